This is an optimization exercise on Yosys and OpenROAD, whose aim is small area, not a production implementation.
RTL that was checked went through simulation tests only; none was proved equivalent to the original.
The runs stand in the order in which they began. Some may have run side by side, so a run need not build on the results above it, and the first need not be the original design.
The series may have gaps, and a smaller design here may also do less where the tests do not look.
Only the layout flow was run in run 1; the RTL was not checked for function there.
Power is estimated from default activity; no workload was simulated. The clock port is modelled as an ideal driver; clocking choices that lean on that would not hold on a real chip.

===== flow/design.v =====
package decode_pkg;
    localparam int WORD_WIDTH     = 32;
    localparam int REG_ADDR_WIDTH = 5;
    localparam int IMM_WIDTH      = 16;
    localparam int REG_COUNT      = 32;
    typedef logic [REG_ADDR_WIDTH-1:0] reg_addr_t;
    typedef logic [WORD_WIDTH-1:0]     word_t;
    typedef enum logic [5:0] {
        OP_SPECIAL = 6'b000000,
        OP_REGIMM  = 6'b000001,
        OP_BEQ     = 6'b000100,
        OP_BNE     = 6'b000101,
        OP_BLEZ    = 6'b000110,
        OP_BGTZ    = 6'b000111,
        OP_ADDI    = 6'b001000,
        OP_ADDIU   = 6'b001001,
        OP_SLTI    = 6'b001010,
        OP_SLTIU   = 6'b001011,
        OP_ANDI    = 6'b001100,
        OP_ORI     = 6'b001101,
        OP_XORI    = 6'b001110,
        OP_LUI     = 6'b001111,
        OP_LB      = 6'b100000,
        OP_LH      = 6'b100001,
        OP_LW      = 6'b100011,
        OP_LBU     = 6'b100100,
        OP_LHU     = 6'b100101,
        OP_SB      = 6'b101000,
        OP_SH      = 6'b101001,
        OP_SW      = 6'b101011
    } opcode_e;
    typedef enum logic [4:0] {
        ALU_ADD  = 5'b1_0000,
        ALU_ADDU = 5'b1_0001,
        ALU_SUB  = 5'b1_0010,
        ALU_SUBU = 5'b1_0011,
        ALU_AND  = 5'b1_0100,
        ALU_OR   = 5'b1_0101,
        ALU_XOR  = 5'b1_0110,
        ALU_NOR  = 5'b1_0111,
        ALU_SLT  = 5'b1_1010,
        ALU_SLTU = 5'b1_1011,
        ALU_SLL  = 5'b0_0100
    } alu_mode_e;
    typedef enum logic [2:0] {
        BR_BLTZ = 3'b000,
        BR_BGEZ = 3'b001,
        BR_BEQ  = 3'b100,
        BR_BNE  = 3'b101,
        BR_BLEZ = 3'b110,
        BR_BGTZ = 3'b111
    } branch_mode_e;
    typedef enum logic [1:0] {
        MEM_BYTE = 2'b00,
        MEM_HALF = 2'b01,
        MEM_WORD = 2'b11
    } mem_size_e;
    typedef struct packed {
        logic [5:0] opcode;
        reg_addr_t  rs;
        reg_addr_t  rt;
        reg_addr_t  rd;
        logic [4:0] shamt;
        logic [5:0] funct;
    } instr_r_t;
    typedef struct packed {
        logic [5:0]           opcode;
        reg_addr_t            rs;
        reg_addr_t            rt;
        logic [IMM_WIDTH-1:0] imm;
    } instr_i_t;
    typedef union packed {
        instr_r_t rtype;
        instr_i_t itype;
    } instr_u;
    typedef struct packed {
        logic                 rs_en;
        reg_addr_t            rs_addr;
        logic                 rt_en;
        reg_addr_t            rt_addr;
        logic                 rd_en;
        reg_addr_t            rd_addr;
        logic                 imm_en;
        logic [IMM_WIDTH-1:0] imm;
        logic                 alu_en;
        alu_mode_e            alu_mode;
        logic                 branch;
        branch_mode_e         branch_mode;
        logic                 lui;
        logic                 load;
        logic                 load_signed;
        mem_size_e            mem_size;
        logic                 store;
    } decode_ctrl_t;
    typedef struct packed {
        logic      en;
        reg_addr_t addr;
        word_t     data;
    } wb_t;
    typedef struct packed {
        word_t        pc;
        decode_ctrl_t ctrl;
        word_t        rs_data;
        word_t        rt_data;
    } decoded_t;
endpackage
`timescale 1ns/1ns
module instr_parser (
    input  decode_pkg::instr_u       instr,
    output decode_pkg::decode_ctrl_t ctrl
);
    always_comb begin
        ctrl = '0;
        case (instr.rtype.opcode)
            decode_pkg::OP_SPECIAL: begin
                if (instr.rtype.shamt == '0 && instr.rtype.funct[5:4] == 2'b10 &&
                        (!instr.rtype.funct[3] || instr.rtype.funct[3:1] == 3'b101)) begin
                    ctrl.rs_en    = 1'b1;
                    ctrl.rs_addr  = instr.rtype.rs;
                    ctrl.rt_en    = 1'b1;
                    ctrl.rt_addr  = instr.rtype.rt;
                    ctrl.rd_en    = 1'b1;
                    ctrl.rd_addr  = instr.rtype.rd;
                    ctrl.alu_en   = 1'b1;
                    ctrl.alu_mode = decode_pkg::alu_mode_e'({instr.rtype.funct[5],
                                                             instr.rtype.funct[3:0]});
                end
            end
            decode_pkg::OP_REGIMM: begin
                if (instr.itype.rt[4:1] == 4'b0000) begin
                    ctrl.rs_en       = 1'b1;
                    ctrl.rs_addr     = instr.itype.rs;
                    ctrl.rt_en       = 1'b1;
                    ctrl.rt_addr     = '0;
                    ctrl.imm_en      = 1'b1;
                    ctrl.imm         = instr.itype.imm;
                    ctrl.branch      = 1'b1;
                    ctrl.branch_mode = decode_pkg::branch_mode_e'(instr.itype.rt[2:0]);
                end
            end
            decode_pkg::OP_BEQ, decode_pkg::OP_BNE,
            decode_pkg::OP_BLEZ, decode_pkg::OP_BGTZ: begin
                if (!instr.itype.opcode[1] || instr.itype.rt == '0) begin
                    ctrl.rs_en       = 1'b1;
                    ctrl.rs_addr     = instr.itype.rs;
                    ctrl.rt_en       = 1'b1;
                    ctrl.rt_addr     = instr.itype.rt;
                    ctrl.imm_en      = 1'b1;
                    ctrl.imm         = instr.itype.imm;
                    ctrl.branch      = 1'b1;
                    ctrl.branch_mode = decode_pkg::branch_mode_e'(instr.itype.opcode[2:0]);
                end
            end
            decode_pkg::OP_ADDI, decode_pkg::OP_ADDIU, decode_pkg::OP_ANDI,
            decode_pkg::OP_ORI, decode_pkg::OP_XORI: begin
                ctrl.rs_en    = 1'b1;
                ctrl.rs_addr  = instr.itype.rs;
                ctrl.rd_en    = 1'b1;
                ctrl.rd_addr  = instr.itype.rt;
                ctrl.imm_en   = 1'b1;
                ctrl.imm      = instr.itype.imm;
                ctrl.alu_en   = 1'b1;
                ctrl.alu_mode = decode_pkg::alu_mode_e'({2'b10, instr.itype.opcode[2:0]});
            end
            decode_pkg::OP_SLTI, decode_pkg::OP_SLTIU: begin
                ctrl.rs_en    = 1'b1;
                ctrl.rs_addr  = instr.itype.rs;
                ctrl.rd_en    = 1'b1;
                ctrl.rd_addr  = instr.itype.rt;
                ctrl.imm_en   = 1'b1;
                ctrl.imm      = instr.itype.imm;
                ctrl.alu_en   = 1'b1;
                ctrl.alu_mode = decode_pkg::alu_mode_e'({1'b1, instr.itype.opcode[3:0]});
            end
            decode_pkg::OP_LUI: begin
                if (instr.itype.rs == '0) begin
                    ctrl.rd_en    = 1'b1;
                    ctrl.rd_addr  = instr.itype.rt;
                    ctrl.imm_en   = 1'b1;
                    ctrl.imm      = instr.itype.imm;
                    ctrl.alu_en   = 1'b1;
                    ctrl.alu_mode = decode_pkg::ALU_SLL;
                    ctrl.lui      = 1'b1;
                end
            end
            decode_pkg::OP_LB, decode_pkg::OP_LH, decode_pkg::OP_LW,
            decode_pkg::OP_LBU, decode_pkg::OP_LHU: begin
                ctrl.rs_en       = 1'b1;
                ctrl.rs_addr     = instr.itype.rs;
                ctrl.rd_en       = 1'b1;
                ctrl.rd_addr     = instr.itype.rt;
                ctrl.imm_en      = 1'b1;
                ctrl.imm         = instr.itype.imm;
                ctrl.load        = 1'b1;
                ctrl.load_signed = ~instr.itype.opcode[2];
                ctrl.mem_size    = decode_pkg::mem_size_e'(instr.itype.opcode[1:0]);
            end
            decode_pkg::OP_SB, decode_pkg::OP_SH, decode_pkg::OP_SW: begin
                ctrl.rs_en    = 1'b1;
                ctrl.rs_addr  = instr.itype.rs;
                ctrl.rt_en    = 1'b1;
                ctrl.rt_addr  = instr.itype.rt;
                ctrl.imm_en   = 1'b1;
                ctrl.imm      = instr.itype.imm;
                ctrl.store    = 1'b1;
                ctrl.mem_size = decode_pkg::mem_size_e'(instr.itype.opcode[1:0]);
            end
            default: begin
                ctrl = '0;
            end
        endcase
    end
endmodule
`timescale 1ns/1ns
module reg_file (
    input  logic                  clk,
    input  logic                  rst,
    input  decode_pkg::reg_addr_t rs_addr,
    input  decode_pkg::reg_addr_t rt_addr,
    input  decode_pkg::wb_t       wb,
    output decode_pkg::word_t     rs_data,
    output decode_pkg::word_t     rt_data
);
    decode_pkg::word_t regs [1:decode_pkg::REG_COUNT-1];
    logic [decode_pkg::REG_COUNT-1:1] valid;
    for (genvar k = 1; k < decode_pkg::REG_COUNT; k++) begin : g_row
        logic we;
        assign we = wb.en && wb.addr == k;
        always_ff @(posedge clk) begin
            if (we) begin
                regs[k] <= wb.data;
            end
        end
        always_ff @(posedge clk or negedge rst) begin
            if (!rst) begin
                valid[k] <= 1'b0;
            end else if (we) begin
                valid[k] <= 1'b1;
            end
        end
    end
    logic [decode_pkg::REG_COUNT-1:1] rs_sel, rt_sel;
    for (genvar k = 1; k < decode_pkg::REG_COUNT; k++) begin : g_sel
        assign rs_sel[k] = valid[k] && rs_addr == k;
        assign rt_sel[k] = valid[k] && rt_addr == k;
    end
    for (genvar b = 0; b < decode_pkg::WORD_WIDTH; b++) begin : g_bit
        logic [decode_pkg::REG_COUNT-1:1] column;
        for (genvar k = 1; k < decode_pkg::REG_COUNT; k++) begin : g_col
            assign column[k] = regs[k][b];
        end
        rf_read_bit i_rs (.sel (rs_sel), .data (column), .q (rs_data[b]));
        rf_read_bit i_rt (.sel (rt_sel), .data (column), .q (rt_data[b]));
    end
endmodule
module rf_read_bit (
    input  logic [decode_pkg::REG_COUNT-1:1] sel,
    input  logic [decode_pkg::REG_COUNT-1:1] data,
    output logic                             q
);
    logic [10:0] n;
    for (genvar g = 0; g < 10; g++) begin : g_grp
        rf_aoi222 i_aoi (
            .a0 (sel[3*g+1]), .b0 (data[3*g+1]),
            .a1 (sel[3*g+2]), .b1 (data[3*g+2]),
            .a2 (sel[3*g+3]), .b2 (data[3*g+3]),
            .y  (n[g])
        );
    end
    assign n[10] = ~(sel[31] & data[31]);
    logic [2:0] p;
    rf_nand4 i_p0 (.a (n[3:0]),          .y (p[0]));
    rf_nand4 i_p1 (.a (n[7:4]),          .y (p[1]));
    rf_nand3 i_p2 (.a (n[10:8]),          .y (p[2]));
    assign q = |p;
endmodule
module rf_aoi222 (
    input  logic a0, b0, a1, b1, a2, b2,
    output logic y
);
    assign y = ~((a0 & b0) | (a1 & b1) | (a2 & b2));
endmodule
module rf_nand4 (
    input  logic [3:0] a,
    output logic       y
);
    assign y = ~&a;
endmodule
module rf_nand3 (
    input  logic [2:0] a,
    output logic       y
);
    assign y = ~&a;
endmodule
`timescale 1ns/1ns
module decode_stage (
    input  logic                  clk,
    input  logic                  rst,
    input  decode_pkg::instr_u    instr,
    input  decode_pkg::word_t     pc,
    input  decode_pkg::wb_t       wb,
    output decode_pkg::decoded_t  out
);
    decode_pkg::instr_u instr_q;
    decode_pkg::word_t  pc_q;
    always_ff @(posedge clk or negedge rst) begin
        if (!rst) begin
            instr_q <= '0;
            pc_q    <= '0;
        end else begin
            instr_q <= instr;
            pc_q    <= pc;
        end
    end
    decode_pkg::decode_ctrl_t ctrl;
    instr_parser i_parser (
        .instr (instr_q),
        .ctrl  (ctrl)
    );
    reg_file i_regs (
        .clk     (clk),
        .rst     (rst),
        .rs_addr (ctrl.rs_addr),
        .rt_addr (ctrl.rt_addr),
        .wb      (wb),
        .rs_data (out.rs_data),
        .rt_data (out.rt_data)
    );
    assign out.pc   = pc_q;
    assign out.ctrl = ctrl;
endmodule
`timescale 1ns/1ns
module decode_unit (
    input  logic        clk,
    input  logic        rst_n,
    input  logic [31:0] instr,
    input  logic [31:0] pc,
    input  logic        wb_en,
    input  logic [4:0]  wb_addr,
    input  logic [31:0] wb_data,
    output logic [31:0] out_pc,
    output logic [50:0] out_ctrl,
    output logic [31:0] out_rs_data,
    output logic [31:0] out_rt_data
);
    decode_pkg::wb_t      wb;
    decode_pkg::decoded_t out;
    assign wb = {wb_en, wb_addr, wb_data};
    decode_stage i_stage (
        .clk   (clk),
        .rst   (rst_n),
        .instr (instr),
        .pc    (pc),
        .wb    (wb),
        .out   (out)
    );
    assign out_pc      = out.pc;
    assign out_ctrl    = out.ctrl;
    assign out_rs_data = out.rs_data;
    assign out_rt_data = out.rt_data;
endmodule

===== flow/run.sh =====
#!/bin/bash
# synth_recipe.tcl (not shown) runs the flow's synth.tcl, then flattens the netlist and writes it again
# the make line also repeats each setting of config.mk as NAME=value (left out here)
make -C /OpenROAD-flow-scripts/flow DESIGN_CONFIG=/design/flow/config.mk WORK_HOME=/design/flow/orfs CLKGATE_MAP_FILE= SYNTH_SCRIPT=/design/flow/synth_recipe.tcl finish

===== flow/config.mk =====
export PLATFORM = sky130hd
export DESIGN_NAME = decode_unit
export DESIGN_NICKNAME = decode_unit
export VERILOG_FILES = /design/flow/design.v
export SDC_FILE = /design/flow/constraint.sdc
export NUM_CORES = 4
export LEC_CHECK = 0
export CAP_MARGIN = 20
export CORE_MARGIN = 2
export CORE_UTILIZATION = 60
export SLEW_MARGIN = 20
export SYNTH_HIERARCHICAL = 1
export SYNTH_MINIMUM_KEEP_SIZE = 0

===== flow/constraint.sdc =====
create_clock -name core_clock -period 5.0 [get_ports {clk}]
set_input_delay 1.0000 -clock core_clock [delete_from_list [all_inputs] [get_ports {clk}]]
set_output_delay 1.0000 -clock core_clock [all_outputs]
set_load 0.01 [all_outputs]

==> impl_metrics.py, run 1 <==
metrics = {
    "power_and_ir_drop": {
        "power-per-cell-area_nw_per_um2": 355,
        "leakage_nw": 18.7,
        "ir_worst_vdd_mv": 0.511,
        "power_w": 0.0196,
    },
    "synth": {
        "ys_warn_count": 10,
        "synth-main-ff-cell": "edfxtp_1",
        "synth_nets": 2457,
        "ys_types": 46,
        "ys_top_cells_by_count": "992 x edfxtp_1, 640 x a222oi_1, 129 x nand4_1, 95 x dfrtp_1, 73 x nand2_1",
        "synthArstFlopShare": 0.0874,
        "synth_area_leaders": "edfxtp_1 71%, a222oi_1 15%, dfrtp_1 5.6%",
        "synth_area_per_cell_um2": 17.9,
        "synth_edf_count": 992,
        "synth_area_um2": 42200,
        "synthCells": 2353,
        "yosysSeqAreaShare": 0.763,
        "yosysTopAreaCellShare": 0.707,
        "post-synth-top-count-cell": "edfxtp_1",
        "synth_top_cell_by_area": "edfxtp_1",
        "ys_seq_elements": 1087,
    },
    "timing": {
        "hold_viol_final": 0,
        "rsz0062_at_grt": "true",
        "finalCritPeriodShare": 1.08,
        "slew_viol_final": 0,
        "max_freq_mhz": 185,
        "finalSetupViolCount": 64,
        "max_slew.worst_pin.slew_ns": 1.08,
        "max_slew_margin": 0.277,
        "finalWorstSetupSlack_ns": -0.417,
        "fin_tns_setup_ns": -17.35,
        "finalClockSkew_ns": 0,
        "whs_ns": 0.346,
        "period_minus_slack_ns": 5.42,
    },
    "global_routing": {
        "grt_pass1_vias": 32600,
        "grt_overflow": 0,
        "grt_usage": 0.469,
        "grt_max_degree": 51,
        "globalRouteMet2Util": 0.662,
        "grt_pass1_wl_mm": 236,
        "antenna_found_initial": 6,
        "busiest_layer": "met2",
        "grtUsageMet1": 0.602,
        "met3_usage": 0.191,
    },
    "job": {
        "maxCapViolCount": 0,
    },
    "clock_tree": {
        "cts_hold_buf": 0,
        "cts-htree-levels": 3,
        "cts_buffers": 107,
        "cts_root_buffer": "clkbuf_16",
        "cts_num_sinks": 1087,
        "cts_tree": "done",
        "cts_max_path_buffers": 3,
        "clk_pin_slew_ns": 0.06,
        "clk_latency_ns": 0.66,
    },
    "drt": {
        "drt_pass1_iterations": 15,
        "post-route-drc-count": 0,
        "via_per_inst": 8.41,
        "antenna_left": 0,
        "drt-initial-drc-count": 10100,
        "vias": 34400,
        "routed_wl_mm": 174,
        "post_drt_wl_per_cell_um": 42.6,
    },
    "final_layout": {
        "drive_above_1_share": 0.247,
        "layout.nets": 3159,
        "syn_to_final_growth_pct": 31.2,
        "n_fill_cell": 3739,
    },
    "floorplanning": {
        "row_count": 97,
        "ios": 251,
        "die_w_um": 269,
        "coreArea_um2": 69800,
        "die_area_um2": 72400,
        "start_util": 0.604,
        "die_h_um": 269,
    },
    "worst_setup_path": {
        "crit_family": "simple AND/OR/NAND/NOR gates",
        "cp_slowest_cell": "or4_4",
        "cp_cell_sequence": "or4_4 > a21oi_4 > o21ai_4 > a31oi_1 > buf_4 > nor3_2 > and3_4 > buf_12 > a222oi_1 > nand4_1 > or3_4 > buf_6",
        "crit_fanout": 9,
        "crit_buf_inv": 3,
        "cpPeakStageDelay_ns": 0.59,
        "crit_path_end_kind": "output port",
        "critical_path_class": "reg2out",
        "worstRegToRegCells": 1,
        "cp.arrival_ns": 4.42,
        "r2r_slack_ns": 4.14,
        "critPathLaunchType": "flop",
        "reg2reg_from": "i_stage.i_regs.valid[15]",
        "r2r_end": "i_stage.i_regs.valid[15]",
        "crit_required_ns": 4.00,
    },
    "placement": {
        "globalplace.congestion": 0.987,
        "io_buffers": 250,
        "hpwl_mm": 84.5,
        "place_ws_ns": -0.147,
    },
    "run_status": {
        "status": "complete, but fails checks",
        "so.violations": "setup timing",
    },
    "worst_hold_path": {
        "hold_class": "in2async",
    },
}
-- cell usage in the layout, fill, tap and decap left out, types with 12 or more instances in the layout --
cell type        synthesis  routed
edfxtp_1               992     992
a222oi_1               640     640
buf_4                    0     172
clkdlybuf4s50_1          0     160
nand4_1                129     129
clkbuf_16                0     118
buf_6                    2      98
dfrtp_1                 95      91
buf_12                   0      82
nand2_1                 73      72
nand3_1                 68      67
or3_4                    0      51
buf_2                    7      41
buf_16                   0      37
and3_4                   0      36
nor2_4                   0      33
clkinv_1                 0      33
and3_1                  65      29
o21bai_1                28      28
inv_1                   26      26
a31oi_1                 23      19
clkbuf_1                14      17
clkinv_2                 0      17
or3_1                   66      15
bufinv_16                0      15
bufbuf_16                0      12
-- per-module statistics from Yosys, one instance, submodules excluded, a selection --
module,times used,flip-flops and latches,cells
instr_parser,1,0,127
reg_file,1,1023,1202
decode_stage,1,64,64
rf_nand3,64,0,1
rf_read_bit,64,0,2
rf_aoi222,640,0,1
rf_nand4,128,0,1
-- registers in the layout (all words and copies together), names as in the netlist --
signal / flops
i_stage.i_regs.valid: 31
i_stage.i_regs.regs: 992
i_stage.instr_q: 32
i_stage.pc_q: 32
-- how the worst max path moves through the flow --
stage	start	end	slack (ns)	cells after the start
after floorplan	i_stage.instr_q[20]	out_rs_data[0]	0.45	10
after global placement	i_stage.instr_q[20]	out_rs_data[28]	-0.11	13
after detailed placement	i_stage.instr_q[30]	out_rt_data[0]	-0.15	13
after CTS	i_stage.instr_q[10]	out_rt_data[0]	-0.32	14
after global routing	i_stage.instr_q[28]	out_rs_data[19]	-0.46	13
final	i_stage.instr_q[18]	out_rs_data[15]	-0.42	12
-- power breakdown --
| part | internal [W] | switching [W] |
|---|---|---|
| clock network | 0.00479 | 0.00348 |
| registers | 0.0101 | 0.000118 |
| logic | 0.000474 | 0.000677 |
| total | 0.0154 | 0.00428 |
-- metal layers --
metal	vias up	part of all wire	routed length, um
met5	-	0.0011	185
met2	4208	0.41	71700
met3	956	0.20	34300
li1	12800	-	-
met4	4	0.086	15000
met1	16500	0.30	53000
-- layout make-up --
type,instances,area (um2),share of cell area
Sequential cell,1087,32200,0.582
Multi-Input combinational cell,1216,10700,0.194
Timing Repair Buffer,615,7540,0.136
Clock buffer,128,2820,0.0510
Tap cell,940,1180,0.0213
Clock inverter,74,761,0.0138
Inverter,28,108,0.00195
Antenna cell,8,20.0,0.000362
-- cells by family (layout without fill, tap and decap cells) --
family	Yosys count	in the layout	share of synthesized area
compound gates	719	719	0.165
other cells	0	8	0
simple gates	496	497	0.0666
flops	1087	1087	0.763
buf+inv	51	845	0.00510
-- through the flow --
stage | cell area [um2] | util | std cells
global route | 55300 | 0.792 | 4089
global placement | 48300 | 0.692 | 3719
detailed placement | 48300 | 0.692 | 3720
finish | 55300 | 0.792 | 4096
CTS | 54800 | 0.785 | 4051
floorplan | 42200 | - | 2353
-- repair_timing --
action                     4_1_cts  5_1_grt
resized for setup              539       56
setup endpoints to repair       64       64
setup buffers                   75       33
cloned                          58        9
pin swaps                      376      232
==> run 2: changes to the inputs <==
--- a/flow/design.v
+++ b/flow/design.v
@@ -107,106 +107,117 @@
 `timescale 1ns/1ns
 module instr_parser (
     input  decode_pkg::instr_u       instr,
+    input  logic                     rs_en,
+    input  logic                     rt_sel,
     output decode_pkg::decode_ctrl_t ctrl
 );
+    decode_pkg::decode_ctrl_t full;
     always_comb begin
-        ctrl = '0;
+        ctrl = full;
+        ctrl.rs_en   = rs_en;
+        ctrl.rs_addr = rs_en ? instr.itype.rs : '0;
+        ctrl.rt_en   = rt_sel || (instr.itype.opcode == decode_pkg::OP_REGIMM &&
+                                  instr.itype.rt[4:1] == 4'b0000);
+        ctrl.rt_addr = rt_sel ? instr.itype.rt : '0;
+    end
+    always_comb begin
+        full = '0;
         case (instr.rtype.opcode)
             decode_pkg::OP_SPECIAL: begin
                 if (instr.rtype.shamt == '0 && instr.rtype.funct[5:4] == 2'b10 &&
                         (!instr.rtype.funct[3] || instr.rtype.funct[3:1] == 3'b101)) begin
-                    ctrl.rs_en    = 1'b1;
-                    ctrl.rs_addr  = instr.rtype.rs;
-                    ctrl.rt_en    = 1'b1;
-                    ctrl.rt_addr  = instr.rtype.rt;
-                    ctrl.rd_en    = 1'b1;
-                    ctrl.rd_addr  = instr.rtype.rd;
-                    ctrl.alu_en   = 1'b1;
-                    ctrl.alu_mode = decode_pkg::alu_mode_e'({instr.rtype.funct[5],
+                    full.rs_en    = 1'b1;
+                    full.rs_addr  = instr.rtype.rs;
+                    full.rt_en    = 1'b1;
+                    full.rt_addr  = instr.rtype.rt;
+                    full.rd_en    = 1'b1;
+                    full.rd_addr  = instr.rtype.rd;
+                    full.alu_en   = 1'b1;
+                    full.alu_mode = decode_pkg::alu_mode_e'({instr.rtype.funct[5],
                                                              instr.rtype.funct[3:0]});
                 end
             end
             decode_pkg::OP_REGIMM: begin
                 if (instr.itype.rt[4:1] == 4'b0000) begin
-                    ctrl.rs_en       = 1'b1;
-                    ctrl.rs_addr     = instr.itype.rs;
-                    ctrl.rt_en       = 1'b1;
-                    ctrl.rt_addr     = '0;
-                    ctrl.imm_en      = 1'b1;
-                    ctrl.imm         = instr.itype.imm;
-                    ctrl.branch      = 1'b1;
-                    ctrl.branch_mode = decode_pkg::branch_mode_e'(instr.itype.rt[2:0]);
+                    full.rs_en       = 1'b1;
+                    full.rs_addr     = instr.itype.rs;
+                    full.rt_en       = 1'b1;
+                    full.rt_addr     = '0;
+                    full.imm_en      = 1'b1;
+                    full.imm         = instr.itype.imm;
+                    full.branch      = 1'b1;
+                    full.branch_mode = decode_pkg::branch_mode_e'(instr.itype.rt[2:0]);
                 end
             end
             decode_pkg::OP_BEQ, decode_pkg::OP_BNE,
             decode_pkg::OP_BLEZ, decode_pkg::OP_BGTZ: begin
                 if (!instr.itype.opcode[1] || instr.itype.rt == '0) begin
-                    ctrl.rs_en       = 1'b1;
-                    ctrl.rs_addr     = instr.itype.rs;
-                    ctrl.rt_en       = 1'b1;
-                    ctrl.rt_addr     = instr.itype.rt;
-                    ctrl.imm_en      = 1'b1;
-                    ctrl.imm         = instr.itype.imm;
-                    ctrl.branch      = 1'b1;
-                    ctrl.branch_mode = decode_pkg::branch_mode_e'(instr.itype.opcode[2:0]);
+                    full.rs_en       = 1'b1;
+                    full.rs_addr     = instr.itype.rs;
+                    full.rt_en       = 1'b1;
+                    full.rt_addr     = instr.itype.rt;
+                    full.imm_en      = 1'b1;
+                    full.imm         = instr.itype.imm;
+                    full.branch      = 1'b1;
+                    full.branch_mode = decode_pkg::branch_mode_e'(instr.itype.opcode[2:0]);
                 end
             end
             decode_pkg::OP_ADDI, decode_pkg::OP_ADDIU, decode_pkg::OP_ANDI,
             decode_pkg::OP_ORI, decode_pkg::OP_XORI: begin
-                ctrl.rs_en    = 1'b1;
-                ctrl.rs_addr  = instr.itype.rs;
-                ctrl.rd_en    = 1'b1;
-                ctrl.rd_addr  = instr.itype.rt;
-                ctrl.imm_en   = 1'b1;
-                ctrl.imm      = instr.itype.imm;
-                ctrl.alu_en   = 1'b1;
-                ctrl.alu_mode = decode_pkg::alu_mode_e'({2'b10, instr.itype.opcode[2:0]});
+                full.rs_en    = 1'b1;
+                full.rs_addr  = instr.itype.rs;
+                full.rd_en    = 1'b1;
+                full.rd_addr  = instr.itype.rt;
+                full.imm_en   = 1'b1;
+                full.imm      = instr.itype.imm;
+                full.alu_en   = 1'b1;
+                full.alu_mode = decode_pkg::alu_mode_e'({2'b10, instr.itype.opcode[2:0]});
             end
             decode_pkg::OP_SLTI, decode_pkg::OP_SLTIU: begin
-                ctrl.rs_en    = 1'b1;
-                ctrl.rs_addr  = instr.itype.rs;
-                ctrl.rd_en    = 1'b1;
-                ctrl.rd_addr  = instr.itype.rt;
-                ctrl.imm_en   = 1'b1;
-                ctrl.imm      = instr.itype.imm;
-                ctrl.alu_en   = 1'b1;
-                ctrl.alu_mode = decode_pkg::alu_mode_e'({1'b1, instr.itype.opcode[3:0]});
+                full.rs_en    = 1'b1;
+                full.rs_addr  = instr.itype.rs;
+                full.rd_en    = 1'b1;
+                full.rd_addr  = instr.itype.rt;
+                full.imm_en   = 1'b1;
+                full.imm      = instr.itype.imm;
+                full.alu_en   = 1'b1;
+                full.alu_mode = decode_pkg::alu_mode_e'({1'b1, instr.itype.opcode[3:0]});
             end
             decode_pkg::OP_LUI: begin
                 if (instr.itype.rs == '0) begin
-                    ctrl.rd_en    = 1'b1;
-                    ctrl.rd_addr  = instr.itype.rt;
-                    ctrl.imm_en   = 1'b1;
-                    ctrl.imm      = instr.itype.imm;
-                    ctrl.alu_en   = 1'b1;
-                    ctrl.alu_mode = decode_pkg::ALU_SLL;
-                    ctrl.lui      = 1'b1;
+                    full.rd_en    = 1'b1;
+                    full.rd_addr  = instr.itype.rt;
+                    full.imm_en   = 1'b1;
+                    full.imm      = instr.itype.imm;
+                    full.alu_en   = 1'b1;
+                    full.alu_mode = decode_pkg::ALU_SLL;
+                    full.lui      = 1'b1;
                 end
             end
             decode_pkg::OP_LB, decode_pkg::OP_LH, decode_pkg::OP_LW,
             decode_pkg::OP_LBU, decode_pkg::OP_LHU: begin
-                ctrl.rs_en       = 1'b1;
-                ctrl.rs_addr     = instr.itype.rs;
-                ctrl.rd_en       = 1'b1;
-                ctrl.rd_addr     = instr.itype.rt;
-                ctrl.imm_en      = 1'b1;
-                ctrl.imm         = instr.itype.imm;
-                ctrl.load        = 1'b1;
-                ctrl.load_signed = ~instr.itype.opcode[2];
-                ctrl.mem_size    = decode_pkg::mem_size_e'(instr.itype.opcode[1:0]);
+                full.rs_en       = 1'b1;
+                full.rs_addr     = instr.itype.rs;
+                full.rd_en       = 1'b1;
+                full.rd_addr     = instr.itype.rt;
+                full.imm_en      = 1'b1;
+                full.imm         = instr.itype.imm;
+                full.load        = 1'b1;
+                full.load_signed = ~instr.itype.opcode[2];
+                full.mem_size    = decode_pkg::mem_size_e'(instr.itype.opcode[1:0]);
             end
             decode_pkg::OP_SB, decode_pkg::OP_SH, decode_pkg::OP_SW: begin
-                ctrl.rs_en    = 1'b1;
-                ctrl.rs_addr  = instr.itype.rs;
-                ctrl.rt_en    = 1'b1;
-                ctrl.rt_addr  = instr.itype.rt;
-                ctrl.imm_en   = 1'b1;
-                ctrl.imm      = instr.itype.imm;
-                ctrl.store    = 1'b1;
-                ctrl.mem_size = decode_pkg::mem_size_e'(instr.itype.opcode[1:0]);
+                full.rs_en    = 1'b1;
+                full.rs_addr  = instr.itype.rs;
+                full.rt_en    = 1'b1;
+                full.rt_addr  = instr.itype.rt;
+                full.imm_en   = 1'b1;
+                full.imm      = instr.itype.imm;
+                full.store    = 1'b1;
+                full.mem_size = decode_pkg::mem_size_e'(instr.itype.opcode[1:0]);
             end
             default: begin
-                ctrl = '0;
+                full = '0;
             end
         endcase
     end
@@ -216,7 +227,9 @@
     input  logic                  clk,
     input  logic                  rst,
     input  decode_pkg::reg_addr_t rs_addr,
+    input  logic                  rs_en,
     input  decode_pkg::reg_addr_t rt_addr,
+    input  logic                  rt_en,
     input  decode_pkg::wb_t       wb,
     output decode_pkg::word_t     rs_data,
     output decode_pkg::word_t     rt_data
@@ -241,8 +254,8 @@
     end
     logic [decode_pkg::REG_COUNT-1:1] rs_sel, rt_sel;
     for (genvar k = 1; k < decode_pkg::REG_COUNT; k++) begin : g_sel
-        assign rs_sel[k] = valid[k] && rs_addr == k;
-        assign rt_sel[k] = valid[k] && rt_addr == k;
+        assign rs_sel[k] = valid[k] && rs_en && rs_addr == k;
+        assign rt_sel[k] = valid[k] && rt_en && rt_addr == k;
     end
     for (genvar b = 0; b < decode_pkg::WORD_WIDTH; b++) begin : g_bit
         logic [decode_pkg::REG_COUNT-1:1] column;
@@ -301,27 +314,53 @@
     input  decode_pkg::wb_t       wb,
     output decode_pkg::decoded_t  out
 );
+    logic rs_en_d, rt_sel_d;
+    always_comb begin
+        logic [5:0] op;
+        logic       r_ok, regimm_ok, br_ok, imm_ok, mem_ok, st_ok;
+        op        = instr.rtype.opcode;
+        r_ok      = op == 6'h00 && instr.rtype.shamt == '0 &&
+                    instr.rtype.funct[5:4] == 2'b10 &&
+                    (!instr.rtype.funct[3] || instr.rtype.funct[3:1] == 3'b101);
+        regimm_ok = op == 6'h01 && instr.itype.rt[4:1] == 4'b0000;
+        br_ok     = op[5:2] == 4'b0001 && (!op[1] || instr.itype.rt == '0);
+        imm_ok    = op[5:3] == 3'b001 && op != 6'h0f;
+        mem_ok    = op == 6'h20 || op == 6'h21 || op == 6'h23 || op == 6'h24 ||
+                    op == 6'h25;
+        st_ok     = op == 6'h28 || op == 6'h29 || op == 6'h2b;
+        rs_en_d   = r_ok || regimm_ok || br_ok || imm_ok || mem_ok || st_ok;
+        rt_sel_d  = r_ok || br_ok || st_ok;
+    end
     decode_pkg::instr_u instr_q;
     decode_pkg::word_t  pc_q;
+    logic               rs_en_q, rt_sel_q;
     always_ff @(posedge clk or negedge rst) begin
         if (!rst) begin
-            instr_q <= '0;
-            pc_q    <= '0;
+            instr_q  <= '0;
+            pc_q     <= '0;
+            rs_en_q  <= 1'b0;
+            rt_sel_q <= 1'b0;
         end else begin
-            instr_q <= instr;
-            pc_q    <= pc;
+            instr_q  <= instr;
+            pc_q     <= pc;
+            rs_en_q  <= rs_en_d;
+            rt_sel_q <= rt_sel_d;
         end
     end
     decode_pkg::decode_ctrl_t ctrl;
     instr_parser i_parser (
-        .instr (instr_q),
-        .ctrl  (ctrl)
+        .instr  (instr_q),
+        .rs_en  (rs_en_q),
+        .rt_sel (rt_sel_q),
+        .ctrl   (ctrl)
     );
     reg_file i_regs (
         .clk     (clk),
         .rst     (rst),
-        .rs_addr (ctrl.rs_addr),
-        .rt_addr (ctrl.rt_addr),
+        .rs_addr (instr_q.itype.rs),
+        .rs_en   (rs_en_q),
+        .rt_addr (instr_q.itype.rt),
+        .rt_en   (rt_sel_q),
         .wb      (wb),
         .rs_data (out.rs_data),
         .rt_data (out.rt_data)
==> flow/flow/run.sh (new file) <==
#!/bin/bash
# The standard layout with three changes to how it is built: the port
# buffers are the smallest buffer (repair may still upsize them), the clock
# tree uses larger sink clusters without dummy loads, and cells on paths
# with slack are downsized after global routing.
set -euo pipefail
cd "$(dirname "$0")/.."
bash standard.sh \
  "BUFFER_PORTS_ARGS=-buffer_cell sky130_fd_sc_hd__buf_1" \
  "CTS_ARGS=-sink_clustering_enable -repair_clock_nets -dont_use_dummy_load -buf_list sky130_fd_sc_hd__clkbuf_16 -sink_clustering_size 24 -sink_clustering_max_diameter 100" \
  RECOVER_POWER=100 \
  finish > make_finish.log 2>&1
==> flow/standard.sh (new file) <==
#!/bin/bash
# synth_recipe.tcl (not shown) runs the flow's synth.tcl, then flattens the netlist and writes it again
# the make line also repeats each setting of config.mk as NAME=value (left out here)
make -C /OpenROAD-flow-scripts/flow DESIGN_CONFIG=/design/flow/config.mk WORK_HOME=/design/flow/orfs CLKGATE_MAP_FILE= SYNTH_SCRIPT=/design/flow/synth_recipe.tcl "${@:-finish}"
--- a/flow/config.mk
+++ b/flow/config.mk
@@ -7,7 +7,7 @@
 export LEC_CHECK = 0
 export CAP_MARGIN = 20
 export CORE_MARGIN = 2
-export CORE_UTILIZATION = 60
+export CORE_UTILIZATION = 65
 export SLEW_MARGIN = 20
 export SYNTH_HIERARCHICAL = 1
 export SYNTH_MINIMUM_KEEP_SIZE = 0
removed: flow/run.sh
==> run 2 against run 1 <==
  * Wire length shrank 20%
  * Core utilization decreased by 7.3 points
  * Global-route usage decreased by 5.8 points
  * Count of clock-buffer cells in the layout down 77
  * Total power decreased by 22%
  * Clock skew stayed put
  * Fails layout checks on capacitance limit, slew limit
  * Final cell count fell by 12%
  * Flip-flop and latch count rose by 2
  * Clock power down 46%
  * Final area is 16% lower
  * Non-clock buffer count decreased by 234
  * Largest cell class unchanged
  * Register-to-register slack improved by 0.09 ns
==> impl_metrics.py, run 2 <==
metrics = {
    "floorplanning": {
        "ios": 251,
        "coreArea_um2": 64500,
        "die_w_um": 259,
        "row_count": 93,
        "die_area_um2": 67300,
        "start_util": 0.658,
        "die_h_um": 259,
    },
    "worst_setup_path": {
        "crit_path_end_kind": "output port",
        "critPathLaunchType": "flop",
        "crit_fanout": 18,
        "cp_slowest_cell": "and3_1",
        "crit_required_ns": 4.00,
        "crit_family": "simple AND/OR/NAND/NOR gates",
        "critical_path_class": "reg2out",
        "cp.arrival_ns": 3.94,
        "cp_cell_sequence": "and4b_1 > and3_1 > buf_4 > a222oi_1 > nand4_1 > or3_1 > buf_1",
        "crit_buf_inv": 2,
        "cpPeakStageDelay_ns": 0.57,
    },
    "synth": {
        "ys_types": 59,
        "synth_area_leaders": "edfxtp_1 70%, a222oi_1 15%, dfrtp_1 5.7%",
        "synth_top_cell_by_area": "edfxtp_1",
        "synthArstFlopShare": 0.0891,
        "post-synth-top-count-cell": "edfxtp_1",
        "synth-main-ff-cell": "edfxtp_1",
        "synthCells": 2343,
        "synth_area_per_cell_um2": 18.1,
        "yosysTopAreaCellShare": 0.702,
        "ys_top_cells_by_count": "992 x edfxtp_1, 640 x a222oi_1, 131 x nand4_1, 97 x dfrtp_1, 71 x nand2_1",
        "synth_edf_count": 992,
        "synth_nets": 2447,
        "yosysSeqAreaShare": 0.759,
        "synth_area_um2": 42400,
        "ys_seq_elements": 1089,
        "ys_warn_count": 10,
    },
    "power_and_ir_drop": {
        "leakage_nw": 14.7,
        "power-per-cell-area_nw_per_um2": 329,
        "ir_worst_vdd_mv": 0.306,
    },
    "timing": {
        "finalCritPeriodShare": 0.988,
        "max_slew.worst_pin.slew_ns": 3.45,
        "fin_tns_setup_ns": 0,
        "finalWorstSetupSlack_ns": 0.0592,
        "rsz0062_at_grt": "false",
        "max_freq_mhz": 202,
        "period_minus_slack_ns": 4.94,
        "max_slew_margin": -1.30,
        "finalSetupViolCount": 0,
        "slew_viol_final": 1033,
        "finalClockSkew_ns": 0,
        "hold_viol_final": 0,
    },
    "final_layout": {
        "syn_to_final_growth_pct": 9.39,
        "largest_reg_flops": 992,
        "layout_common_cells": "992 x edfxtp_1, 640 x a222oi_1, 233 x buf_1",
        "top_regs": "i_stage.i_regs.regs (992), i_stage.instr_q (32), i_stage.pc_q (32)",
        "drive_above_1_share": 0.0582,
        "top_register": "i_stage.i_regs.regs",
        "layout.nets": 2857,
        "mostFrequentLayoutCell": "edfxtp_1",
    },
    "clock_tree": {
        "cts_num_sinks": 1089,
        "cts_max_path_buffers": 3,
        "clk_pin_slew_ns": 0.10,
        "cts_tree": "done",
        "cts_hold_buf": 0,
        "cts-htree-levels": 2,
        "clk_latency_ns": 0.64,
        "cts_buffers": 51,
        "cts_root_buffer": "clkbuf_16",
    },
    "placement": {
        "globalplace.congestion": 0.965,
        "place_ws_ns": 0.887,
        "hpwl_mm": 82.1,
        "io_buffers": 250,
    },
    "global_routing": {
        "grt_max_degree": 66,
        "grt_overflow": 0,
        "antenna_found_initial": 5,
        "grt_usage": 0.411,
        "grt_pass1_vias": 30400,
        "grt_pass1_wl_mm": 199,
    },
    "drt": {
        "post-route-drc-count": 0,
        "wl_met2_mm": 62.4,
        "vias": 31100,
        "drt_pass1_iterations": 13,
        "dr_wl_met3_mm": 24.1,
        "routed.top_layer": "met5",
        "post_drt_wl_per_cell_um": 38.9,
        "antenna_left": 0,
        "drt-initial-drc-count": 8667,
        "via_per_inst": 8.62,
        "wl_met1_mm": 44.5,
        "routed_wl_mm": 140,
    },
    "run_status": {
        "status": "complete, but fails checks",
        "so.violations": "capacitance limit, slew limit",
    },
    "job": {
        "maxCapViolCount": 37,
    },
    "worst_hold_path": {
        "hold_class": "in2reg",
    },
}
[run 2: cell count changes in the layout (fill, tap and decap cells not counted), moves of 36 or more]
cell             previous run  this run
buf_1                       0       233
clkdlybuf4s50_1           160         0
buf_4                     172        69
buf_6                      98         0
buf_12                     82         1
clkbuf_16                 118        51
clkbuf_1                   17        76
or3_4                      51         0
or3_1                      15        65
buf_2                      41         0
buf_16                     37         0
and3_4                     36         0
[run 2: cell type report]
type / instances / area, um2
Clock buffer: 51 / 1280
Antenna cell: 2 / 5.00
Sequential cell: 1089 / 32200
Multi-Input combinational cell: 1223 / 10100
Inverter: 7 / 26.3
Timing Repair Buffer: 381 / 1710
Fill cell: 4192 / 18100
Tap cell: 855 / 1070
[run 2: path summary, 6_finish.rpt]
| path | start | end | slack, ns | cells past startpoint |
|---|---|---|---|---|
| worst max-delay path | i_stage.rs_en_q | out_rs_data[25] | 0.06 | 7 |
| worst min-delay path | pc[5] | i_stage.pc_q[5] | 0.45 | 1 |
| worst max register to register | i_stage.i_regs.valid[20] | i_stage.i_regs.valid[20] | 4.23 | 1 |
| worst min register to register | i_stage.i_regs.valid[27] | i_stage.i_regs.valid[27] | 0.50 | 1 |
| max in group asynchronous | rst_n | i_stage.i_regs.valid[30] | 1.20 | 2 |
| min in group asynchronous | rst_n | i_stage.pc_q[10] | 1.52 | 1 |
[run 2: routing by layer]
metal | GRT usage | vias to the layer above
met5 | 0.0178 | -
met4 | 0.210 | 4
met3 | 0.101 | 561
met2 | 0.620 | 3393
met1 | 0.562 | 15100
li1 | - | 12100
[run 2: what timing repair did]
item,CTS,global route
setup endpoints to repair,0,1
setup buffers,0,0
gates resized for setup,0,1
[run 2: cells by family (layout without fill, tap and decap cells)]
group / count (synthesis) / after routing / share of synthesized area
DFF: 1089 / 1089 / 0.759
AOI/OAI and AO/OA: 712 / 712 / 0.165
and+or+nand+nor: 510 / 510 / 0.0718
buffers and inverters: 31 / 439 / 0.00363
other: 0 / 2 / 0
xor gates and xnor gates: 1 / 1 / 0.000207
[run 2: power by group]
group	switching (W)	total (W)	internal [W]
sequential	0.000116	0.0102	0.0101
clock	0.00265	0.00447	0.00182
combinational	0.000426	0.000577	0.000151
total	0.00319	0.0153	0.0121
[run 2: metrics by stage]
stage / cells / cell area, um2 / util / hold WS [ns] / total power [W]
2_1_floorplan: 2343 / 42400 / - / 0.448 / 0.0106
3_3_place_gp: 3553 / 45500 / 0.706 / 0.465 / 0.0110
3_5_place_dp: 3555 / 45600 / 0.707 / 0.472 / 0.0110
4_1_cts: 3606 / 46800 / 0.727 / 0.437 / 0.0153
5_1_grt: 3606 / 46400 / 0.720 / 0.443 / 0.0156
6_report: 3608 / 46400 / 0.720 / 0.449 / 0.0153
[run 2: Yosys stat by module, one instance, submodules excluded, a selection]
module,cell area (um2),copies in the design,cells inside
instr_parser,702,1,88
reg_file,31700,1,1205
rf_aoi222,10.0,640,1
decode_stage,1810,1,90
rf_nand3,5.00,64,1
rf_read_bit,10.0,64,2
rf_nand4,6.26,128,1
==> run 3: changes to the inputs <==
--- a/flow/design.v
+++ b/flow/design.v
@@ -111,117 +111,79 @@
     input  logic                     rt_sel,
     output decode_pkg::decode_ctrl_t ctrl
 );
-    decode_pkg::decode_ctrl_t full;
-    always_comb begin
-        ctrl = full;
-        ctrl.rs_en   = rs_en;
-        ctrl.rs_addr = rs_en ? instr.itype.rs : '0;
-        ctrl.rt_en   = rt_sel || (instr.itype.opcode == decode_pkg::OP_REGIMM &&
-                                  instr.itype.rt[4:1] == 4'b0000);
-        ctrl.rt_addr = rt_sel ? instr.itype.rt : '0;
+    logic [5:0] op;
+    logic [4:0] rs, rt, rd;
+    logic [5:0] funct;
+    assign op    = instr.rtype.opcode;
+    assign rs    = instr.rtype.rs;
+    assign rt    = instr.rtype.rt;
+    assign rd    = instr.rtype.rd;
+    assign funct = instr.rtype.funct;
+    logic c_r, c_regimm, c_alui, c_lui, c_load, c_store;
+    assign c_r      = op == 6'h00 && instr.rtype.shamt == '0 && funct[5:4] == 2'b10 &&
+                      (!funct[3] || funct[3:1] == 3'b101);
+    assign c_regimm = op == 6'h01 && rt[4:1] == 4'b0000;
+    assign c_alui   = op[5:3] == 3'b001 && op[2:0] != 3'b111;
+    assign c_lui    = op == 6'h0f && rs == '0;
+    assign c_load   = op[5:3] == 3'b100 && op[1:0] != 2'b10 && !(op[2] && op[1]);
+    assign c_store  = op[5:3] == 3'b101 && !op[2] && op[1:0] != 2'b10;
+    logic imm_en, rd_rt, branch;
+    assign imm_en = (rs_en && !c_r) || c_lui;
+    assign rd_rt  = c_alui || c_lui || c_load;
+    assign branch = rs_en && !c_r && !c_alui && !c_load && !c_store;
+    decode_pkg::reg_addr_t rs_addr, rt_addr, rd_addr;
+    logic [15:0]           imm;
+    logic                  c_rd;
+    assign c_rd = c_r;
+    for (genvar i = 0; i < 5; i++) begin : g_reg
+        dc_and2 i_rs (.a (rs_en),  .b (rs[i]), .y (rs_addr[i]));
+        dc_and2 i_rt (.a (rt_sel), .b (rt[i]), .y (rt_addr[i]));
+        dc_ao22 i_rd (.a0 (c_rd), .b0 (rd[i]), .a1 (rd_rt), .b1 (rt[i]), .y (rd_addr[i]));
+    end
+    for (genvar i = 0; i < 16; i++) begin : g_imm
+        dc_and2 i_imm (.a (imm_en), .b (instr.itype.imm[i]), .y (imm[i]));
     end
     always_comb begin
-        full = '0;
-        case (instr.rtype.opcode)
-            decode_pkg::OP_SPECIAL: begin
-                if (instr.rtype.shamt == '0 && instr.rtype.funct[5:4] == 2'b10 &&
-                        (!instr.rtype.funct[3] || instr.rtype.funct[3:1] == 3'b101)) begin
-                    full.rs_en    = 1'b1;
-                    full.rs_addr  = instr.rtype.rs;
-                    full.rt_en    = 1'b1;
-                    full.rt_addr  = instr.rtype.rt;
-                    full.rd_en    = 1'b1;
-                    full.rd_addr  = instr.rtype.rd;
-                    full.alu_en   = 1'b1;
-                    full.alu_mode = decode_pkg::alu_mode_e'({instr.rtype.funct[5],
-                                                             instr.rtype.funct[3:0]});
-                end
-            end
-            decode_pkg::OP_REGIMM: begin
-                if (instr.itype.rt[4:1] == 4'b0000) begin
-                    full.rs_en       = 1'b1;
-                    full.rs_addr     = instr.itype.rs;
-                    full.rt_en       = 1'b1;
-                    full.rt_addr     = '0;
-                    full.imm_en      = 1'b1;
-                    full.imm         = instr.itype.imm;
-                    full.branch      = 1'b1;
-                    full.branch_mode = decode_pkg::branch_mode_e'(instr.itype.rt[2:0]);
-                end
-            end
-            decode_pkg::OP_BEQ, decode_pkg::OP_BNE,
-            decode_pkg::OP_BLEZ, decode_pkg::OP_BGTZ: begin
-                if (!instr.itype.opcode[1] || instr.itype.rt == '0) begin
-                    full.rs_en       = 1'b1;
-                    full.rs_addr     = instr.itype.rs;
-                    full.rt_en       = 1'b1;
-                    full.rt_addr     = instr.itype.rt;
-                    full.imm_en      = 1'b1;
-                    full.imm         = instr.itype.imm;
-                    full.branch      = 1'b1;
-                    full.branch_mode = decode_pkg::branch_mode_e'(instr.itype.opcode[2:0]);
-                end
-            end
-            decode_pkg::OP_ADDI, decode_pkg::OP_ADDIU, decode_pkg::OP_ANDI,
-            decode_pkg::OP_ORI, decode_pkg::OP_XORI: begin
-                full.rs_en    = 1'b1;
-                full.rs_addr  = instr.itype.rs;
-                full.rd_en    = 1'b1;
-                full.rd_addr  = instr.itype.rt;
-                full.imm_en   = 1'b1;
-                full.imm      = instr.itype.imm;
-                full.alu_en   = 1'b1;
-                full.alu_mode = decode_pkg::alu_mode_e'({2'b10, instr.itype.opcode[2:0]});
-            end
-            decode_pkg::OP_SLTI, decode_pkg::OP_SLTIU: begin
-                full.rs_en    = 1'b1;
-                full.rs_addr  = instr.itype.rs;
-                full.rd_en    = 1'b1;
-                full.rd_addr  = instr.itype.rt;
-                full.imm_en   = 1'b1;
-                full.imm      = instr.itype.imm;
-                full.alu_en   = 1'b1;
-                full.alu_mode = decode_pkg::alu_mode_e'({1'b1, instr.itype.opcode[3:0]});
-            end
-            decode_pkg::OP_LUI: begin
-                if (instr.itype.rs == '0) begin
-                    full.rd_en    = 1'b1;
-                    full.rd_addr  = instr.itype.rt;
-                    full.imm_en   = 1'b1;
-                    full.imm      = instr.itype.imm;
-                    full.alu_en   = 1'b1;
-                    full.alu_mode = decode_pkg::ALU_SLL;
-                    full.lui      = 1'b1;
-                end
-            end
-            decode_pkg::OP_LB, decode_pkg::OP_LH, decode_pkg::OP_LW,
-            decode_pkg::OP_LBU, decode_pkg::OP_LHU: begin
-                full.rs_en       = 1'b1;
-                full.rs_addr     = instr.itype.rs;
-                full.rd_en       = 1'b1;
-                full.rd_addr     = instr.itype.rt;
-                full.imm_en      = 1'b1;
-                full.imm         = instr.itype.imm;
-                full.load        = 1'b1;
-                full.load_signed = ~instr.itype.opcode[2];
-                full.mem_size    = decode_pkg::mem_size_e'(instr.itype.opcode[1:0]);
-            end
-            decode_pkg::OP_SB, decode_pkg::OP_SH, decode_pkg::OP_SW: begin
-                full.rs_en    = 1'b1;
-                full.rs_addr  = instr.itype.rs;
-                full.rt_en    = 1'b1;
-                full.rt_addr  = instr.itype.rt;
-                full.imm_en   = 1'b1;
-                full.imm      = instr.itype.imm;
-                full.store    = 1'b1;
-                full.mem_size = decode_pkg::mem_size_e'(instr.itype.opcode[1:0]);
-            end
-            default: begin
-                full = '0;
-            end
-        endcase
+        ctrl = '0;
+        ctrl.rs_en   = rs_en;
+        ctrl.rs_addr = rs_addr;
+        ctrl.rt_en   = rt_sel || c_regimm;
+        ctrl.rt_addr = rt_addr;
+        ctrl.rd_en   = c_r || rd_rt;
+        ctrl.rd_addr = rd_addr;
+        ctrl.imm_en  = imm_en;
+        ctrl.imm     = imm;
+        ctrl.alu_en  = c_r || c_alui || c_lui;
+        if (c_r) begin
+            ctrl.alu_mode = decode_pkg::alu_mode_e'({1'b1, funct[3:0]});
+        end else if (c_alui) begin
+            ctrl.alu_mode = decode_pkg::alu_mode_e'({1'b1, op[1] && !op[2], op[2:0]});
+        end else if (c_lui) begin
+            ctrl.alu_mode = decode_pkg::ALU_SLL;
+        end
+        ctrl.branch = branch;
+        if (branch) begin
+            ctrl.branch_mode = decode_pkg::branch_mode_e'(c_regimm ? {2'b00, rt[0]} : op[2:0]);
+        end
+        ctrl.lui         = c_lui;
+        ctrl.load        = c_load;
+        ctrl.load_signed = c_load && !op[2];
+        ctrl.mem_size    = decode_pkg::mem_size_e'((c_load || c_store) ? op[1:0] : 2'b00);
+        ctrl.store       = c_store;
     end
 endmodule
+module dc_and2 (
+    input  logic a, b,
+    output logic y
+);
+    assign y = a & b;
+endmodule
+module dc_ao22 (
+    input  logic a0, b0, a1, b1,
+    output logic y
+);
+    assign y = (a0 & b0) | (a1 & b1);
+endmodule
 `timescale 1ns/1ns
 module reg_file (
     input  logic                  clk,
==> flow/flow/run.sh (replaced) <==
#!/bin/bash
# The standard layout with two changes to how it is built: the port
# buffers start as the smallest buffer (repair may still upsize them), and
# the clock tree uses larger sink clusters without dummy loads.
set -euo pipefail
cd "$(dirname "$0")/.."
bash standard.sh \
  "BUFFER_PORTS_ARGS=-buffer_cell sky130_fd_sc_hd__buf_1" \
  "CTS_ARGS=-sink_clustering_enable -repair_clock_nets -dont_use_dummy_load -buf_list sky130_fd_sc_hd__clkbuf_16 -sink_clustering_size 30 -sink_clustering_max_diameter 100" \
  finish > make_finish.log 2>&1
--- a/flow/config.mk
+++ b/flow/config.mk
@@ -7,7 +7,8 @@
 export LEC_CHECK = 0
 export CAP_MARGIN = 20
 export CORE_MARGIN = 2
-export CORE_UTILIZATION = 65
+export CORE_UTILIZATION = 68
+export SETUP_SLACK_MARGIN = 0.15
 export SLEW_MARGIN = 20
 export SYNTH_HIERARCHICAL = 1
 export SYNTH_MINIMUM_KEEP_SIZE = 0
==> run 3 against run 2 <==
  * The run now finishes clean
  * First-iteration DRC count shrank 2.5%
  * Count of clock-buffer cells in the layout shrank 9
  * Die area shrank 4.5%
  * Final cell count shrank 0.78%
  * Critical path depth is the same
  * Via count shrank 0.14%
  * Global-route usage grew 2.9 points
  * Non-clock buffer count grew 2
  * Total power shrank 2.4%
==> impl_metrics.py, run 3 <==
metrics = {
    "placement": {
        "globalplace.congestion": 1.01,
        "io_buffers": 250,
        "hpwl_mm": 85.0,
    },
    "synth": {
        "synth_top_cell_by_area": "edfxtp_1",
        "synth_area_um2": 42300,
        "synth_nets": 2447,
        "synthCells": 2343,
        "yosysTopAreaCellShare": 0.704,
        "ys_seq_elements": 1089,
        "synth_area_per_cell_um2": 18.1,
        "yosysSeqAreaShare": 0.761,
        "ys_warn_count": 10,
        "post-synth-top-count-cell": "edfxtp_1",
        "ys_types": 49,
        "synthArstFlopShare": 0.0891,
        "ys_top_cells_by_count": "992 x edfxtp_1, 640 x a222oi_1, 131 x nand4_1, 97 x dfrtp_1, 70 x nand2_1",
        "synth-main-ff-cell": "edfxtp_1",
        "synth_area_leaders": "edfxtp_1 70%, a222oi_1 15%, dfrtp_1 5.7%",
        "synth_edf_count": 992,
    },
    "timing": {
        "max_slew_margin": 0.267,
        "period_minus_slack_ns": 4.79,
        "finalSetupViolCount": 0,
        "hold_viol_final": 0,
        "rsz0062_at_grt": "true",
        "finalClockSkew_ns": 0,
        "max_freq_mhz": 209,
        "max_slew.worst_pin.slew_ns": 1.10,
        "slew_viol_final": 0,
        "finalCritPeriodShare": 0.958,
        "fin_tns_setup_ns": 0,
    },
    "worst_setup_path": {
        "critical_path_class": "reg2out",
        "crit_path_end_kind": "output port",
        "crit_fanout": 17,
        "cp.arrival_ns": 3.79,
        "r2r_slack_ns": 4.20,
        "critPathLaunchType": "flop",
        "crit_required_ns": 4.00,
    },
    "floorplanning": {
        "row_count": 91,
        "die_w_um": 254,
        "coreArea_um2": 61600,
        "start_util": 0.687,
        "die_h_um": 254,
        "die_area_um2": 64300,
        "ios": 251,
    },
    "worst_hold_path": {
        "hold_class": "in2reg",
    },
    "drt": {
        "drt-initial-drc-count": 8452,
        "drt_pass1_iterations": 15,
        "antenna_left": 0,
        "post_drt_wl_per_cell_um": 39.7,
        "via_per_inst": 8.68,
        "routed_wl_mm": 142,
        "vias": 31100,
        "post-route-drc-count": 0,
    },
    "global_routing": {
        "antenna_found_initial": 1,
        "grt_overflow": 0,
        "grt_usage": 0.439,
        "grt_pass1_vias": 29900,
        "grt_max_degree": 73,
        "grt_pass1_wl_mm": 201,
    },
    "power_and_ir_drop": {
        "ir_worst_vdd_mv": 0.278,
        "power_w": 0.0149,
        "power-per-cell-area_nw_per_um2": 321,
        "leakage_nw": 14.9,
    },
    "clock_tree": {
        "post_cts_buffers": 0,
        "cts_num_sinks": 1089,
        "clk_pin_slew_ns": 0.12,
        "cts_max_path_buffers": 3,
        "clk_latency_ns": 0.63,
        "cts_root_buffer": "clkbuf_16",
        "cts-htree-levels": 2,
        "cts_tree": "done",
        "cts_buffers": 42,
    },
    "run_status": {
        "status": "timing/DRC/antenna clean",
    },
    "job": {
        "maxCapViolCount": 0,
    },
    "final_layout": {
        "mostFrequentLayoutCell": "edfxtp_1",
        "largest_reg_flops": 992,
        "layout.nets": 2845,
        "syn_to_final_growth_pct": 9.84,
        "drive_above_1_share": 0.0902,
        "top_register": "i_stage.i_regs.regs",
        "top_regs": "i_stage.i_regs.regs (992), i_stage.instr_q (32), i_stage.pc_q (32)",
        "layout_common_cells": "992 x edfxtp_1, 640 x a222oi_1, 238 x buf_1",
    },
}
[run 3: worst paths after layout]
path | from | to | cells past startpoint
worst max-delay path | i_stage.instr_q[19] | out_rt_data[26] | 7
worst min-delay path | instr[14] | i_stage.instr_q[14] | 1
worst max register to register | i_stage.i_regs.valid[15] | i_stage.i_regs.valid[15] | 1
worst min register to register | i_stage.i_regs.valid[8] | i_stage.i_regs.valid[8] | 1
max in group asynchronous | rst_n | i_stage.i_regs.valid[22] | 2
min in group asynchronous | rst_n | i_stage.pc_q[8] | 1
[run 3: layer usage]
metal / vias to the layer above / track usage / part of all wire
li1: 12000 / - / -
met1: 14900 / 0.598 / 0.31
met2: 3535 / 0.652 / 0.44
met3: 611 / 0.110 / 0.18
met4: 0 / 0.262 / 0.078
met5: - / 0 / 0
[run 3: logic make-up (layout without fill, tap and decap cells)]
family          after synthesis  count (layout)  share of synthesized area
flops                      1089            1089                      0.761
compound gates              698             698                      0.162
simple gates                523             523                     0.0729
buf+inv                      33             429                    0.00414
other cells                   0               4                          0
[run 3: repair_timing]
item | 4_1_cts | 5_1_grt
setup endpoints to repair | 3 | 24
hold buffers | 0 | 0
gates resized for setup | 1 | 6
pin swaps | 0 | 1
cloned | 0 | 0
[run 3: through the flow]
step / instance area, um2 / util / cells / hold slack, ns / setup slack, ns
after global placement: 45400 / 0.737 / 3533 / 0.466 / 0.792
after detailed placement: 45400 / 0.737 / 3534 / 0.470 / 0.785
final: 46500 / 0.755 / 3580 / 0.449 / 0.210
after floorplan: 42300 / - / 2343 / 0.448 / 0.415
after global routing: 46500 / 0.755 / 3577 / 0.440 / 0.144
after CTS: 46500 / 0.754 / 3576 / 0.436 / 0.168
[run 3: power by group]
part           switching (W)  total, W  leakage [nW]  internal [W]
registers           0.000117    0.0102          10.1        0.0101
logic               0.000442  0.000611          4.27      0.000168
clock network        0.00255   0.00408         0.518       0.00152
total                0.00311    0.0149          14.9        0.0118
[run 3: final cells by class]
class                           instances  area [um2]
Timing Repair Buffer                  383        1960
Multi-Input combinational cell       1221       10200
Sequential cell                      1089       32200
Fill cell                            3633       15100
Tap cell                              837        1050
Clock buffer                           42        1050
Inverter                                4        15.0
Antenna cell                            4        10.0
[run 3: Yosys stat by module, one instance, submodules excluded, excerpt]
module        times used  flops+latches  cells inside  area, um2
dc_and2               26              0             1       6.26
dc_ao22                5              0             1       8.76
decode_stage           1             66            90       1810
instr_parser           1              0            57        413
reg_file               1           1023          1205      31700
rf_aoi222            640              0             1       10.0
rf_nand3              64              0             1       5.00
rf_nand4             128              0             1       6.26
rf_read_bit           64              0             2       10.0
[run 3: critical path: stages, from the launching register on]
cell and delay [ns]:
dfrtp_1 0.46, and2_0 0.37, and3_1 0.61, buf_4 0.41, a222oi_1 0.44, nand3_1 0.20
or3_1 0.47, buf_1 0.16
==> run 4: changes to the inputs <==
==> flow/flow/run.sh (replaced) <==
#!/bin/bash
# The standard layout with three changes to how it is built: the port
# buffers start as the smallest buffer (repair may still upsize them), the
# clock tree uses larger sink clusters without dummy loads, and cells on
# paths with slack are downsized after global routing, followed by another
# slew and capacitance repair (flow/post_grt.tcl).
set -euo pipefail
cd "$(dirname "$0")/.."
bash standard.sh \
  "BUFFER_PORTS_ARGS=-buffer_cell sky130_fd_sc_hd__buf_1" \
  "CTS_ARGS=-sink_clustering_enable -repair_clock_nets -dont_use_dummy_load -buf_list sky130_fd_sc_hd__clkbuf_16 -sink_clustering_size 30 -sink_clustering_max_diameter 100" \
  RECOVER_POWER=100 \
  "POST_GLOBAL_ROUTE_TCL=$PWD/flow/post_grt.tcl" \
  finish > make_finish.log 2>&1
==> flow/flow/post_grt.tcl (new file) <==
# After power recovery downsized cells: repair slew and capacitance again,
# then legalize and reroute the nets that changed.
global_route -start_incremental
repair_design -verbose -cap_margin $::env(CAP_MARGIN) -slew_margin $::env(SLEW_MARGIN)
detailed_placement
global_route -end_incremental
estimate_parasitics -global_routing
report_worst_slack -max
write_guides $::env(RESULTS_DIR)/route.guide
==> run 4 against run 3 <==
  * Still clean on timing, DRC and antenna
  * Total power about the same
  * Combinational power fell by 1%
  * Global-route usage unchanged
  * Via count is 0.16% higher
  * First-iteration DRC count is 2.3% lower
  * Worst hold slack worse by 0.14 ns
  * Core utilization grew 0.17 points
  * Count of clock-buffer cells in the layout did not move
  * Clock power barely moved
  * Final cell count up 0.50%
==> impl_metrics.py, run 4 <==
metrics = {
    "run_status": {
        "status": "timing/DRC/antenna clean",
    },
    "worst_setup_path": {
        "crit_required_ns": 4.00,
        "cpPeakStageDelay_ns": 0.56,
        "cp_slowest_cell": "dfrtp_1",
        "r2r_slack_ns": 4.20,
        "critPathLaunchType": "flop",
        "crit_path_end_kind": "output port",
        "reg2reg_from": "i_stage.i_regs.valid[15]",
        "cp.arrival_ns": 3.93,
        "cp_cell_sequence": "nor2b_1 > and3_2 > clkbuf_2 > a222oi_1 > nand4_1 > or3_1 > buf_1",
        "r2r_end": "i_stage.i_regs.valid[15]",
        "crit_fanout": 11,
        "crit_start": "i_stage.instr_q[22]",
        "worstRegToRegCells": 1,
        "critical_path_class": "reg2out",
    },
    "placement": {
        "globalplace.congestion": 1.01,
        "dpl.cell_count": 3534,
        "hpwl_mm": 85.0,
        "postPlaceCellArea_um2": 45400,
        "io_buffers": 250,
    },
    "drt": {
        "via_per_inst": 8.65,
        "vias": 31100,
        "routed_wl_mm": 142,
        "post-route-drc-count": 0,
        "post_drt_wl_per_cell_um": 39.5,
        "drt_pass1_iterations": 17,
        "drt-initial-drc-count": 8259,
        "antenna_left": 0,
    },
    "final_layout": {
        "largest_reg_flops": 992,
        "layout.nets": 2864,
        "top_regs": "i_stage.i_regs.regs (992), i_stage.instr_q (32), i_stage.pc_q (32)",
        "layout_common_cells": "992 x edfxtp_1, 640 x a222oi_1, 233 x buf_1",
        "syn_to_final_growth_pct": 10.1,
        "top_register": "i_stage.i_regs.regs",
        "finalInstanceArea_um2": 46600,
        "final_cells": 3598,
        "drive_above_1_share": 0.0845,
        "mostFrequentLayoutCell": "edfxtp_1",
        "utilization": 0.757,
    },
    "timing": {
        "slew_viol_final": 0,
        "finalSetupViolCount": 0,
        "period_minus_slack_ns": 4.93,
        "max_freq_mhz": 203,
        "max_slew.worst_pin.slew_ns": 1.15,
        "fin_tns_setup_ns": 0,
        "finalClockSkew_ns": 0,
        "whs_ns": 0.312,
        "finalCritPeriodShare": 0.987,
        "hold_viol_final": 0,
        "max_slew_margin": 0.231,
    },
    "job": {
        "maxCapViolCount": 0,
    },
    "clock_tree": {
        "cts_hold_buf": 0,
        "post_cts_buffers": 0,
        "cts_buffers": 42,
        "cts-htree-levels": 2,
        "clk_latency_ns": 0.63,
        "cts_num_sinks": 1089,
        "cts_root_buffer": "clkbuf_16",
        "ctsResizeCount": 1,
        "cts_tree": "done",
        "cts_max_path_buffers": 3,
        "clk_pin_slew_ns": 0.11,
    },
    "global_routing": {
        "antenna_found_initial": 1,
        "grt_overflow": 0,
        "grt_pass1_wl_mm": 201,
        "grt_pass1_vias": 29900,
        "grt_usage": 0.439,
        "grt_max_degree": 73,
    },
    "floorplanning": {
        "coreArea_um2": 61600,
        "die_area_um2": 64300,
        "row_count": 91,
        "start_util": 0.687,
        "die_h_um": 254,
        "ios": 251,
        "die_w_um": 254,
    },
    "synth": {
        "synth_area_per_cell_um2": 18.1,
        "synthArstFlopShare": 0.0891,
        "synth_area_leaders": "edfxtp_1 70%, a222oi_1 15%, dfrtp_1 5.7%",
        "ys_seq_elements": 1089,
        "ys_warn_count": 10,
        "yosysTopAreaCellShare": 0.704,
        "yosysSeqAreaShare": 0.761,
        "ys_types": 49,
        "synth_area_um2": 42300,
        "ys_top_cells_by_count": "992 x edfxtp_1, 640 x a222oi_1, 131 x nand4_1, 97 x dfrtp_1, 70 x nand2_1",
        "post-synth-top-count-cell": "edfxtp_1",
        "synthCells": 2343,
        "synth-main-ff-cell": "edfxtp_1",
        "synth_nets": 2447,
        "synth_top_cell_by_area": "edfxtp_1",
        "synth_edf_count": 992,
    },
    "worst_hold_path": {
        "hold_class": "in2async",
    },
    "power_and_ir_drop": {
        "ir_worst_vdd_mv": 0.276,
        "power-per-cell-area_nw_per_um2": 320,
        "leakage_nw": 14.9,
    },
}
[run 4: cell counts after synthesis]
No cell type changed its count.
[run 4: Yosys stat by module, one instance, submodules excluded, a selection]
module	cells	area [um2]	flops+latches	copies in the design
dc_ao22	1	8.76	0	5
rf_read_bit	2	10.0	0	64
rf_aoi222	1	10.0	0	640
decode_stage	90	1810	66	1
rf_nand3	1	5.00	0	64
reg_file	1205	31700	1023	1
[run 4: power breakdown]
group	switching (W)	total, W	internal, W
clock	0.00255	0.00407	0.00152
sequential	0.000116	0.0102	0.0101
combinational	0.000440	0.000604	0.000163
[run 4: metal layers]
metal,share of wire,up-vias,global-route usage
met2,0.44,3503,0.652
met3,0.18,590,0.110
met5,0,-,0
li1,-,12100,-
met1,0.31,15000,0.598
met4,0.078,0,0.262
[run 4: worst max path at each step]
stage               slack, ns         endpoint
floorplan                0.41   out_rs_data[0]
global placement         0.79  out_rs_data[13]
detailed placement       0.78  out_rs_data[13]
CTS                      0.17  out_rt_data[16]
finish                   0.07  out_rs_data[26]
[run 4: worst max-delay path: cells and delay by family (launching register included)]
kind | cells | cell delay (ns)
AOI/OAI and AO/OA | 1 | 0.56
buffers and inverters | 2 | 0.45
DFF | 1 | 0.56
and+or+nand+nor | 4 | 1.72
[run 4: final cells by class]
class / instances / area, um2
diodes: 3 / 7.51
clock buffers: 42 / 1050
fillers: 3643 / 15000
inverters: 4 / 15.0
multi-input cells: 1221 / 10100
flip-flops and latches: 1089 / 32200
well taps: 837 / 1050
repair buffers: 402 / 2160
[run 4: kinds of logic after synthesis]
family | count (synthesis) | synth area share
and+or+nand+nor | 523 | 0.0729
AOI/OAI and AO/OA | 698 | 0.162
DFF | 1089 | 0.761
buffers and inverters | 33 | 0.00414
[run 4: through the flow]
step | setup WS (ns) | total power, W
after floorplan | 0.415 | 0.0106
after global placement | 0.792 | 0.0110
after detailed placement | 0.785 | 0.0110
after CTS | 0.168 | 0.0149
final | 0.0675 | 0.0149
==> run 5: changes to the inputs <==
--- a/flow/design.v
+++ b/flow/design.v
@@ -198,9 +198,17 @@
 );
     decode_pkg::word_t regs [1:decode_pkg::REG_COUNT-1];
     logic [decode_pkg::REG_COUNT-1:1] valid;
+    logic [3:0] we_hi;
+    logic [7:0] we_lo;
+    for (genvar h = 0; h < 4; h++) begin : g_we_hi
+        assign we_hi[h] = wb.en && wb.addr[4:3] == h;
+    end
+    for (genvar l = 0; l < 8; l++) begin : g_we_lo
+        assign we_lo[l] = wb.addr[2:0] == l;
+    end
     for (genvar k = 1; k < decode_pkg::REG_COUNT; k++) begin : g_row
         logic we;
-        assign we = wb.en && wb.addr == k;
+        rf_and2 i_we (.a (we_hi[k / 8]), .b (we_lo[k % 8]), .y (we));
         always_ff @(posedge clk) begin
             if (we) begin
                 regs[k] <= wb.data;
@@ -215,9 +223,19 @@
         end
     end
     logic [decode_pkg::REG_COUNT-1:1] rs_sel, rt_sel;
+    logic [3:0] rs_hi, rt_hi;
+    logic [7:0] rs_lo, rt_lo;
+    for (genvar h = 0; h < 4; h++) begin : g_rd_hi
+        assign rs_hi[h] = rs_en && rs_addr[4:3] == h;
+        assign rt_hi[h] = rt_en && rt_addr[4:3] == h;
+    end
+    for (genvar l = 0; l < 8; l++) begin : g_rd_lo
+        assign rs_lo[l] = rs_addr[2:0] == l;
+        assign rt_lo[l] = rt_addr[2:0] == l;
+    end
     for (genvar k = 1; k < decode_pkg::REG_COUNT; k++) begin : g_sel
-        assign rs_sel[k] = valid[k] && rs_en && rs_addr == k;
-        assign rt_sel[k] = valid[k] && rt_en && rt_addr == k;
+        rf_and3 i_rs (.a (valid[k]), .b (rs_hi[k / 8]), .c (rs_lo[k % 8]), .y (rs_sel[k]));
+        rf_and3 i_rt (.a (valid[k]), .b (rt_hi[k / 8]), .c (rt_lo[k % 8]), .y (rt_sel[k]));
     end
     for (genvar b = 0; b < decode_pkg::WORD_WIDTH; b++) begin : g_bit
         logic [decode_pkg::REG_COUNT-1:1] column;
@@ -267,6 +285,18 @@
 );
     assign y = ~&a;
 endmodule
+module rf_and2 (
+    input  logic a, b,
+    output logic y
+);
+    assign y = a & b;
+endmodule
+module rf_and3 (
+    input  logic a, b, c,
+    output logic y
+);
+    assign y = a & b & c;
+endmodule
 `timescale 1ns/1ns
 module decode_stage (
     input  logic                  clk,
==> flow/flow/run.sh (replaced) <==
#!/bin/bash
# The standard layout with three changes to how it is built: the port
# buffers start as the smallest buffer (repair may still upsize them), the
# clock tree uses larger sink clusters without dummy loads, and before
# global placement the register file's row and column drivers are sized to
# drive their nets (flow/pre_gpl.tcl).
set -euo pipefail
cd "$(dirname "$0")/.."
bash standard.sh \
  "BUFFER_PORTS_ARGS=-buffer_cell sky130_fd_sc_hd__buf_1" \
  "CTS_ARGS=-sink_clustering_enable -repair_clock_nets -dont_use_dummy_load -buf_list sky130_fd_sc_hd__clkbuf_16 -sink_clustering_size 30 -sink_clustering_max_diameter 100" \
  "PRE_GLOBAL_PLACE_TCL=$PWD/flow/pre_gpl.tcl" \
  finish > make_finish.log 2>&1
==> flow/flow/pre_gpl.tcl (new file) <==
# Gates that drive a whole row or column of the register file (a read
# select or a write enable, 16 loads or more) start at a size that can
# drive it, so that repair drives those nets by sizing rather than by
# added buffers.
set upsize {
  sky130_fd_sc_hd__and3_1 sky130_fd_sc_hd__and3_4
  sky130_fd_sc_hd__and3_2 sky130_fd_sc_hd__and3_4
  sky130_fd_sc_hd__and2_0 sky130_fd_sc_hd__and2_4
  sky130_fd_sc_hd__and2_1 sky130_fd_sc_hd__and2_4
  sky130_fd_sc_hd__and2_2 sky130_fd_sc_hd__and2_4
}
set n_up 0
foreach inst [[ord::get_db_block] getInsts] {
  set m [[$inst getMaster] getName]
  if {![dict exists $upsize $m]} continue
  foreach it [$inst getITerms] {
    if {![$it isOutputSignal]} continue
    set net [$it getNet]
    if {$net eq "NULL"} continue
    if {[llength [$net getITerms]] - 1 >= 16} {
      set pat [string map {"[" "\\[" "]" "\\]" "*" "\\*" "?" "\\?"} [$inst getName]]
      replace_cell [get_cells $pat] [dict get $upsize $m]
      incr n_up
    }
  }
}
puts "pre_gpl: upsized $n_up row and column drivers"
--- a/flow/config.mk
+++ b/flow/config.mk
@@ -8,6 +8,7 @@
 export CAP_MARGIN = 20
 export CORE_MARGIN = 2
 export CORE_UTILIZATION = 68
+export PLACE_DENSITY = 0.8
 export SETUP_SLACK_MARGIN = 0.15
 export SLEW_MARGIN = 20
 export SYNTH_HIERARCHICAL = 1
removed: flow/flow/post_grt.tcl
==> run 5 against run 4 <==
  * Critical path depth down 1
  * Total power increased by 0.17%
  * Sequential power about the same
  * Non-clock buffer count shrank 135
  * Via count grew 0.50%
  * Clock skew unchanged
  * Final cell count shrank 3.8%
  * Highest routed layer is now met5
==> impl_metrics.py, run 5 <==
metrics = {
    "run_status": {
        "status": "timing/DRC/antenna clean",
    },
    "global_routing": {
        "grt_usage": 0.447,
        "antenna_found_initial": 8,
        "grt_max_degree": 51,
        "grt_pass1_wl_mm": 203,
        "grt_pass1_vias": 30600,
        "grt_overflow": 0,
    },
    "clock_tree": {
        "cts_root_buffer": "clkbuf_16",
        "cts_tree": "done",
        "ctsResizeCount": 0,
        "cts_num_sinks": 1089,
        "clk_latency_ns": 0.64,
        "cts_buffers": 42,
        "post_cts_buffers": 0,
        "clk_pin_slew_ns": 0.12,
        "cts_max_path_buffers": 3,
        "cts_hold_buf": 0,
        "cts-htree-levels": 2,
    },
    "worst_setup_path": {
        "critical_path_class": "reg2out",
        "crit_buf_inv": 1,
        "r2r_slack_ns": 4.16,
        "crit_family": "simple AND/OR/NAND/NOR gates",
        "crit_required_ns": 4.00,
        "cp_slowest_cell": "nor3b_1",
        "critPathLaunchType": "flop",
        "crit_path_end_kind": "output port",
        "cp.arrival_ns": 3.70,
        "cp_cell_sequence": "nor3b_1 > and3_4 > a222oi_1 > nand4_1 > or3_1 > buf_1",
        "cpPeakStageDelay_ns": 0.77,
        "crit_fanout": 32,
    },
    "drt": {
        "drt_pass1_iterations": 13,
        "post_drt_wl_per_cell_um": 41.8,
        "post-route-drc-count": 0,
        "antenna_left": 0,
        "vias": 31300,
        "via_per_inst": 9.03,
        "drt-initial-drc-count": 9858,
        "routed_wl_mm": 145,
    },
    "timing": {
        "fin_tns_setup_ns": 0,
        "finalCritPeriodShare": 0.940,
        "max_slew.worst_pin.slew_ns": 1.07,
        "slew_viol_final": 0,
        "finalSetupViolCount": 0,
        "max_freq_mhz": 213,
        "period_minus_slack_ns": 4.70,
        "hold_viol_final": 0,
        "max_slew_margin": 0.288,
        "rsz0062_at_grt": "false",
        "finalWorstSetupSlack_ns": 0.299,
        "finalClockSkew_ns": 0,
    },
    "synth": {
        "synth_compound_area_frac": 0.157,
        "synth_top_cell_by_area": "edfxtp_1",
        "synth_edf_count": 992,
        "ys_top_cells_by_count": "992 x edfxtp_1, 640 x a222oi_1, 130 x nand4_1, 97 x dfrtp_1",
        "ys_types": 45,
        "synth_area_per_cell_um2": 18.2,
        "synth_area_leaders": "edfxtp_1 71%, a222oi_1 15%, dfrtp_1 5.7%",
        "synthMuxAreaShare": 0,
        "synthAdderAreaFrac": 0,
        "synth-simple-area-share": 0.0782,
        "yosysTopAreaCellShare": 0.705,
        "post-synth-top-count-cell": "edfxtp_1",
        "synth_nets": 2425,
        "synth-main-ff-cell": "edfxtp_1",
        "synth_area_um2": 42200,
        "ys_warn_count": 10,
        "synthArstFlopShare": 0.0891,
        "yosysSeqAreaShare": 0.763,
        "synthCells": 2321,
        "ys_seq_elements": 1089,
        "synth_xor_area_frac": 0,
        "synth_comb_area_leader": "compound AO/OA/AOI/OAI gates",
    },
    "final_layout": {
        "top_regs": "i_stage.i_regs.regs (992), i_stage.instr_q (32), i_stage.pc_q (32)",
        "drive_above_1_share": 0.0851,
        "ff_latch_area_um2": 32200,
        "multiInputGateArea_um2": 10300,
        "layout.nets": 2725,
        "top_register": "i_stage.i_regs.regs",
        "n_fill_cell": 3638,
        "syn_to_final_growth_pct": 8.34,
        "layout_common_cells": "992 x edfxtp_1, 640 x a222oi_1, 233 x buf_1",
        "utilization": 0.743,
        "largest_reg_flops": 992,
        "mostFrequentLayoutCell": "edfxtp_1",
    },
    "power_and_ir_drop": {
        "p_int_w": 0.0118,
        "clkPwrFrac": 0.275,
        "ir_worst_vdd_mv": 0.296,
        "p_switching_w": 0.00313,
        "p_comb_frac": 0.039,
        "switching_share": 0.210,
        "leakage_nw": 14.3,
        "power_frac_seq": 0.686,
        "power-per-cell-area_nw_per_um2": 326,
    },
    "floorplanning": {
        "die_w_um": 253,
        "row_count": 91,
        "ios": 251,
        "start_util": 0.686,
        "die_h_um": 253,
        "coreArea_um2": 61600,
        "die_area_um2": 64100,
    },
    "worst_hold_path": {
        "hold_class": "in2async",
    },
    "placement": {
        "io_buffers": 250,
        "globalplace.congestion": 1.03,
        "hpwl_mm": 80.2,
        "place_ws_ns": 0.992,
    },
    "job": {
        "maxCapViolCount": 0,
    },
}
==> run 5: per-module statistics from Yosys, one instance, submodules excluded, excerpt <==
module | flops+latches | copies in the design
decode_stage | 66 | 1
rf_read_bit | 0 | 64
rf_aoi222 | 0 | 640
dc_ao22 | 0 | 5
dc_and2 | 0 | 26
rf_nand4 | 0 | 128
rf_nand3 | 0 | 64
==> run 5: layout make-up <==
| cell class | instances | area share |
|---|---|---|
| diodes | 6 | 0.000328 |
| clock buffers | 42 | 0.0230 |
| inverters | 4 | 0.000328 |
| multi-input cells | 1217 | 0.225 |
| flip-flops and latches | 1089 | 0.704 |
| well taps | 837 | 0.0229 |
| repair buffers | 267 | 0.0238 |
==> run 5: per-layer routing <==
| metal | track usage | wire length [um] | vias up |
|---|---|---|---|
| met5 | 0 | 60 | - |
| met4 | 0.326 | 13100 | 10 |
| met3 | 0.149 | 27200 | 775 |
| met2 | 0.662 | 62700 | 3931 |
| met1 | 0.556 | 41500 | 14800 |
| li1 | - | - | 11700 |
==> run 5: final timing paths <==
kind                                    startpoint                 endpoint  depth (start not counted)
min reg2reg                i_stage.i_regs.valid[8]  i_stage.i_regs.valid[8]                          1
max reg2reg                i_stage.i_regs.valid[3]  i_stage.i_regs.valid[3]                          1
max in group asynchronous                    rst_n         i_stage.pc_q[20]                          2
min                                          rst_n      i_stage.instr_q[15]                          1
min in group core_clock                  instr[15]      i_stage.instr_q[15]                          1
max                               i_stage.rt_sel_q          out_rt_data[19]                          6
==> run 5: cells by family after synthesis <==
| family | after synthesis |
|---|---|
| AO/OA/AOI/OAI | 667 |
| buffers and inverters | 15 |
| flip-flops | 1089 |
| AND/OR/NAND/NOR | 550 |
==> run 5: metrics by stage <==
stage,hold WS (ns),area [um2],std cells,total power (W)
2_1_floorplan,0.447,42200,2321,0.0106
3_3_place_gp,0.477,44700,3414,0.0109
3_5_place_dp,0.484,44700,3414,0.0110
4_1_cts,0.434,45700,3456,0.0148
5_1_grt,0.440,45700,3458,0.0152
6_report,0.417,45700,3462,0.0149
==> run 5: power by group through the flow <==
stage | sequential, W | combinational, W | clock (W)
floorplan | 0.0104 | 0.000212 | 0
global placement | 0.0104 | 0.000535 | 0
detailed placement | 0.0104 | 0.000554 | 0
CTS | 0.0102 | 0.000555 | 0.00406
global route | 0.0102 | 0.000602 | 0.00433
finish | 0.0102 | 0.000583 | 0.00411

afterwards: timing with drivers on the ports:
In the flow no input, the clock included, has a driving cell. The finished layouts below were timed again as built, in two steps. Step 1 assumes that a clkbuf_16 drives the clock port and a buf_2 every other input. Step 2 also shifts input and output timing later by t, the mid clock arrival at the registers, as if the neighbouring blocks saw the same clock. Slacks: no drivers / after step 1 / after step 2; pairs: no drivers / after step 1.
| run | t (ns) | setup slack, ns | worst data-port slew with drivers (ns) |
|---|---|---|---|
| run 1 | 0.740 | -0.417 / -0.481 / 0.259 | 0.06 |
| run 2 | 0.692 | 0.059 / -0.009 / -0.295 | 0.06 |
| run 3 | 0.685 | 0.210 / 0.144 / 0.830 | 0.09 |
| run 4 | 0.682 | 0.067 / 0.002 / 0.684 | 0.09 |
| run 5 | 0.684 | 0.299 / 0.235 / 0.919 | 0.09 |
For run 2, which loses most, drivers alone change the setup slack by -0.068 ns; drivers and shift together by -0.354 ns.
